Context: an optimization exercise on an open-source flow, tuned for small area. The choices shown serve that exercise and are no tape-out recipe. At most, simulation tests tie the RTL to the original design; equivalence was not proved. The runs stand in the order in which they began. Some may have run side by side, so a run need not build on the results above it, and the first need not be the original design. The series may have gaps, and a smaller design here may also do less where the tests do not look. Only the layout flow was run in run 2; the RTL was not checked for function there.

==> flow/design.v <==
package apb_pkg;
  localparam int APB_ADDR_W = 32;
  localparam int APB_DATA_W = 32;
  localparam logic [APB_DATA_W-1:0] APB_ERR_RDATA = 32'hDEAD_BEEF;
  localparam logic [29:0] APB_ID_PREFIX = 30'h296C_0000;
  typedef enum logic [1:0] {
    IDLE  = 2'd0,
    SETUP = 2'd1,
    WAIT  = 2'd2,
    RESP  = 2'd3
  } apb_slv_state_e;
endpackage
import apb_pkg::*;
module apb_wait_gen
#(
  parameter int unsigned WAIT_CYCLES = 1
) (
  input  logic clk_i,
  input  logic rst_n_i,
  input  logic load_i,
  input  logic dec_i,
  output logic wait_zero_o,
  output logic wait_done_o
);
  logic [3:0] cnt_q;
  logic [3:0] cnt_d;
  logic [3:0] load_val;
  assign load_val = 4'(WAIT_CYCLES);
  always_comb begin
    cnt_d = cnt_q;
    if (load_i) begin
      cnt_d = load_val;
    end else if (dec_i && (cnt_q != 4'd0)) begin
      cnt_d = cnt_q - 4'd1;
    end
  end
  always_ff @(posedge clk_i) begin
    if (!rst_n_i) begin
      cnt_q <= 4'd0;
    end else begin
      cnt_q <= cnt_d;
    end
  end
  assign wait_zero_o = (cnt_q == 4'd0);
  assign wait_done_o = (cnt_q <= 4'd1);
endmodule
import apb_pkg::*;
module apb_slave_regbank
#(
  parameter logic [1:0]  SLAVE_ID    = 2'd2,
  parameter int unsigned WAIT_CYCLES = 1,
  parameter int unsigned NUM_REGS    = 64
) (
  input  logic                  pclk,
  input  logic                  presetn,
  input  logic                  psel,
  input  logic                  penable,
  input  logic                  pwrite,
  input  logic [APB_ADDR_W-1:0] paddr,
  input  logic [APB_DATA_W-1:0] pwdata,
  output logic [APB_DATA_W-1:0] prdata,
  output logic                  pready,
  output logic                  pslverr
);
  apb_pkg::apb_slv_state_e state_q;
  apb_pkg::apb_slv_state_e state_d;
  logic [7:0]            addr_q;
  logic                  write_q;
  logic [APB_DATA_W-1:0] wdata_q;
  logic [APB_DATA_W-1:0] regs_q [NUM_REGS];
  logic [APB_DATA_W-1:0] prdata_q;
  logic [APB_DATA_W-1:0] prdata_d;
  logic                  pready_q;
  logic                  pready_d;
  logic                  pslverr_q;
  logic                  pslverr_d;
  logic       cap_en;
  logic       wait_load;
  logic       wait_dec;
  logic       wait_zero;
  logic       wait_done;
  logic [5:0] idx;
  logic       in_range;
  logic       err_misalign;
  logic       err_ro;
  logic       err_any;
  logic       wr_commit;
  logic [APB_DATA_W-1:0] rd_value;
  logic unused_paddr_hi;
  assign unused_paddr_hi = ^paddr[APB_ADDR_W-1:8];
  apb_wait_gen #(
    .WAIT_CYCLES (WAIT_CYCLES)
  ) u_wait_gen (
    .clk_i       (pclk),
    .rst_n_i     (presetn),
    .load_i      (wait_load),
    .dec_i       (wait_dec),
    .wait_zero_o (wait_zero),
    .wait_done_o (wait_done)
  );
  assign idx          = addr_q[7:2];
  assign in_range     = (32'(idx) < NUM_REGS);
  assign err_misalign = (addr_q[1:0] != 2'b00);
  assign err_ro       = write_q && (idx == 6'd0);
  assign err_any      = err_misalign || err_ro;
  always_comb begin
    rd_value = '0;
    if (err_any) begin
      rd_value = APB_ERR_RDATA;
    end else if (idx == 6'd0) begin
      rd_value = {APB_ID_PREFIX, SLAVE_ID};
    end else if (in_range) begin
      rd_value = regs_q[idx];
    end
  end
  always_comb begin
    state_d   = state_q;
    cap_en    = 1'b0;
    wait_load = 1'b0;
    wait_dec  = 1'b0;
    case (state_q)
      IDLE: begin
        if (psel && !penable) begin
          state_d   = SETUP;
          cap_en    = 1'b1;
          wait_load = 1'b1;
        end
      end
      SETUP: begin
        if (!psel) begin
          state_d = IDLE;
        end else if (penable) begin
          state_d = wait_zero ? RESP : WAIT;
        end
      end
      WAIT: begin
        if (!psel) begin
          state_d = IDLE;
        end else begin
          wait_dec = 1'b1;
          if (wait_done) begin
            state_d = RESP;
          end
        end
      end
      RESP: begin
        state_d = IDLE;
      end
      default: begin
        state_d = IDLE;
      end
    endcase
  end
  always_comb begin
    pready_d  = (state_d == RESP);
    pslverr_d = (state_d == RESP) && err_any;
    prdata_d  = '0;
    if ((state_d == RESP) && !write_q) begin
      prdata_d = rd_value;
    end
  end
  assign wr_commit = (state_q == RESP) && write_q && !err_any && in_range;
  always_ff @(posedge pclk) begin
    if (!presetn) begin
      state_q   <= IDLE;
      addr_q    <= '0;
      write_q   <= 1'b0;
      wdata_q   <= '0;
      prdata_q  <= '0;
      pready_q  <= 1'b0;
      pslverr_q <= 1'b0;
    end else begin
      state_q   <= state_d;
      prdata_q  <= prdata_d;
      pready_q  <= pready_d;
      pslverr_q <= pslverr_d;
      if (cap_en) begin
        addr_q  <= paddr[7:0];
        write_q <= pwrite;
        wdata_q <= pwdata;
      end
    end
  end
  always_ff @(posedge pclk) begin
    if (!presetn) begin
      for (int i = 0; i < int'(NUM_REGS); i++) begin
        regs_q[i] <= '0;
      end
    end else if (wr_commit) begin
      regs_q[idx] <= wdata_q;
    end
  end
  assign prdata  = prdata_q;
  assign pready  = pready_q;
  assign pslverr = pslverr_q;
endmodule
==> flow/run.sh <==
#!/bin/bash
# synth_recipe.tcl (not shown) runs the flow's synth.tcl, then flattens the netlist and writes it again
# the make line also repeats each setting of config.mk as NAME=value (left out here)
make -C /OpenROAD-flow-scripts/flow DESIGN_CONFIG=/design/flow/config.mk WORK_HOME=/design/flow/orfs CLKGATE_MAP_FILE= SYNTH_SCRIPT=/design/flow/synth_recipe.tcl finish
==> flow/config.mk <==
export PLATFORM = sky130hd
export DESIGN_NAME = apb_slave_regbank
export DESIGN_NICKNAME = apb_slave_regbank
export VERILOG_FILES = /design/flow/design.v
export SDC_FILE = /design/flow/constraint.sdc
export NUM_CORES = 4
export LEC_CHECK = 0
export CAP_MARGIN = 20
export CORE_MARGIN = 2
export CORE_UTILIZATION = 40
export SLEW_MARGIN = 20
==> flow/constraint.sdc <==
create_clock -name core_clock -period 5.0 [get_ports {pclk}]
set_input_delay 1.0000 -clock core_clock [delete_from_list [all_inputs] [get_ports {pclk}]]
set_output_delay 1.0000 -clock core_clock [all_outputs]
set_load 0.01 [all_outputs]
==> results of run 1 <==
-- kinds of logic (layout without fill, tap and decap cells) --
group                      count (synthesis)  count (layout)  synth area share [%]
buffers and inverters                    646             769                  2.82
and+or+nand+nor                         2313            2313                  14.6
AOI/OAI and AO/OA                        259             259                  1.66
adders and majority gates                  3               3                0.0392
other                                      1              39               0.00392
DFF                                     2135            2135                  66.1
xor gates and xnor gates                   3               3                0.0275
muxes                                    714             714                  14.8
-- worst max-delay path: stages, from the launching register on --
cell,delay [ns]
dfxtp_4,0.81
nor2b_2,1.08
a22oi_1,0.32
a31oi_1,0.36
nand3_1,0.15
a21oi_1,0.68
o31ai_1,0.12
-- layer usage --
layer,vias up,global-route usage (%),part of all wire (%),wire length [µm]
li1,22158,-,-,-
met1,27770,30.7,39,113000
met2,2165,38.0,48,137000
met3,543,3.73,7.1,20400
met4,0,11.6,5.7,16200
met5,-,0,0,0
-- through the flow --
stage / utilization (%) / hold WS (ns) / instance area (µm²)
2_1_floorplan: - / 0.444 / 95800
3_3_place_gp: 42.5 / 0.453 / 101000
3_5_place_dp: 42.5 / 0.450 / 101000
4_1_cts: 45.6 / 0.383 / 108000
5_1_grt: 45.6 / 0.406 / 108000
6_report: 45.6 / 0.433 / 109000
-- worst paths after layout --
check | from | endpoint | slack (ns) | cells after the start
max | register | prdata_q[11]$_SDFF_PN0_ | 1.32 | 6
min | presetn | state_q[0]$_SDFF_PN0_ | 0.43 | 3
max reg2reg | register | prdata_q[11]$_SDFF_PN0_ | 1.32 | 6
min reg2reg | wdata_q[7]$_SDFFE_PN0P_ | wdata_q[7]$_SDFFE_PN0P_ | 0.47 | 2
-- state kept, by name, indices dropped and copies added, names as in the netlist, named ones only --
register	flops
regs_q	2048
addr_q	8
u_wait_gen.cnt_q	4
state_q	2
pready_q	1
pslverr_q	1
prdata_q	32
wdata_q	32
write_q	1
-- cell usage in the layout (no fill, tap or decap), types with 7 or more instances in the layout --
cell type,instances
and2_1,2019
a211oi_1,11
nor3_1,9
dfxtp_4,8
o21ai_4,63
nand4_1,7
bufinv_16,18
mux2i_1,138
nand3_1,22
mux2_2,15
nor2_1,23
a21oi_1,71
buf_12,33
clkinv_2,43
nand2_1,113
nor2b_1,19
conb_1,32
nor2_2,64
o221ai_1,10
inv_1,14
clkdlybuf4s50_1,77
mux4_2,560
clkinv_1,41
clkbuf_8,13
clkbuf_1,62
or3_1,9
buf_4,220
a22oi_1,38
diode_2,7
o22ai_1,10
dfxtp_1,49
edfxtp_1,2048
clkbuf_16,225
a31oi_1,14
dfxtp_2,30
o21ai_0,16
-- cell type report --
class,instances,area (µm²)
Multi-Input combinational cell,3324,30800
Fill cell,20476,129000
Clock buffer,300,6040
Clock inverter,122,1250
Tap cell,3167,3960
Sequential cell,2135,63300
Antenna cell,7,17.5
Inverter,16,62.6
Timing Repair Buffer,331,3090
==> impl_metrics.py, run 1 <==
metrics = {
    "clock_tree": {
        "clk_latency_ns": 0.89,
        "cts.sinks": 2135,
        "cts_setup_buffers": 0,
        "tritoncts": "done",
        "clk_path_buf_depth": 3,
        "postCtsResizedCells": 0,
        "clk_pin_slew_ns": 0.06,
        "htree_levels": 4,
        "root_buffer": "clkbuf_16",
        "cts_buffers": 222,
        "cts_hold_buf": 0,
    },
    "yosys": {
        "synth-main-ff-cell": "edfxtp_1",
        "netlist_top_cells_area": "edfxtp_1 64%, and2_1 13%, mux4_2 13%, clkbuf_1 1.9%, dfxtp_1 1.8%",
        "synth_cell_types": 48,
        "synth_edf_count": 2048,
        "syn_inst": 6074,
        "syn_avg_cell_area_um2": 15.8,
        "synth-async-reset-ratio_pct": 0,
        "syn_area_um2": 95700,
        "yosys-top-cells-count": "2048 x edfxtp_1, 2019 x and2_1, 560 x mux4_2, 482 x clkbuf_1, 139 x mux2i_1",
        "synth_top_area_cell": "edfxtp_1",
        "synth_warnings": 2,
        "synth_top_area_share_pct": 64.3,
        "synth_most_common_cell": "edfxtp_1",
        "ys_ff_latch": 2135,
        "seq_area_frac_synth_pct": 66.1,
    },
    "placement": {
        "dp_slack_ns": 1.20,
        "dpl.cell_count": 8973,
        "gp_congestion": 0.907,
        "portBuffers": 78,
        "dp_hpwl_mm": 163,
    },
    "routing": {
        "initialDrtViolationCount": 6083,
        "wl_per_cell_um": 30.4,
        "viasPerCell": 5.60,
        "routed_wl_mm": 286,
        "ant_nets": 0,
        "vias": 52636,
        "first_pass_iters": 5,
        "drc": 0,
    },
    "setup_path": {
        "critPathCaptureType": "register",
        "crit_path_start_kind": "register",
        "critical_path_arrival_ns": 4.41,
        "path_max_fanout": 32,
        "crit_type": "register to register",
        "crit_required_ns": 5.73,
    },
    "global_routing": {
        "overflow": 0,
        "grt_usage_pct": 23.4,
        "antenna_found_initial": 14,
        "grt_pass1_vias": 53362,
        "grt_pass1_wl_mm": 404,
        "grt_max_degree": 93,
    },
    "timing": {
        "fin_crit_ns": 3.68,
        "setup_viol": 0,
        "finalHoldViolCount": 0,
        "fin_crit_sh_pct": 73.6,
        "relSlewSlack_pct": 19.3,
        "final_max_slew_viol_count": 0,
        "clock_skew_ns": 0.0389,
        "setup_ws_ns": 1.32,
        "worst_slew_pin_slew_ns": 1.21,
        "rsz0062_at_grt": "no",
        "setup-tns-final_ns": 0,
        "fmax_mhz": 272,
    },
    "finish": {
        "syn_to_final_growth_pct": 13.4,
        "fin_cells": 9402,
        "drive_gt1_share_pct": 21.3,
        "final_nets": 6102,
    },
    "die": {
        "start_util_pct": 40.2,
        "fp.dieH_um": 493,
        "coreArea_um2": 238000,
        "rows": 179,
        "die_x_um": 493,
        "io_pins": 103,
        "die_area_um2": 243000,
    },
    "job": {
        "drv_cap": 0,
    },
    "outcome": {
        "run_status": "no timing/DRC/antenna violations",
    },
    "hold_path": {
        "hold_path_class": "input port to register",
    },
}
Power of run 1 is not shown: the default activity estimate is doubtful for this run.
==> inputs of run 2 (changes only) <==
==> flow/design.v (replaced) <==
package apb_pkg;
  localparam int APB_ADDR_W = 32;
  localparam int APB_DATA_W = 32;
  localparam logic [APB_DATA_W-1:0] APB_ERR_RDATA = 32'hDEAD_BEEF;
  localparam logic [29:0] APB_ID_PREFIX = 30'h296C_0000;
endpackage
module apb_slave_regbank
#(
  parameter logic [1:0]  SLAVE_ID    = 2'd2,
  parameter int unsigned WAIT_CYCLES = 1,
  parameter int unsigned NUM_REGS    = 64
) (
  input  logic                           pclk,
  input  logic                           presetn,
  input  logic                           psel,
  input  logic                           penable,
  input  logic                           pwrite,
  input  logic [apb_pkg::APB_ADDR_W-1:0] paddr,
  input  logic [apb_pkg::APB_DATA_W-1:0] pwdata,
  output logic [apb_pkg::APB_DATA_W-1:0] prdata,
  output logic                           pready,
  output logic                           pslverr
);
  localparam int DW = apb_pkg::APB_DATA_W;
  localparam logic [1:0] S_IDLE  = 2'd0;
  localparam logic [1:0] S_SETUP = 2'd1;
  localparam logic [1:0] S_WAIT  = 2'd2;
  localparam logic [1:0] S_RESP  = 2'd3;
  logic [1:0]    state_q;
  logic [1:0]    state_d;
  logic [7:0]    addr_q;
  logic          write_q;
  logic [DW-1:0] wdata_q;
  logic          clr_q;
  logic [DW-1:0] regs_q [1:63];
  logic [DW-1:0] prdata_q;
  logic          pready_q;
  logic          pslverr_q;
  logic          cap_en;
  logic          resp_d;
  logic [5:0]    idx;
  logic          err_misalign;
  logic          err_any;
  logic          wr_ok;
  logic [DW-1:0] rd_value;
  assign cap_en = (state_q == S_IDLE) && psel && !penable;
  always_comb begin
    state_d = S_IDLE;
    case (state_q)
      S_IDLE:  state_d = cap_en ? S_SETUP : S_IDLE;
      S_SETUP: state_d = !psel ? S_IDLE : (penable ? S_WAIT : S_SETUP);
      S_WAIT:  state_d = psel ? S_RESP : S_IDLE;
      default: state_d = S_IDLE;
    endcase
  end
  assign resp_d = (state_q == S_WAIT) && psel;
  assign idx          = addr_q[7:2];
  assign err_misalign = (addr_q[1:0] != 2'b00);
  assign err_any      = err_misalign || (write_q && (idx == 6'd0));
  assign wr_ok        = (state_q == S_RESP) && write_q && !err_misalign;
  always_comb begin
    if (err_misalign) begin
      rd_value = apb_pkg::APB_ERR_RDATA;
    end else if (idx == 6'd0) begin
      rd_value = {apb_pkg::APB_ID_PREFIX, SLAVE_ID};
    end else begin
      rd_value = regs_q[idx];
    end
  end
  always_ff @(posedge pclk) begin
    if (!presetn) begin
      state_q   <= S_IDLE;
      wdata_q   <= '0;
      prdata_q  <= '0;
      pready_q  <= 1'b0;
      pslverr_q <= 1'b0;
    end else begin
      state_q   <= state_d;
      pready_q  <= resp_d;
      pslverr_q <= resp_d && err_any;
      prdata_q  <= (resp_d && !write_q) ? rd_value : '0;
      if (cap_en) begin
        wdata_q <= pwdata;
      end
    end
  end
  always_ff @(posedge pclk) begin
    clr_q <= !presetn;
    if (cap_en) begin
      addr_q  <= paddr[7:0];
      write_q <= pwrite;
    end
  end
  for (genvar i = 1; i < 64; i++) begin : g_word
    always_ff @(posedge pclk) begin
      if (clr_q || (wr_ok && (idx == 6'(i)))) begin
        regs_q[i] <= wdata_q;
      end
    end
  end
  assign prdata  = prdata_q;
  assign pready  = pready_q;
  assign pslverr = pslverr_q;
endmodule
--- a/flow/config.mk
+++ b/flow/config.mk
@@ -8,4 +8,5 @@
 export CAP_MARGIN = 20
 export CORE_MARGIN = 2
 export CORE_UTILIZATION = 40
+export CTS_BUF_LIST = sky130_fd_sc_hd__clkbuf_4 sky130_fd_sc_hd__clkbuf_8
 export SLEW_MARGIN = 20
==> run 2 against run 1 <==
Still clean on timing, DRC and antenna. First-iteration DRC count up 84%. Non-clock buffer count rose by 100. Routed wire length grew 19%. Largest cell class unchanged. Highest routed layer is now met5.
==> impl_metrics.py, run 2 <==
metrics = {
    "global_routing": {
        "grt_pass1_vias": 48071,
        "grt_max_degree": 65,
        "grt_usage_pct": 34.1,
        "overflow": 0,
        "antenna_found_initial": 29,
        "grt_pass1_wl_mm": 443,
    },
    "yosys": {
        "synth_most_common_cell": "edfxtp_1",
        "syn_avg_cell_area_um2": 18.0,
        "synth-main-ff-cell": "edfxtp_1",
        "synth-async-reset-ratio_pct": 0,
        "synth_edf_count": 2025,
        "synth_warnings": 34,
        "ys_ff_latch": 2094,
        "synth_top_area_cell": "edfxtp_1",
        "synth_top_area_share_pct": 79.4,
        "yosys-top-cells-count": "2025 x edfxtp_1, 575 x a22oi_1, 152 x nand4_1, 131 x and3_1",
        "synth_cell_types": 75,
        "seq_area_frac_synth_pct": 81.2,
        "netlist_top_cells_area": "edfxtp_1 79%, a22oi_1 5.6%, dfxtp_1 1.8%, a22o_1 1.3%, nand4_1 1.2%",
        "syn_area_um2": 76600,
        "syn_inst": 4247,
    },
    "routing": {
        "vias": 52395,
        "ant_nets": 0,
        "viasPerCell": 6.97,
        "routed_wl_mm": 342,
        "initialDrtViolationCount": 11186,
        "wl_per_cell_um": 45.4,
        "drc": 0,
        "first_pass_iters": 6,
    },
    "timing": {
        "rsz0062_at_grt": "no",
        "relSlewSlack_pct": 18.1,
        "fin_crit_sh_pct": 87.8,
        "setup_viol": 0,
        "setup-tns-final_ns": 0,
        "fin_crit_ns": 4.39,
        "worst_slew_pin_slew_ns": 1.23,
        "clock_skew_ns": 0.0925,
        "fmax_mhz": 228,
        "final_max_slew_viol_count": 0,
        "finalHoldViolCount": 0,
    },
    "die": {
        "die_area_um2": 195000,
        "die_x_um": 442,
        "fp.dieH_um": 442,
        "coreArea_um2": 190000,
        "start_util_pct": 40.3,
        "rows": 160,
        "io_pins": 103,
    },
    "setup_path": {
        "crit_required_ns": 5.87,
        "crit_type": "register to register",
        "critPathCaptureType": "register",
        "crit_path_start_kind": "register",
        "critical_path_arrival_ns": 5.26,
        "path_max_fanout": 13,
    },
    "placement": {
        "gp_congestion": 0.931,
        "dp_hpwl_mm": 198,
        "portBuffers": 78,
    },
    "clock_tree": {
        "cts_hold_buf": 0,
        "clk_latency_ns": 1.09,
        "cts_buffers": 351,
        "root_buffer": "clkbuf_8",
        "clk_pin_slew_ns": 0.06,
        "tritoncts": "done",
        "htree_levels": 5,
        "clk_path_buf_depth": 4,
        "cts_setup_buffers": 0,
        "cts.sinks": 2094,
        "postCtsResizedCells": 0,
    },
    "finish": {
        "final_common_cell": "edfxtp_1",
        "drive_gt1_share_pct": 22.2,
        "top_regs": "regs_q (2016), prdata_q (32), wdata_q (32)",
        "regMostFlops": "regs_q",
        "syn_to_final_growth_pct": 17.4,
        "largest_register_ffs": 2016,
        "most-common-layout-cells": "2025 x edfxtp_1, 575 x a22oi_1, 363 x clkbuf_8",
        "final_nets": 4816,
    },
    "hold_path": {
        "hold_path_class": "register to register",
    },
    "outcome": {
        "run_status": "no timing/DRC/antenna violations",
    },
    "job": {
        "drv_cap": 0,
    },
}
[run 2: cell count changes after synthesis, moves of 130 or more]
cell / delta
a22oi_1: +537
nand4_1: +145
and3_1: +130
mux4_2: -560
clkbuf_1: -354
and2_1: -1989
[run 2: stage by stage]
stage                     worst slack [ns]  cell area (µm²)  util [%]  hold WS, ns  std cells
final                                0.609            90000      47.3        0.468       7519
after global routing                 0.856            89900      47.3        0.463       7504
after CTS                            0.928            89900      47.3        0.411       7502
after detailed placement             0.885            83400      43.8        0.458       6904
after global placement               0.861            83300      43.8        0.445       6902
after floorplan                       1.81            76600         -        0.485       4247
[run 2: metal layers]
metal	wire length [µm]	GRT usage (%)	part of all wire [%]	vias up
met5	249	0.293	0.073	-
met4	28300	23.3	8.3	28
met3	57600	13.9	17	1410
met2	143000	48.8	42	5819
met1	112000	42.1	33	26309
li1	-	-	-	18829
[run 2: final timing paths]
check,to,start,depth (start not counted),slack (ns)
max,prdata_q[15]$_SDFF_PN0_,addr_q[5]$_DFFE_PP_,9,0.61
min,wdata_q[23]$_SDFFE_PN0P_,wdata_q[23]$_SDFFE_PN0P_,2,0.47
min reg2reg,wdata_q[23]$_SDFFE_PN0P_,wdata_q[23]$_SDFFE_PN0P_,2,0.47
max reg2reg,prdata_q[15]$_SDFF_PN0_,addr_q[5]$_DFFE_PP_,9,0.61
[run 2: area by class of cell]
cell class              count  area (µm²)
well taps                2511        3140
multi-input cells        1863       13500
inverters                   6        22.5
repair buffers            431        4450
diodes                     16        40.0
clock inverters           104         528
flip-flops and latches   2094       62300
fillers                 16012      100000
clock buffers             494        5980
[run 2: cells by family (layout without fill, tap and decap cells)]
family | Yosys count | after routing | share of synthesized area [%]
AOI/OAI and AO/OA | 1065 | 1065 | 10.8
and+or+nand+nor | 754 | 754 | 5.68
other | 0 | 16 | 0
muxes | 44 | 44 | 0.603
buffers and inverters | 290 | 1035 | 1.78
DFF | 2094 | 2094 | 81.2
[run 2: critical path: stages (launching register included)]
cell and delay (ns):
edfxtp_1 0.66, buf_4 0.30, nor4b_2 0.94, buf_4 0.35, and2_2 0.71, buf_4 0.35, a22oi_1 0.11, nand3_1 0.11
or4_1 0.11, o21a_1 0.54
Power of run 2 is not shown: the default activity estimate is doubtful for this run.
==> inputs of run 3 (changes only) <==
--- a/flow/design.v
+++ b/flow/design.v
@@ -22,6 +22,7 @@
   output logic                           pslverr
 );
   localparam int DW = apb_pkg::APB_DATA_W;
+  localparam logic [DW-1:0] ID_VALUE = {apb_pkg::APB_ID_PREFIX, SLAVE_ID};
   localparam logic [1:0] S_IDLE  = 2'd0;
   localparam logic [1:0] S_SETUP = 2'd1;
   localparam logic [1:0] S_WAIT  = 2'd2;
@@ -31,8 +32,6 @@
   logic [7:0]    addr_q;
   logic          write_q;
   logic [DW-1:0] wdata_q;
-  logic          clr_q;
-  logic [DW-1:0] regs_q [1:63];
   logic [DW-1:0] prdata_q;
   logic          pready_q;
   logic          pslverr_q;
@@ -42,6 +41,10 @@
   logic          err_misalign;
   logic          err_any;
   logic          wr_ok;
+  logic          rd_ok;
+  logic [63:0]   word_sel;
+  logic [63:0]   rd_sel;
+  logic [DW-1:0] rd_const;
   logic [DW-1:0] rd_value;
   assign cap_en = (state_q == S_IDLE) && psel && !penable;
   always_comb begin
@@ -57,48 +60,84 @@
   assign idx          = addr_q[7:2];
   assign err_misalign = (addr_q[1:0] != 2'b00);
   assign err_any      = err_misalign || (write_q && (idx == 6'd0));
-  assign wr_ok        = (state_q == S_RESP) && write_q && !err_misalign;
+  assign wr_ok        = presetn && (state_q == S_RESP) && write_q && !err_misalign;
+  assign rd_ok        = presetn && resp_d && !write_q;
   always_comb begin
-    if (err_misalign) begin
-      rd_value = apb_pkg::APB_ERR_RDATA;
-    end else if (idx == 6'd0) begin
-      rd_value = {apb_pkg::APB_ID_PREFIX, SLAVE_ID};
-    end else begin
-      rd_value = regs_q[idx];
+    for (int i = 0; i < 64; i++) begin
+      word_sel[i] = (idx == 6'(i));
     end
+  end
+  assign rd_sel   = word_sel & {64{rd_ok && !err_misalign}};
+  assign rd_const = ({DW{rd_ok && err_misalign}} & apb_pkg::APB_ERR_RDATA)
+                  | ({DW{rd_sel[0]}} & ID_VALUE);
+  logic [DW-1:0] regs_q [64];
+  assign regs_q[0] = '0;
+  for (genvar i = 1; i < 64; i++) begin : g_word
+    logic we;
+    logic hold;
+    assign we   = wr_ok && word_sel[i];
+    assign hold = presetn && !we;
+    for (genvar b = 0; b < DW; b++) begin : g_bit
+      apb_regbit u_bit (
+        .clk  (pclk),
+        .hold (hold),
+        .we   (we),
+        .d    (wdata_q[b]),
+        .q    (regs_q[i][b])
+      );
+    end
+  end
+  for (genvar b = 0; b < DW; b++) begin : g_rd
+    logic [20:0] grp_n;
+    for (genvar g = 0; g < 21; g++) begin : g_grp
+      apb_rdsel3 u_sel (
+        .s   (rd_sel[3*g+3 -: 3]),
+        .d   ({regs_q[3*g+3][b], regs_q[3*g+2][b], regs_q[3*g+1][b]}),
+        .y_n (grp_n[g])
+      );
+    end
+    assign rd_value[b] = !(&grp_n) || rd_const[b];
   end
   always_ff @(posedge pclk) begin
     if (!presetn) begin
       state_q   <= S_IDLE;
-      wdata_q   <= '0;
-      prdata_q  <= '0;
       pready_q  <= 1'b0;
       pslverr_q <= 1'b0;
     end else begin
       state_q   <= state_d;
       pready_q  <= resp_d;
       pslverr_q <= resp_d && err_any;
-      prdata_q  <= (resp_d && !write_q) ? rd_value : '0;
-      if (cap_en) begin
-        wdata_q <= pwdata;
-      end
     end
   end
   always_ff @(posedge pclk) begin
-    clr_q <= !presetn;
+    prdata_q <= rd_value;
+  end
+  always_ff @(posedge pclk) begin
     if (cap_en) begin
       addr_q  <= paddr[7:0];
       write_q <= pwrite;
-    end
-  end
-  for (genvar i = 1; i < 64; i++) begin : g_word
-    always_ff @(posedge pclk) begin
-      if (clr_q || (wr_ok && (idx == 6'(i)))) begin
-        regs_q[i] <= wdata_q;
-      end
+      wdata_q <= pwdata;
     end
   end
   assign prdata  = prdata_q;
   assign pready  = pready_q;
   assign pslverr = pslverr_q;
 endmodule
+module apb_regbit (
+  input  logic clk,
+  input  logic hold,
+  input  logic we,
+  input  logic d,
+  output logic q
+);
+  always_ff @(posedge clk) begin
+    q <= (q & hold) | (d & we);
+  end
+endmodule
+module apb_rdsel3 (
+  input  logic [2:0] s,
+  input  logic [2:0] d,
+  output logic       y_n
+);
+  assign y_n = !(|(s & d));
+endmodule
--- a/flow/config.mk
+++ b/flow/config.mk
@@ -7,6 +7,10 @@
 export LEC_CHECK = 0
 export CAP_MARGIN = 20
 export CORE_MARGIN = 2
-export CORE_UTILIZATION = 40
+export CORE_UTILIZATION = 60
 export CTS_BUF_LIST = sky130_fd_sc_hd__clkbuf_4 sky130_fd_sc_hd__clkbuf_8
+export CTS_CLUSTER_DIAMETER = 50
+export CTS_CLUSTER_SIZE = 15
 export SLEW_MARGIN = 20
+export SYNTH_HIERARCHICAL = 1
+export SYNTH_MINIMUM_KEEP_SIZE = 0
==> run 3 against run 2 <==
Still clean on timing, DRC and antenna. Flip-flop and latch count shrank 1. Area after synthesis shrank 9.0%. Register-to-register slack gained 0.25 ns. Maximum frequency grew 6.2%. First-iteration DRC count shrank 6.4%. Critical path depth is the same. Die area shrank 39%. Synthesized cell count grew 26%. Global-route usage grew 7.3 points. Clock skew shrank 0.052 ns. Clock-buffer cell count shrank 269. Critical endpoint is now prdata_q[10]$_DFF_P_.
==> impl_metrics.py, run 3 <==
metrics = {
    "finish": {
        "syn_to_final_growth_pct": 13.3,
        "largest_register_ffs": 2016,
        "drive_gt1_share_pct": 13.1,
        "top_regs": "g_word.g_bit.u_bit.q (2016), prdata_q (32), wdata_q (32)",
        "final_nets": 5997,
        "regMostFlops": "g_word.g_bit.u_bit.q",
        "final_common_cell": "dfxtp_1",
        "most-common-layout-cells": "2052 x dfxtp_1, 2016 x a22o_1, 672 x a222oi_1",
        "nFillCells": 8621,
    },
    "timing": {
        "final_max_slew_viol_count": 0,
        "rsz0062_at_grt": "no",
        "relSlewSlack_pct": 18.2,
        "fin_crit_sh_pct": 82.7,
        "finalHoldViolCount": 0,
        "clock_skew_ns": 0.0403,
        "setup-tns-final_ns": 0,
        "worst_slew_pin_slew_ns": 1.23,
        "fmax_mhz": 242,
        "fin_crit_ns": 4.14,
        "setup_viol": 0,
    },
    "yosys": {
        "synth-main-ff-cell": "dfxtp_1",
        "synth-async-reset-ratio_pct": 0,
        "syn_avg_cell_area_um2": 13.0,
        "synth_top_area_cell": "dfxtp_1",
        "seq_area_frac_synth_pct": 60.7,
        "synth_warnings": 10,
        "netlist_top_cells_area": "dfxtp_1 59%, a22o_1 25%, a222oi_1 9.6%, edfxtp_1 1.8%, nand4_1 1.2%",
        "syn_inst": 5351,
        "synth_cell_types": 29,
        "synth_top_area_share_pct": 58.9,
        "syn_area_um2": 69700,
        "synth_most_common_cell": "dfxtp_1",
        "yosys-top-cells-count": "2052 x dfxtp_1, 2016 x a22o_1, 672 x a222oi_1, 163 x nor2_1, 129 x nand4_1",
        "synth_edf_count": 41,
        "ys_ff_latch": 2093,
    },
    "setup_path": {
        "crit_path_start_kind": "register",
        "cp_slowest_cell": "a222oi_1",
        "path_cells": "nor2b_1 > nand2_1 > nor2_2 > buf_4 > a222oi_1 > nand4_1 > nor4_1 > buf_4 > nand3_2",
        "path_max_fanout": 32,
        "crit_required_ns": 5.77,
        "path_buf_inv": 2,
        "critical_path_arrival_ns": 4.91,
        "crit_type": "register to register",
        "cp_top_family": "simple AND/OR/NAND/NOR gates",
        "crit_top_cell": "buf_4",
        "critPathMaxStageDelay_ns": 0.86,
        "critPathCaptureType": "register",
    },
    "hold_path": {
        "hold_path_class": "register to register",
    },
    "routing": {
        "routed_wl_mm": 255,
        "wl_per_cell_um": 33.8,
        "viasPerCell": 7.69,
        "drc": 0,
        "initialDrtViolationCount": 10474,
        "vias": 58080,
        "ant_nets": 0,
        "first_pass_iters": 12,
    },
    "clock_tree": {
        "cts_setup_buffers": 0,
        "cts_buffers": 175,
        "tritoncts": "done",
        "htree_levels": 4,
        "clk_path_buf_depth": 3,
        "cts_hold_buf": 0,
        "clk_pin_slew_ns": 0.09,
        "postCtsResizedCells": 0,
        "root_buffer": "clkbuf_8",
        "cts.sinks": 2093,
        "clk_latency_ns": 0.95,
    },
    "global_routing": {
        "grt_pass1_vias": 53184,
        "met3_usage_pct": 12.4,
        "grt_usage_pct": 41.3,
        "grtUsageMet1_pct": 56.8,
        "overflow": 0,
        "antenna_found_initial": 5,
        "grt_pass1_wl_mm": 366,
        "grtUsageMet2_pct": 58.3,
        "grt_max_degree": 65,
        "grt-busiest-layer": "met2",
    },
    "job": {
        "drv_cap": 0,
    },
    "die": {
        "start_util_pct": 60.3,
        "io_pins": 103,
        "die_area_um2": 119000,
        "rows": 125,
        "fp.dieH_um": 345,
        "die_x_um": 345,
        "coreArea_um2": 116000,
    },
    "placement": {
        "portBuffers": 78,
        "dp_hpwl_mm": 148,
        "gp_congestion": 0.958,
    },
    "outcome": {
        "run_status": "no timing/DRC/antenna violations",
    },
}
-- run 3: kinds of logic (layout without fill, tap and decap cells) --
family / count (synthesis) / in the layout / synth area share (%)
AO/OA/AOI/OAI: 2761 / 2761 / 35.7
flip-flops: 2093 / 2093 / 60.7
AND/OR/NAND/NOR: 455 / 455 / 3.32
buffers and inverters: 41 / 716 / 0.253
multiplexers: 1 / 1 / 0.0144
other: 0 / 3 / 0
-- run 3: path summary, 6_finish.rpt --
check | from | endpoint | slack, ns | depth (start not counted)
setup reg to reg | addr_q[5]$_DFFE_PN_ | prdata_q[10]$_DFF_P_ | 0.86 | 9
hold / removal | g_word[23].g_bit[9].u_bit.q$_DFF_P_ | g_word[23].g_bit[9].u_bit.q$_DFF_P_ | 0.49 | 1
hold reg to reg | g_word[23].g_bit[9].u_bit.q$_DFF_P_ | g_word[23].g_bit[9].u_bit.q$_DFF_P_ | 0.49 | 1
setup / recovery | addr_q[5]$_DFFE_PN_ | prdata_q[10]$_DFF_P_ | 0.86 | 9
-- run 3: metrics by stage --
stage          util, %  instances  instance area [µm²]  worst slack (ns)  hold slack [ns]
2_1_floorplan        -       5351                69800              1.23            0.455
3_3_place_gp      65.2       7274                75400             0.398            0.464
3_5_place_dp      65.2       7274                75400             0.283            0.469
4_1_cts           68.2       7549                79000              1.29            0.492
5_1_grt           68.3       7551                79000             0.944            0.497
6_report          68.3       7553                79000             0.864            0.489
-- run 3: layout make-up --
type | instances | area [µm²] | area share (%)
Antenna cell | 3 | 7.51 | 0.00950
Clock buffer | 225 | 2950 | 3.74
Clock inverter | 50 | 619 | 0.784
Multi-Input combinational cell | 3217 | 27600 | 35.0
Sequential cell | 2093 | 42300 | 53.6
Tap cell | 1524 | 1910 | 2.41
Timing Repair Buffer | 441 | 3590 | 4.55
-- run 3: worst reg2reg max path: stages (launching register included) --
cell and delay [ns]:
edfxtp_1 0.52, nor2b_1 0.22, nand2_1 0.73, nor2_2 0.08
buf_4 0.30, a222oi_1 0.87, nand4_1 0.55, nor4_1 0.39
buf_4 0.23, nand3_2 0.09
-- run 3: layer usage --
layer	vias up	part of all wire [%]
met2	3775	42
met4	6	6.0
li1	24636	-
met5	-	0.015
met3	591	13
met1	29072	39
-- run 3: per-module statistics from Yosys, one instance, submodules excluded --
| module | times used | flip-flops and latches | cells |
|---|---|---|---|
| apb_regbit | 2016 | 1 | 2 |
| apb_slave_regbank | 1 | 77 | 647 |
| apb_rdsel3 | 672 | 0 | 1 |
Power of run 3 is not shown: the default activity estimate is doubtful for this run.
==> inputs of run 4 (changes only) <==
--- a/flow/design.v
+++ b/flow/design.v
@@ -21,7 +21,9 @@
   output logic                           pready,
   output logic                           pslverr
 );
-  localparam int DW = apb_pkg::APB_DATA_W;
+  localparam int DW     = apb_pkg::APB_DATA_W;
+  localparam int NSLOT  = 63;
+  localparam int NTAP   = (NSLOT + 1) / 2;
   localparam logic [DW-1:0] ID_VALUE = {apb_pkg::APB_ID_PREFIX, SLAVE_ID};
   localparam logic [1:0] S_IDLE  = 2'd0;
   localparam logic [1:0] S_SETUP = 2'd1;
@@ -35,15 +37,25 @@
   logic [DW-1:0] prdata_q;
   logic          pready_q;
   logic          pslverr_q;
+  logic [5:0]    rot_q;       
+  logic [5:0]    pos_q;       
+  logic [1:0]    clr_q;       
+  logic          wpend_q;     
   logic          cap_en;
   logic          resp_d;
   logic [5:0]    idx;
   logic          err_misalign;
   logic          err_any;
-  logic          wr_ok;
+  logic          wr_cond;
+  logic          wr_active;
   logic          rd_ok;
-  logic [63:0]   word_sel;
-  logic [63:0]   rd_sel;
+  logic          clear;
+  logic [5:0]    rot_next;
+  logic [6:0]    cap_sum;
+  logic [5:0]    cap_pos;
+  logic [NSLOT-1:0] pos_hot;
+  logic          rd_slot;
+  logic [DW-1:0] wd;
   logic [DW-1:0] rd_const;
   logic [DW-1:0] rd_value;
   assign cap_en = (state_q == S_IDLE) && psel && !penable;
@@ -60,57 +72,109 @@
   assign idx          = addr_q[7:2];
   assign err_misalign = (addr_q[1:0] != 2'b00);
   assign err_any      = err_misalign || (write_q && (idx == 6'd0));
-  assign wr_ok        = presetn && (state_q == S_RESP) && write_q && !err_misalign;
-  assign rd_ok        = presetn && resp_d && !write_q;
+  assign wr_cond      = write_q && !err_any;
+  assign wr_active = presetn && wr_cond &&
+                     (resp_d || (state_q == S_RESP) || wpend_q);
+  assign rd_ok = presetn && resp_d && !write_q;
+  assign rot_next = (rot_q == 6'(NSLOT - 1)) ? '0 : rot_q + 6'd1;
+  assign cap_sum  = 7'(paddr[7:2]) + 7'(rot_next);
   always_comb begin
-    for (int i = 0; i < 64; i++) begin
-      word_sel[i] = (idx == 6'(i));
-    end
-  end
-  assign rd_sel   = word_sel & {64{rd_ok && !err_misalign}};
+    if (cap_sum == 7'd0) begin
+      cap_pos = 6'(NSLOT - 1);
+    end else if (cap_sum > 7'(NSLOT)) begin
+      cap_pos = 6'(cap_sum - 7'(NSLOT) - 7'd1);
+    end else begin
+      cap_pos = 6'(cap_sum - 7'd1);
+    end
+  end
+  always_comb begin
+    for (int s = 0; s < NSLOT; s++) begin
+      pos_hot[s] = (pos_q == 6'(s));
+    end
+  end
+  assign rd_slot  = rd_ok && !err_misalign && (idx != 6'd0);
   assign rd_const = ({DW{rd_ok && err_misalign}} & apb_pkg::APB_ERR_RDATA)
-                  | ({DW{rd_sel[0]}} & ID_VALUE);
-  logic [DW-1:0] regs_q [64];
-  assign regs_q[0] = '0;
-  for (genvar i = 1; i < 64; i++) begin : g_word
-    logic we;
-    logic hold;
-    assign we   = wr_ok && word_sel[i];
-    assign hold = presetn && !we;
-    for (genvar b = 0; b < DW; b++) begin : g_bit
-      apb_regbit u_bit (
-        .clk  (pclk),
-        .hold (hold),
-        .we   (we),
-        .d    (wdata_q[b]),
-        .q    (regs_q[i][b])
-      );
-    end
-  end
+                  | ({DW{rd_ok && !err_misalign && (idx == 6'd0)}} & ID_VALUE);
+  assign clear = !presetn || (clr_q != 2'd0);
+  assign wd    = wdata_q & {DW{!clear}};
+  logic [DW-1:0] slot_q [NSLOT];
+  for (genvar s = 0; s < NSLOT; s++) begin : g_slot
+    localparam int PREV = (s + NSLOT - 1) % NSLOT;
+    if (s % 3 == 0) begin : g_port
+      logic load;
+      logic hold;
+      assign load = clear || (wr_active && pos_hot[PREV]);
+      assign hold = !load;
+      for (genvar b = 0; b < DW; b++) begin : g_bit
+        apb_portbit u_bit (
+          .clk  (pclk),
+          .hold (hold),
+          .load (load),
+          .prev (slot_q[PREV][b]),
+          .d    (wd[b]),
+          .q    (slot_q[s][b])
+        );
+      end
+    end else begin : g_shift
+      always_ff @(posedge pclk) begin
+        slot_q[s] <= slot_q[PREV];
+      end
+    end
+  end
+  logic [NTAP-1:0] tap_sel;
+  logic [DW-1:0]   tap_value;
+  logic [DW-1:0]   stage_q;
+  logic            at_tap;
+  for (genvar t = 0; t < NTAP; t++) begin : g_tap_sel
+    assign tap_sel[t] = pos_hot[2*t];
+  end
+  assign at_tap = !pos_q[0];
   for (genvar b = 0; b < DW; b++) begin : g_rd
-    logic [20:0] grp_n;
-    for (genvar g = 0; g < 21; g++) begin : g_grp
+    logic [10:0] grp_n;
+    for (genvar g = 0; g < 10; g++) begin : g_grp
       apb_rdsel3 u_sel (
-        .s   (rd_sel[3*g+3 -: 3]),
-        .d   ({regs_q[3*g+3][b], regs_q[3*g+2][b], regs_q[3*g+1][b]}),
+        .s   (tap_sel[3*g+2 -: 3]),
+        .d   ({slot_q[6*g+4][b], slot_q[6*g+2][b], slot_q[6*g][b]}),
         .y_n (grp_n[g])
       );
     end
-    assign rd_value[b] = !(&grp_n) || rd_const[b];
-  end
+    apb_rdsel3 u_sel_last (
+      .s   ({1'b0, tap_sel[31:30]}),
+      .d   ({1'b0, slot_q[62][b], slot_q[60][b]}),
+      .y_n (grp_n[10])
+    );
+    assign tap_value[b] = !(&grp_n);
+  end
+  always_ff @(posedge pclk) begin
+    stage_q <= tap_value & {DW{!clear}};
+  end
+  assign rd_value = ({DW{rd_slot}} & (at_tap ? tap_value : stage_q)) | rd_const;
   always_ff @(posedge pclk) begin
     if (!presetn) begin
       state_q   <= S_IDLE;
       pready_q  <= 1'b0;
       pslverr_q <= 1'b0;
+      rot_q     <= '0;
+      clr_q     <= 2'd2;
+      wpend_q   <= 1'b0;
     end else begin
       state_q   <= state_d;
       pready_q  <= resp_d;
       pslverr_q <= resp_d && err_any;
+      rot_q     <= rot_next;
+      clr_q     <= (clr_q != 2'd0) ? clr_q - 2'd1 : 2'd0;
+      wpend_q   <= (state_q == S_RESP) && wr_cond;
     end
   end
   always_ff @(posedge pclk) begin
     prdata_q <= rd_value;
+  end
+  always_ff @(posedge pclk) begin
+    if (cap_en) begin
+      pos_q   <= cap_pos;
+    end else begin
+      pos_q   <= (pos_q == 6'(NSLOT - 1)) ? '0 : pos_q + 6'd1;
+    end
   end
   always_ff @(posedge pclk) begin
     if (cap_en) begin
@@ -123,15 +187,16 @@
   assign pready  = pready_q;
   assign pslverr = pslverr_q;
 endmodule
-module apb_regbit (
+module apb_portbit (
   input  logic clk,
   input  logic hold,
-  input  logic we,
+  input  logic load,
+  input  logic prev,
   input  logic d,
   output logic q
 );
   always_ff @(posedge clk) begin
-    q <= (q & hold) | (d & we);
+    q <= (prev & hold) | (d & load);
   end
 endmodule
 module apb_rdsel3 (
--- a/flow/config.mk
+++ b/flow/config.mk
@@ -7,7 +7,7 @@
 export LEC_CHECK = 0
 export CAP_MARGIN = 20
 export CORE_MARGIN = 2
-export CORE_UTILIZATION = 60
+export CORE_UTILIZATION = 50
 export CTS_BUF_LIST = sky130_fd_sc_hd__clkbuf_4 sky130_fd_sc_hd__clkbuf_8
 export CTS_CLUSTER_DIAMETER = 50
 export CTS_CLUSTER_SIZE = 15
==> run 4 against run 3 <==
Clock-buffer cell count shrank 23. Final cell count shrank 24%. Design area shrank 19%. Hold slack lost 0.18 ns. Utilization shrank 10 points. Maximum frequency shrank 0.84%. Area after synthesis shrank 20%. First-iteration DRC count shrank 47%.
==> impl_metrics.py, run 4 <==
metrics = {
    "finish": {
        "drive_gt1_share_pct": 12.3,
        "final_common_cell": "dfxtp_1",
        "syn_to_final_growth_pct": 15.2,
        "most-common-layout-cells": "2098 x dfxtp_1, 673 x a22o_1, 352 x a222oi_1",
        "nFillCells": 9034,
        "top_regs": "slot_q (1344), g_slot.g_port.g_bit.u_bit.q (672)",
        "regMostFlops": "slot_q",
        "largest_register_ffs": 1344,
        "final_nets": 4277,
    },
    "yosys": {
        "synth-async-reset-ratio_pct": 0,
        "syn_area_um2": 55800,
        "synth_edf_count": 41,
        "syn_inst": 3728,
        "synth_most_common_cell": "dfxtp_1",
        "synth_top_area_cell": "dfxtp_1",
        "netlist_top_cells_area": "dfxtp_1 75%, a22o_1 11%, a222oi_1 6.3%, edfxtp_1 2.2%, nand4_1 0.83%",
        "ys_ff_latch": 2140,
        "yosys-top-cells-count": "2099 x dfxtp_1, 673 x a22o_1, 352 x a222oi_1, 114 x nor2_1, 74 x nand4_1",
        "synth_cell_types": 58,
        "seq_area_frac_synth_pct": 77.5,
        "synth_warnings": 682,
        "synth-main-ff-cell": "dfxtp_1",
        "syn_avg_cell_area_um2": 15.0,
        "synth_top_area_share_pct": 75.3,
    },
    "setup_path": {
        "path_max_fanout": 18,
        "crit_required_ns": 5.82,
        "cp_slowest_cell": "ha_1",
        "crit_path_start_kind": "register",
        "path_cells": "inv_2 > ha_1 > nand2_1 > nor2_4 > buf_4 > a222oi_1 > nand4_1 > nor3_1 > nor2_1 > a21oi_1 > o21ai_0 > buf_4",
        "critPathMaxStageDelay_ns": 0.75,
        "crit_type": "register to register",
        "critical_path_arrival_ns": 4.99,
        "crit_top_cell": "buf_4",
        "cp_top_family": "simple AND/OR/NAND/NOR gates",
        "critPathCaptureType": "register",
        "path_buf_inv": 3,
    },
    "routing": {
        "initialDrtViolationCount": 5538,
        "ant_nets": 0,
        "first_pass_iters": 8,
        "vias": 35658,
        "wl_per_cell_um": 30.3,
        "drc": 0,
        "viasPerCell": 6.20,
        "routed_wl_mm": 175,
    },
    "clock_tree": {
        "cts_buffers": 171,
        "clk_path_buf_depth": 3,
        "cts.sinks": 2140,
        "postCtsResizedCells": 0,
        "root_buffer": "clkbuf_8",
        "cts_hold_buf": 0,
        "clk_latency_ns": 0.89,
        "cts_setup_buffers": 0,
        "tritoncts": "done",
        "htree_levels": 4,
        "clk_pin_slew_ns": 0.09,
    },
    "timing": {
        "fmax_mhz": 240,
        "clock_skew_ns": 0.0479,
        "finalHoldViolCount": 0,
        "fin_crit_sh_pct": 83.4,
        "fin_crit_ns": 4.17,
        "setup-tns-final_ns": 0,
        "final_max_slew_viol_count": 0,
        "rsz0062_at_grt": "no",
        "relSlewSlack_pct": 19.2,
        "worst_slew_pin_slew_ns": 1.21,
        "setup_viol": 0,
    },
    "die": {
        "fp.dieH_um": 338,
        "rows": 122,
        "die_x_um": 338,
        "start_util_pct": 50.4,
        "die_area_um2": 114000,
        "io_pins": 103,
        "coreArea_um2": 111000,
    },
    "global_routing": {
        "grt_usage_pct": 29.9,
        "grt_pass1_wl_mm": 249,
        "overflow": 0,
        "grt_max_degree": 54,
        "grt_pass1_vias": 34577,
        "antenna_found_initial": 4,
    },
    "hold_path": {
        "hold_path_class": "register to register",
    },
    "placement": {
        "dp_hpwl_mm": 108,
        "gp_congestion": 0.837,
        "portBuffers": 78,
    },
    "outcome": {
        "run_status": "no timing/DRC/antenna violations",
    },
    "job": {
        "drv_cap": 0,
    },
}
run 4: layer usage:
metal | GRT usage (%) | routed length, µm | share of wire (%) | up-vias
li1 | - | - | - | 15395
met2 | 43.3 | 73200 | 42 | 1885
met1 | 44.1 | 77400 | 44 | 18077
met5 | 0 | 11 | 0.0063 | -
met3 | 6.42 | 18000 | 10 | 299
met4 | 10.5 | 5810 | 3.3 | 2
run 4: final timing paths:
check | slack (ns) | endpoint | depth (start not counted) | from
max | 0.83 | prdata_q[0]$_DFF_P_ | 12 | pos_q[0]$_DFF_P_
min | 0.31 | slot_q[20][29]$_DFF_P_ | 0 | slot_q[19][29]$_DFF_P_
max reg2reg | 0.83 | prdata_q[0]$_DFF_P_ | 12 | pos_q[0]$_DFF_P_
min reg2reg | 0.31 | slot_q[20][29]$_DFF_P_ | 0 | slot_q[19][29]$_DFF_P_
run 4: per-module statistics from Yosys, one instance, submodules excluded:
module,flip-flops and latches,copies in the design
apb_rdsel3,0,352
apb_slave_regbank,1468,1
apb_portbit,1,672
run 4: cells by family after synthesis:
kind of cell,synth area share (%)
simple gates,3.24
fa+ha+maj,0.372
other cells,0.00672
compound gates,18.2
xor+xnor,0.155
flops,77.5
mux,0.200
buf+inv,0.312
run 4: layout make-up:
class                   instances  area [µm²]  area share [%]
flip-flops and latches       2140       43300            67.3
multi-input cells            1605       13400            20.9
clock buffers                 202        2660            4.13
repair buffers                261        2560            3.98
well taps                    1488        1860            2.90
clock inverters                40         482           0.749
inverters                      13        50.0          0.0779
diodes                          5        12.5          0.0195
run 4: worst reg2reg max path, cell delays in order, from the launching register on:
cell and delay [ns]:
dfxtp_2 0.33, inv_2 0.40, ha_1 0.75, nand2_1 0.50, nor2_4 0.65, buf_4 0.45, a222oi_1 0.27, nand4_1 0.16
nor3_1 0.09, nor2_1 0.10, a21oi_1 0.05, o21ai_0 0.19, buf_4 0.18
run 4: metrics by stage:
stage | instance area (µm²) | setup slack [ns] | hold slack (ns) | instances | util [%]
floorplan | 56100 | 1.14 | 0.310 | 3791 | -
global placement | 61000 | 0.856 | 0.310 | 5503 | 55.1
detailed placement | 61100 | 0.984 | 0.312 | 5506 | 55.2
CTS | 64200 | 0.976 | 0.305 | 5748 | 58.0
global route | 64300 | 0.731 | 0.306 | 5750 | 58.1
finish | 64300 | 0.829 | 0.305 | 5754 | 58.1
Power of run 4 is not shown: the default activity estimate is doubtful for this run.
==> inputs of run 5 (changes only) <==
--- a/flow/config.mk
+++ b/flow/config.mk
@@ -8,9 +8,9 @@
 export CAP_MARGIN = 20
 export CORE_MARGIN = 2
 export CORE_UTILIZATION = 50
-export CTS_BUF_LIST = sky130_fd_sc_hd__clkbuf_4 sky130_fd_sc_hd__clkbuf_8
-export CTS_CLUSTER_DIAMETER = 50
-export CTS_CLUSTER_SIZE = 15
+export CTS_BUF_LIST = sky130_fd_sc_hd__clkbuf_8 sky130_fd_sc_hd__clkbuf_16
+export CTS_CLUSTER_DIAMETER = 80
+export CTS_CLUSTER_SIZE = 30
 export SLEW_MARGIN = 20
 export SYNTH_HIERARCHICAL = 1
 export SYNTH_MINIMUM_KEEP_SIZE = 0
==> run 5 against run 4 <==
Register-to-register slack hardly changed. Routed wire length down 0.87%. Maximum frequency is essentially flat. Design area down 1.4%. Critical path depth fell by 3. Hold slack worse by 0.0013 ns. Die area did not move. Clock-buffer cell count is 117 lower. Synthesized cell count is the same. Still clean on timing, DRC and antenna.
==> impl_metrics.py, run 5 <==
metrics = {
    "yosys": {
        "syn_area_um2": 55800,
        "synth_top_area_cell": "dfxtp_1",
        "ys_ff_latch": 2140,
        "yosys-top-cells-count": "2099 x dfxtp_1, 673 x a22o_1, 352 x a222oi_1, 114 x nor2_1, 74 x nand4_1",
        "synth_warnings": 682,
        "netlist_top_cells_area": "dfxtp_1 75%, a22o_1 11%, a222oi_1 6.3%, edfxtp_1 2.2%, nand4_1 0.83%",
        "synth_most_common_cell": "dfxtp_1",
        "syn_inst": 3728,
        "syn_avg_cell_area_um2": 15.0,
        "seq_area_frac_synth_pct": 77.5,
        "synth-main-ff-cell": "dfxtp_1",
        "synth_edf_count": 41,
        "synth_top_area_share_pct": 75.3,
        "synth-async-reset-ratio_pct": 0,
        "synth_cell_types": 58,
    },
    "setup_path": {
        "path_max_fanout": 18,
        "critPathCaptureType": "register",
        "critical_path_arrival_ns": 4.70,
        "crit_type": "register to register",
        "crit_required_ns": 5.53,
        "crit_path_start_kind": "register",
    },
    "finish": {
        "syn_to_final_growth_pct": 13.6,
        "top_regs": "slot_q (1344), g_slot.g_port.g_bit.u_bit.q (672)",
        "antenna_cells": 0,
        "drive_gt1_share_pct": 9.06,
        "nFillCells": 9062,
        "final_common_cell": "dfxtp_1",
        "seqCellArea_um2": 43300,
        "multi_input_area_um2": 13400,
        "largest_register_ffs": 1344,
        "final_nets": 4188,
        "most-common-layout-cells": "2098 x dfxtp_1, 673 x a22o_1, 352 x a222oi_1",
        "regMostFlops": "slot_q",
    },
    "hold_path": {
        "hold_path_class": "register to register",
    },
    "die": {
        "start_util_pct": 50.4,
        "io_pins": 103,
        "die_area_um2": 114000,
        "coreArea_um2": 111000,
        "die_x_um": 338,
        "rows": 122,
        "fp.dieH_um": 338,
    },
    "clock_tree": {
        "cts.sinks": 2140,
        "cts_setup_buffers": 0,
        "clk_path_buf_depth": 3,
        "clk_pin_slew_ns": 0.11,
        "cts_buffers": 82,
        "tritoncts": "done",
        "postCtsResizedCells": 0,
        "root_buffer": "clkbuf_16",
        "clk_latency_ns": 0.70,
        "htree_levels": 3,
        "cts_hold_buf": 0,
    },
    "timing": {
        "finalHoldViolCount": 0,
        "final_max_slew_viol_count": 0,
        "clock_skew_ns": 0.0444,
        "fin_crit_sh_pct": 83.4,
        "whs_ns": 0.304,
        "fin_crit_ns": 4.17,
        "fmax_mhz": 240,
        "setup-tns-final_ns": 0,
        "setup_viol": 0,
        "rsz0062_at_grt": "no",
        "relSlewSlack_pct": 22.1,
        "worst_slew_pin_slew_ns": 1.16,
    },
    "outcome": {
        "run_status": "no timing/DRC/antenna violations",
    },
    "routing": {
        "vias": 34865,
        "initialDrtViolationCount": 5956,
        "ant_nets": 0,
        "routed_wl_mm": 173,
        "wl_per_cell_um": 30.8,
        "viasPerCell": 6.21,
        "drc": 0,
        "first_pass_iters": 8,
    },
    "global_routing": {
        "grt_pass1_wl_mm": 246,
        "overflow": 0,
        "grt_pass1_vias": 33557,
        "antenna_found_initial": 5,
        "grt_max_degree": 54,
        "grt_usage_pct": 29.5,
    },
    "job": {
        "drv_cap": 0,
    },
    "placement": {
        "dp_hpwl_mm": 108,
        "portBuffers": 78,
        "gp_congestion": 0.837,
    },
}
==> run 5: changes by cell type in the layout (fill, tap and decap cells not counted), moves of 7 or more <==
cell,delta
clkinvlp_4,-7
clkbuf_8,-181
clkinv_2,-8
inv_1,+18
clkbuf_4,-20
bufinv_16,-7
clkbuf_16,+84
==> run 5: worst max-delay path, stage by stage (launching register included) <==
cell      delay, ns
dfxtp_2        0.34
inv_2          0.39
ha_1           0.74
nand2_1        0.49
nor2_4         0.81
buf_4          0.31
a222oi_1       0.12
nand4_1        0.16
mux2i_1        0.09
a21oi_1        0.54
==> run 5: cells by family after synthesis <==
kind of cell	count (synthesis)	synth area share (%)
multiplexers	11	0.200
other	1	0.00672
adder cells (fa/ha/maj)	16	0.372
XOR/XNOR	9	0.155
AO/OA/AOI/OAI	1153	18.2
flip-flops	2140	77.5
buffers and inverters	46	0.312
AND/OR/NAND/NOR	352	3.24
==> run 5: area by class of cell <==
class | count | area share [%]
Sequential cell | 2140 | 68.2
Multi-Input combinational cell | 1605 | 21.1
Timing Repair Buffer | 261 | 4.03
Clock buffer | 85 | 3.34
Tap cell | 1488 | 2.94
Clock inverter | 25 | 0.247
Inverter | 13 | 0.0789
==> run 5: path summary, 6_finish.rpt <==
path                            slack [ns]  cells after the start                      to              startpoint
worst max register to register        0.83                      9     prdata_q[1]$_DFF_P_        pos_q[0]$_DFF_P_
worst max-delay path                  0.83                      9     prdata_q[1]$_DFF_P_        pos_q[0]$_DFF_P_
worst min register to register        0.30                      0  slot_q[38][23]$_DFF_P_  slot_q[37][23]$_DFF_P_
worst min-delay path                  0.30                      0  slot_q[38][23]$_DFF_P_  slot_q[37][23]$_DFF_P_
==> run 5: per-module statistics from Yosys (local to each module, per instance) <==
module             area, µm²  cells inside  copies in the design  flip-flops and latches
apb_portbit             28.8             2                   672                       1
apb_rdsel3              10.0             1                   352                       0
apb_slave_regbank      33000          2032                     1                    1468
==> run 5: metrics by stage <==
| stage | instance area, µm² | setup WS [ns] | util [%] | cells |
|---|---|---|---|---|
| detailed placement | 61100 | 0.984 | 55.2 | 5506 |
| global placement | 61000 | 0.856 | 55.1 | 5503 |
| CTS | 63400 | 0.996 | 57.3 | 5616 |
| finish | 63400 | 0.830 | 57.3 | 5617 |
| floorplan | 56100 | 1.14 | - | 3791 |
| global route | 63400 | 0.747 | 57.3 | 5617 |
==> run 5: routing by layer <==
| metal | share of wire, % | up-vias | track usage (%) |
|---|---|---|---|
| met2 | 42 | 1633 | 43.3 |
| li1 | - | 15180 | - |
| met4 | 3.0 | 4 | 8.64 |
| met5 | 0.013 | - | 0 |
| met1 | 45 | 17807 | 44.2 |
| met3 | 9.6 | 241 | 5.55 |
Power of run 5 is not shown: the default activity estimate is doubtful for this run.
==> inputs of run 6 (changes only) <==
--- a/flow/design.v
+++ b/flow/design.v
@@ -31,7 +31,8 @@
   localparam logic [1:0] S_RESP  = 2'd3;
   logic [1:0]    state_q;
   logic [1:0]    state_d;
-  logic [7:0]    addr_q;
+  logic          misal_q;     
+  logic          id_q;        
   logic          write_q;
   logic [DW-1:0] wdata_q;
   logic [DW-1:0] prdata_q;
@@ -43,7 +44,6 @@
   logic          wpend_q;     
   logic          cap_en;
   logic          resp_d;
-  logic [5:0]    idx;
   logic          err_misalign;
   logic          err_any;
   logic          wr_cond;
@@ -69,9 +69,8 @@
     endcase
   end
   assign resp_d = (state_q == S_WAIT) && psel;
-  assign idx          = addr_q[7:2];
-  assign err_misalign = (addr_q[1:0] != 2'b00);
-  assign err_any      = err_misalign || (write_q && (idx == 6'd0));
+  assign err_misalign = misal_q;
+  assign err_any      = err_misalign || (write_q && id_q);
   assign wr_cond      = write_q && !err_any;
   assign wr_active = presetn && wr_cond &&
                      (resp_d || (state_q == S_RESP) || wpend_q);
@@ -92,9 +91,9 @@
       pos_hot[s] = (pos_q == 6'(s));
     end
   end
-  assign rd_slot  = rd_ok && !err_misalign && (idx != 6'd0);
+  assign rd_slot  = rd_ok && !err_misalign && !id_q;
   assign rd_const = ({DW{rd_ok && err_misalign}} & apb_pkg::APB_ERR_RDATA)
-                  | ({DW{rd_ok && !err_misalign && (idx == 6'd0)}} & ID_VALUE);
+                  | ({DW{rd_ok && !err_misalign && id_q}} & ID_VALUE);
   assign clear = !presetn || (clr_q != 2'd0);
   assign wd    = wdata_q & {DW{!clear}};
   logic [DW-1:0] slot_q [NSLOT];
@@ -138,9 +137,9 @@
         .y_n (grp_n[g])
       );
     end
-    apb_rdsel3 u_sel_last (
-      .s   ({1'b0, tap_sel[31:30]}),
-      .d   ({1'b0, slot_q[62][b], slot_q[60][b]}),
+    apb_rdsel2 u_sel_last (
+      .s   (tap_sel[31:30]),
+      .d   ({slot_q[62][b], slot_q[60][b]}),
       .y_n (grp_n[10])
     );
     assign tap_value[b] = !(&grp_n);
@@ -178,7 +177,8 @@
   end
   always_ff @(posedge pclk) begin
     if (cap_en) begin
-      addr_q  <= paddr[7:0];
+      misal_q <= (paddr[1:0] != 2'b00);
+      id_q    <= (paddr[7:2] == 6'd0);
       write_q <= pwrite;
       wdata_q <= pwdata;
     end
@@ -206,3 +206,10 @@
 );
   assign y_n = !(|(s & d));
 endmodule
+module apb_rdsel2 (
+  input  logic [1:0] s,
+  input  logic [1:0] d,
+  output logic       y_n
+);
+  assign y_n = !(|(s & d));
+endmodule
==> run 6 against run 5 <==
Largest cell class unchanged. Area after synthesis fell by 0.42%. Critical path type unchanged. Critical path depth down 1. Design area shrank 2.3%.
==> impl_metrics.py, run 6 <==
metrics = {
    "yosys": {
        "netlist_top_cells_area": "dfxtp_1 76%, a22o_1 11%, a222oi_1 5.8%, edfxtp_1 1.9%, nor2_1 0.82%",
        "yosys-top-cells-count": "2099 x dfxtp_1, 673 x a22o_1, 320 x a222oi_1, 121 x nor2_1, 65 x nand4_1",
        "syn_avg_cell_area_um2": 15.0,
        "synth_cell_types": 56,
        "synthAdderAreaFrac_pct": 0.374,
        "synth_most_common_cell": "dfxtp_1",
        "synth_top_area_share_pct": 75.6,
        "synth-simple-area-share_pct": 3.23,
        "synth-main-ff-cell": "dfxtp_1",
        "synth_warnings": 682,
        "synth_top_area_cell": "dfxtp_1",
        "syn_area_um2": 55600,
        "synth-async-reset-ratio_pct": 0,
        "syn_inst": 3717,
        "synth_edf_count": 35,
        "synth-compound-area-share_pct": 18.3,
        "synth_comb_area_leader": "compound AO/OA/AOI/OAI gates",
        "seq_area_frac_synth_pct": 77.5,
        "synthXorXnorAreaFrac_pct": 0.155,
        "synth_mux_area_share_pct": 0.0563,
        "ys_ff_latch": 2134,
    },
    "timing": {
        "setup_viol": 0,
        "clock_skew_ns": 0.0447,
        "whs_ns": 0.317,
        "fin_crit_sh_pct": 80.7,
        "finalHoldViolCount": 0,
        "worst_slew_pin_slew_ns": 1.29,
        "fin_crit_ns": 4.03,
        "rsz0062_at_grt": "no",
        "fmax_mhz": 248,
        "relSlewSlack_pct": 14.1,
        "final_max_slew_viol_count": 0,
    },
    "global_routing": {
        "grt_usage_pct": 30.1,
        "antenna_found_initial": 3,
        "grt_max_degree": 64,
        "grt_pass1_vias": 32418,
        "overflow": 0,
        "grt_pass1_wl_mm": 242,
    },
    "finish": {
        "antenna_cells": 0,
        "regMostFlops": "slot_q",
        "drive_gt1_share_pct": 8.49,
        "syn_to_final_growth_pct": 11.4,
        "final_nets": 4056,
        "top_regs": "slot_q (1344), g_slot.g_port.g_bit.u_bit.q (672)",
        "final_core_util_pct": 56.1,
        "final_common_cell": "dfxtp_1",
        "largest_register_ffs": 1344,
        "most-common-layout-cells": "2098 x dfxtp_1, 673 x a22o_1, 320 x a222oi_1",
    },
    "routing": {
        "drc": 0,
        "vias": 34319,
        "wl_per_cell_um": 31.7,
        "ant_nets": 0,
        "viasPerCell": 6.26,
        "initialDrtViolationCount": 5606,
        "routed_wl_mm": 174,
        "first_pass_iters": 9,
    },
    "clock_tree": {
        "postCtsResizedCells": 0,
        "cts_buffers": 83,
        "clk_latency_ns": 0.72,
        "root_buffer": "clkbuf_16",
        "htree_levels": 3,
        "tritoncts": "done",
        "clk_pin_slew_ns": 0.11,
        "cts.sinks": 2134,
        "clk_path_buf_depth": 3,
        "cts_hold_buf": 0,
        "cts_setup_buffers": 0,
    },
    "setup_path": {
        "cp_slowest_cell": "a222oi_1",
        "critical_path_arrival_ns": 4.61,
        "path_cells": "or2_1 > nor2_4 > a222oi_1 > nand4_1 > nor3_1 > nor2_1 > a21oi_1 > o21ai_0",
        "crit_required_ns": 5.57,
        "reg2reg_to": "prdata_q[18]$_DFF_P_",
        "critPathCaptureType": "register",
        "crit_path_start_kind": "register",
        "path_max_fanout": 17,
        "rr_worst_depth": 8,
        "critPathMaxStageDelay_ns": 0.75,
        "regToRegStartpoint": "pos_q[5]$_DFF_P_",
        "reg2reg_slack_ns": 0.97,
        "crit_type": "register to register",
    },
    "die": {
        "rows": 122,
        "die_area_um2": 114000,
        "io_pins": 103,
        "die_x_um": 337,
        "coreArea_um2": 111000,
        "fp.dieH_um": 337,
        "start_util_pct": 50.3,
    },
    "placement": {
        "gp_congestion": 0.834,
        "portBuffers": 78,
        "dp_hpwl_mm": 102,
    },
    "hold_path": {
        "hold_path_end": "slot_q[46][15]$_DFF_P_",
        "hold_path_class": "register to register",
        "min_path_cells": 0,
        "hold_start": "g_slot[45].g_port.g_bit[15].u_bit.q$_DFF_P_",
    },
    "job": {
        "drv_cap": 0,
    },
    "outcome": {
        "run_status": "no timing/DRC/antenna violations",
    },
}
-- run 6: worst max-delay path by stage --
| stage | startpoint | end | slack [ns] | cells past startpoint |
|---|---|---|---|---|
| after floorplan | presetn | g_slot[21].g_port.g_bit[0].u_bit.q$_DFF_P_ | -0.11 | 6 |
| after global placement | presetn | g_slot[60].g_port.g_bit[22].u_bit.q$_DFF_P_ | 1.06 | 9 |
| after detailed placement | presetn | g_slot[60].g_port.g_bit[22].u_bit.q$_DFF_P_ | 1.01 | 9 |
| after CTS | pos_q[4]$_DFF_P_ | prdata_q[18]$_DFF_P_ | 1.15 | 8 |
| after global routing | pos_q[4]$_DFF_P_ | prdata_q[18]$_DFF_P_ | 0.98 | 8 |
| final | pos_q[5]$_DFF_P_ | prdata_q[18]$_DFF_P_ | 0.97 | 8 |
-- run 6: per-module statistics from Yosys (local to each module, per instance) --
module | cells inside | times used
apb_slave_regbank | 2021 | 1
apb_portbit | 2 | 672
apb_rdsel3 | 1 | 320
apb_rdsel2 | 1 | 32
-- run 6: layout make-up --
type / count / area, µm²
timing repair buffer: 194 / 1780
inverter: 33 / 124
sequential: 2134 / 43100
clock inverter: 23 / 231
fill: 9136 / 48600
tap: 1488 / 1860
clock buffer: 84 / 2090
multi-input combinational: 1525 / 12800
-- run 6: critical path, delay by kind of cell (launching register included) --
family / cells / cell delay, ns
simple gates: 5 / 2.07
compound gates: 3 / 1.36
flops: 1 / 0.44
-- run 6: kinds of logic after synthesis --
group           Yosys count
flops                  2134
compound gates         1142
simple gates            355
buf+inv                  58
fa+ha+maj                16
xor+xnor                  9
mux                       3
-- run 6: metrics by stage --
step / setup slack [ns] / cells / cell area (µm²) / setup TNS, ns
2_1_floorplan: -0.111 / 3717 / 55600 / -7.09
3_3_place_gp: 1.06 / 5373 / 59600 / 0
3_5_place_dp: 1.01 / 5374 / 59600 / 0
4_1_cts: 1.15 / 5481 / 61900 / 0
5_1_grt: 0.975 / 5481 / 61900 / 0
6_report: 0.965 / 5481 / 61900 / 0
-- run 6: layer usage --
layer  global-route usage, %  routed length [µm]  up-vias
met5                       0                  11        -
met4                    9.24                5830        2
met3                    7.47               19100      294
met2                    44.1               73300     1777
met1                    43.8               75400    17391
li1                        -                   -    14855
Power of run 6 is not shown: the default activity estimate is doubtful for this run.
==> inputs of run 7 (changes only) <==
==> flow/flow/run.sh (new file) <==
#!/bin/bash
# Own layout flow: the standard ORFS flow (standard.sh), with the port
# buffers that global placement inserts on every input and output made the
# smallest buffer cell (sky130_fd_sc_hd__buf_1) instead of the default pick.
# Everything else, synthesis included, is the standard flow unchanged.
# The full output of the run goes to flow_standard.log in the work folder;
# ORFS's per-step logs are under orfs/logs/.
set -euo pipefail
export BUFFER_PORTS_ARGS="-buffer_cell sky130_fd_sc_hd__buf_1"
bash standard.sh > flow_standard.log 2>&1
==> flow/standard.sh (new file) <==
#!/bin/bash
# synth_recipe.tcl (not shown) runs the flow's synth.tcl, then flattens the netlist and writes it again
# the make line also repeats each setting of config.mk as NAME=value (left out here)
make -C /OpenROAD-flow-scripts/flow DESIGN_CONFIG=/design/flow/config.mk WORK_HOME=/design/flow/orfs CLKGATE_MAP_FILE= SYNTH_SCRIPT=/design/flow/synth_recipe.tcl "${@:-finish}"
removed: flow/run.sh
==> run 7 against run 6 <==
Register-to-register slack improved by 0.17 ns. Sequential share of layout area increased by 0.70 points. Global-route usage rose by 0.14 points. Routed wire length is 0.63% higher. Still clean on timing, DRC and antenna. Flip-flop and latch count unchanged. Hold slack better by 0.0020 ns. First-iteration DRC count is 4.1% higher. Design area shrank 0.99%. Non-clock buffer count decreased by 13. Maximum frequency up 4.5%. Synthesized cell count unchanged. Clock-buffer cell count grew 3.
==> impl_metrics.py, run 7 <==
metrics = {
    "outcome": {
        "run_status": "no timing/DRC/antenna violations",
    },
    "setup_path": {
        "path_buf_inv": 2,
        "critical_path_arrival_ns": 4.41,
        "cp_top_family": "simple AND/OR/NAND/NOR gates",
        "crit_required_ns": 5.55,
        "regToRegStartpoint": "pos_q[0]$_DFF_P_",
        "reg2reg_to": "prdata_q[23]$_DFF_P_",
        "critPathMaxStageDelay_ns": 0.46,
        "crit_type": "register to register",
        "crit_path_start_kind": "register",
        "rr_worst_depth": 11,
        "critical_path.startpoint": "pos_q[0]$_DFF_P_",
        "critPathCaptureType": "register",
        "path_cells": "inv_1 > ha_1 > nand2_1 > nor2_4 > buf_4 > a222oi_1 > nand4_1 > nor3_1 > nor2_1 > a21oi_1 > o21ai_0",
        "path_max_fanout": 21,
        "reg2reg_slack_ns": 1.14,
        "cp_slowest_cell": "nand2_1",
    },
    "routing": {
        "vias": 34283,
        "wl_per_cell_um": 32.0,
        "routed_wl_mm": 175,
        "first_pass_iters": 9,
        "drc": 0,
        "top_layer": "met5",
        "ant_nets": 0,
        "met1_length_mm": 75.8,
        "wl_met3_mm": 18.0,
        "dr_wl_met2_mm": 75.1,
        "viasPerCell": 6.27,
        "initialDrtViolationCount": 5836,
    },
    "die": {
        "io_pins": 103,
        "rows": 122,
        "coreArea_um2": 111000,
        "fp.dieH_um": 337,
        "start_util_pct": 50.3,
        "die_x_um": 337,
        "die_area_um2": 114000,
    },
    "yosys": {
        "synth_most_common_cell": "dfxtp_1",
        "synth-async-reset-ratio_pct": 0,
        "synth_cell_types": 56,
        "syn_inst": 3717,
        "syn_area_um2": 55600,
        "synth_edf_count": 35,
        "synth_warnings": 682,
        "seq_area_frac_synth_pct": 77.5,
        "synth_top_area_cell": "dfxtp_1",
        "netlist_top_cells_area": "dfxtp_1 76%, a22o_1 11%, a222oi_1 5.8%, edfxtp_1 1.9%, nor2_1 0.82%",
        "ys_ff_latch": 2134,
        "syn_avg_cell_area_um2": 15.0,
        "yosys-top-cells-count": "2099 x dfxtp_1, 673 x a22o_1, 320 x a222oi_1, 121 x nor2_1, 65 x nand4_1",
        "synth-main-ff-cell": "dfxtp_1",
        "synth_top_area_share_pct": 75.6,
    },
    "clock_tree": {
        "cts.sinks": 2134,
        "cts_hold_buf": 0,
        "htree_levels": 3,
        "tritoncts": "done",
        "clk_pin_slew_ns": 0.11,
        "cts_buffers": 83,
        "clk_path_buf_depth": 3,
        "root_buffer": "clkbuf_16",
        "clk_latency_ns": 0.71,
        "postCtsResizedCells": 0,
        "cts_setup_buffers": 0,
    },
    "placement": {
        "gp_congestion": 0.830,
        "portBuffers": 78,
        "dp_hpwl_mm": 101,
        "dp_slack_ns": 1.05,
    },
    "finish": {
        "regMostFlops": "slot_q",
        "nFillCells": 9159,
        "syn_to_final_growth_pct": 10.3,
        "drive_gt1_share_pct": 8.17,
        "largest_register_ffs": 1344,
        "final_common_cell": "dfxtp_1",
        "top_regs": "slot_q (1344), g_slot.g_port.g_bit.u_bit.q (672)",
        "most-common-layout-cells": "2098 x dfxtp_1, 673 x a22o_1, 320 x a222oi_1",
        "multi_input_area_um2": 12800,
        "seqCellArea_um2": 43100,
        "final_nets": 4043,
    },
    "global_routing": {
        "overflow": 0,
        "antenna_found_initial": 13,
        "grt_usage_pct": 30.2,
        "grt_pass1_wl_mm": 243,
        "grt_pass1_vias": 32538,
        "grt_max_degree": 64,
    },
    "hold_path": {
        "min_path_cells": 0,
        "hold_start": "g_slot[39].g_port.g_bit[31].u_bit.q$_DFF_P_",
        "hold_path_end": "slot_q[40][31]$_DFF_P_",
        "hold_path_class": "register to register",
    },
    "timing": {
        "fin_crit_ns": 3.86,
        "relSlewSlack_pct": 15.9,
        "fmax_mhz": 259,
        "setup_ws_ns": 1.14,
        "setup_viol": 0,
        "rsz0062_at_grt": "no",
        "clock_skew_ns": 0.0346,
        "fin_crit_sh_pct": 77.2,
        "finalHoldViolCount": 0,
        "worst_slew_pin_slew_ns": 1.26,
        "final_max_slew_viol_count": 0,
    },
    "job": {
        "drv_cap": 0,
    },
}
-- run 7: cell counts after synthesis --
Identical to the previous run, type by type.
-- run 7: layout make-up --
cell class | instances | share of cell area (%)
Sequential cell | 2134 | 70.2
Multi-Input combinational cell | 1525 | 20.9
Clock buffer | 87 | 3.55
Tap cell | 1488 | 3.04
Timing Repair Buffer | 181 | 1.88
Clock inverter | 17 | 0.245
Inverter | 33 | 0.202
Antenna cell | 2 | 0.00816
-- run 7: per-stage QoR --
step	utilization [%]	hold WS, ns	area (µm²)	TNS, ns	instances
after floorplan	-	0.310	55600	-7.09	3717
after global placement	53.3	0.310	58900	0	5358
after detailed placement	53.4	0.312	59000	0	5360
after CTS	55.5	0.323	61300	0	5464
after global routing	55.5	0.332	61300	0	5465
final	55.5	0.319	61300	0	5467
-- run 7: cell families (layout without fill, tap and decap cells) --
logic type	Yosys count	after routing	share of synthesized area, %
xor gates and xnor gates	9	9	0.155
AOI/OAI and AO/OA	1142	1142	18.3
and+or+nand+nor	355	355	3.23
adders and majority gates	16	16	0.374
other	0	2	0
buffers and inverters	58	318	0.392
muxes	3	3	0.0563
DFF	2134	2134	77.5
-- run 7: worst max path at each step --
stage,end,slack (ns),cells after the start
6_report,prdata_q[23]$_DFF_P_,1.14,11
5_1_grt,prdata_q[21]$_DFF_P_,1.07,11
4_1_cts,prdata_q[23]$_DFF_P_,1.27,11
3_5_place_dp,g_slot[21].g_port.g_bit[4].u_bit.q$_DFF_P_,1.05,7
3_3_place_gp,g_slot[21].g_port.g_bit[3].u_bit.q$_DFF_P_,1.10,7
2_1_floorplan,g_slot[21].g_port.g_bit[0].u_bit.q$_DFF_P_,-0.11,6
-- run 7: metal layers --
layer	GRT usage, %	vias up
met1	43.8	17421
met3	6.49	308
met4	9.84	8
met2	45.1	1732
li1	-	14814
met5	0	-
-- run 7: per-module statistics from Yosys (local to each module, per instance) --
module	copies in the design	flip-flops and latches	area [µm²]	cells
apb_slave_regbank	1	1462	32600	2021
apb_rdsel2	32	0	12.5	1
apb_portbit	672	1	28.8	2
apb_rdsel3	320	0	10.0	1
Power of run 7 is not shown: the default activity estimate is doubtful for this run.
==> inputs of run 8 (changes only) <==
--- a/flow/design.v
+++ b/flow/design.v
@@ -23,7 +23,6 @@
 );
   localparam int DW     = apb_pkg::APB_DATA_W;
   localparam int NSLOT  = 63;
-  localparam int NTAP   = (NSLOT + 1) / 2;
   localparam logic [DW-1:0] ID_VALUE = {apb_pkg::APB_ID_PREFIX, SLAVE_ID};
   localparam logic [1:0] S_IDLE  = 2'd0;
   localparam logic [1:0] S_SETUP = 2'd1;
@@ -56,6 +55,7 @@
   logic [NSLOT-1:0] pos_hot;
   logic          rd_slot;
   logic [DW-1:0] wd;
+  logic [DW-1:0] wd_n;
   logic [DW-1:0] rd_const;
   logic [DW-1:0] rd_value;
   assign cap_en = (state_q == S_IDLE) && psel && !penable;
@@ -96,23 +96,36 @@
                   | ({DW{rd_ok && !err_misalign && id_q}} & ID_VALUE);
   assign clear = !presetn || (clr_q != 2'd0);
   assign wd    = wdata_q & {DW{!clear}};
+  assign wd_n  = ~wd;
   logic [DW-1:0] slot_q [NSLOT];
   for (genvar s = 0; s < NSLOT; s++) begin : g_slot
     localparam int PREV = (s + NSLOT - 1) % NSLOT;
+    localparam int SEG  = s / 3;
     if (s % 3 == 0) begin : g_port
       logic load;
       logic hold;
       assign load = clear || (wr_active && pos_hot[PREV]);
       assign hold = !load;
       for (genvar b = 0; b < DW; b++) begin : g_bit
-        apb_portbit u_bit (
-          .clk  (pclk),
-          .hold (hold),
-          .load (load),
-          .prev (slot_q[PREV][b]),
-          .d    (wd[b]),
-          .q    (slot_q[s][b])
-        );
+        if (SEG == 0) begin : g_keep
+          apb_portbit u_bit (
+            .clk  (pclk),
+            .hold (hold),
+            .load (load),
+            .prev (slot_q[PREV][b]),
+            .d    (wd[b]),
+            .q    (slot_q[s][b])
+          );
+        end else begin : g_inv
+          apb_portbit_n u_bit (
+            .clk  (pclk),
+            .hold (hold),
+            .load (load),
+            .prev (slot_q[PREV][b]),
+            .d    ((SEG % 2 == 1) ? wd[b] : wd_n[b]),
+            .q    (slot_q[s][b])
+          );
+        end
       end
     end else begin : g_shift
       always_ff @(posedge pclk) begin
@@ -120,29 +133,34 @@
       end
     end
   end
-  logic [NTAP-1:0] tap_sel;
   logic [DW-1:0]   tap_value;
   logic [DW-1:0]   stage_q;
   logic            at_tap;
-  for (genvar t = 0; t < NTAP; t++) begin : g_tap_sel
-    assign tap_sel[t] = pos_hot[2*t];
-  end
   assign at_tap = !pos_q[0];
   for (genvar b = 0; b < DW; b++) begin : g_rd
-    logic [10:0] grp_n;
-    for (genvar g = 0; g < 10; g++) begin : g_grp
+    logic [7:0]  grp_n;
+    logic [4:0]  grp_i;
+    for (genvar g = 0; g < 7; g++) begin : g_grp
+      localparam int S0 = 6 * ((3*g)   / 2) + 2 * ((3*g)   % 2);
+      localparam int S1 = 6 * ((3*g+1) / 2) + 2 * ((3*g+1) % 2);
+      localparam int S2 = 6 * ((3*g+2) / 2) + 2 * ((3*g+2) % 2);
       apb_rdsel3 u_sel (
-        .s   (tap_sel[3*g+2 -: 3]),
-        .d   ({slot_q[6*g+4][b], slot_q[6*g+2][b], slot_q[6*g][b]}),
+        .s   ({pos_hot[S2], pos_hot[S1], pos_hot[S0]}),
+        .d   ({slot_q[S2][b], slot_q[S1][b], slot_q[S0][b]}),
         .y_n (grp_n[g])
       );
     end
-    apb_rdsel2 u_sel_last (
-      .s   (tap_sel[31:30]),
-      .d   ({slot_q[62][b], slot_q[60][b]}),
-      .y_n (grp_n[10])
-    );
-    assign tap_value[b] = !(&grp_n);
+    assign grp_n[7] = !(pos_hot[62] && slot_q[62][b]);
+    for (genvar h = 0; h < 5; h++) begin : g_grpi
+      localparam int S0 = 12 * h + 4;
+      localparam int S1 = 12 * h + 10;
+      apb_rdsel2i u_sel (
+        .s_n ({!pos_hot[S1], !pos_hot[S0]}),
+        .d_n ({slot_q[S1][b], slot_q[S0][b]}),
+        .y   (grp_i[h])
+      );
+    end
+    assign tap_value[b] = !(&grp_n) || (|grp_i);
   end
   always_ff @(posedge pclk) begin
     stage_q <= tap_value & {DW{!clear}};
@@ -206,10 +224,22 @@
 );
   assign y_n = !(|(s & d));
 endmodule
-module apb_rdsel2 (
-  input  logic [1:0] s,
-  input  logic [1:0] d,
-  output logic       y_n
-);
-  assign y_n = !(|(s & d));
-endmodule
+module apb_portbit_n (
+  input  logic clk,
+  input  logic hold,
+  input  logic load,
+  input  logic prev,
+  input  logic d,
+  output logic q
+);
+  always_ff @(posedge clk) begin
+    q <= !((prev | load) & (d | hold));
+  end
+endmodule
+module apb_rdsel2i (
+  input  logic [1:0] s_n,
+  input  logic [1:0] d_n,
+  output logic       y
+);
+  assign y = !(&(s_n | d_n));
+endmodule
==> flow/run.sh (new file) <==
#!/bin/bash
# synth_recipe.tcl (not shown) runs the flow's synth.tcl, then flattens the netlist and writes it again
# the make line also repeats each setting of config.mk as NAME=value (left out here)
make -C /OpenROAD-flow-scripts/flow DESIGN_CONFIG=/design/flow/config.mk WORK_HOME=/design/flow/orfs CLKGATE_MAP_FILE= SYNTH_SCRIPT=/design/flow/synth_recipe.tcl finish
removed: flow/flow/run.sh
removed: flow/standard.sh
==> run 8 against run 7 <==
Synthesized cell count grew 2.1%. Register-to-register slack lost 0.26 ns. Design area shrank 1.3%. Hold slack lost 0.013 ns. Maximum frequency shrank 6.3%. Critical path type unchanged. Critical endpoint is now prdata_q[14]$_DFF_P_. Largest cell class unchanged.
==> impl_metrics.py, run 8 <==
metrics = {
    "routing": {
        "routed_wl_mm": 179,
        "ant_nets": 0,
        "viasPerCell": 6.41,
        "vias": 35092,
        "first_pass_iters": 9,
        "drc": 0,
        "initialDrtViolationCount": 5022,
        "wl_per_cell_um": 32.6,
    },
    "yosys": {
        "syn_area_um2": 54200,
        "synth_top_area_share_pct": 77.5,
        "synth_edf_count": 35,
        "synth_top_area_cell": "dfxtp_1",
        "ys_ff_latch": 2134,
        "seq_area_frac_synth_pct": 79.4,
        "synthAdderAreaFrac_pct": 0.383,
        "synthXorXnorAreaFrac_pct": 0.178,
        "synth-compound-area-share_pct": 15.9,
        "synth-simple-area-share_pct": 3.27,
        "syn_inst": 3794,
        "synth-async-reset-ratio_pct": 0,
        "synth_comb_area_leader": "compound AO/OA/AOI/OAI gates",
        "synth_mux_area_share_pct": 0.136,
        "syn_avg_cell_area_um2": 14.3,
        "synth_cell_types": 54,
        "synth-main-ff-cell": "dfxtp_1",
        "netlist_top_cells_area": "dfxtp_1 77%, o22ai_1 9.3%, a222oi_1 4.1%, edfxtp_1 1.9%, nand2_1 0.62%",
        "yosys-top-cells-count": "2099 x dfxtp_1, 802 x o22ai_1, 224 x a222oi_1, 90 x nand2_1, 71 x nor2_1",
        "synth_warnings": 683,
        "synth_most_common_cell": "dfxtp_1",
    },
    "timing": {
        "setup-tns-final_ns": 0,
        "finalHoldViolCount": 0,
        "fin_crit_ns": 4.12,
        "fin_crit_sh_pct": 82.4,
        "rsz0062_at_grt": "no",
        "final_max_slew_viol_count": 0,
        "relSlewSlack_pct": 20.9,
        "worst_slew_pin_slew_ns": 1.18,
        "fmax_mhz": 243,
        "clock_skew_ns": 0.0383,
        "setup_viol": 0,
    },
    "outcome": {
        "run_status": "no timing/DRC/antenna violations",
    },
    "clock_tree": {
        "clk_latency_ns": 0.71,
        "cts_setup_buffers": 0,
        "cts_buffers": 83,
        "cts_hold_buf": 0,
        "root_buffer": "clkbuf_16",
        "clk_path_buf_depth": 3,
        "postCtsResizedCells": 0,
        "htree_levels": 3,
        "tritoncts": "done",
        "cts.sinks": 2134,
        "clk_pin_slew_ns": 0.11,
    },
    "setup_path": {
        "rr_worst_depth": 9,
        "crit_type": "register to register",
        "critPathMaxStageDelay_ns": 1.04,
        "path_cells": "nor2b_1 > nand2_1 > nor2_4 > buf_4 > a222oi_1 > nand4b_1 > a2111oi_1 > o21ai_0 > and2_1",
        "crit_required_ns": 5.61,
        "critPathCaptureType": "register",
        "worst-path-stages": 9,
        "path_max_fanout": 21,
        "cp_top_family": "simple AND/OR/NAND/NOR gates",
        "critical_path_arrival_ns": 4.73,
        "cp_slowest_cell": "nor2_4",
        "crit_path_start_kind": "register",
        "path_buf_inv": 1,
    },
    "die": {
        "die_area_um2": 111000,
        "rows": 120,
        "coreArea_um2": 107000,
        "io_pins": 103,
        "die_x_um": 333,
        "fp.dieH_um": 333,
        "start_util_pct": 50.5,
    },
    "hold_path": {
        "min_path_cells": 0,
        "hold_path_class": "register to register",
    },
    "global_routing": {
        "grt_usage_pct": 31.3,
        "antenna_found_initial": 3,
        "overflow": 0,
        "grt_pass1_wl_mm": 247,
        "grt_max_degree": 64,
        "grt_pass1_vias": 33541,
    },
    "finish": {
        "final_nets": 4125,
        "drive_gt1_share_pct": 7.87,
        "syn_to_final_growth_pct": 11.6,
        "top_regs": "slot_q (1344), g_slot.g_port.g_bit.g_inv.u_bit.q (640)",
        "most-common-layout-cells": "2098 x dfxtp_1, 802 x o22ai_1, 224 x a222oi_1",
        "final_common_cell": "dfxtp_1",
        "regMostFlops": "slot_q",
        "largest_register_ffs": 1344,
    },
    "job": {
        "drv_cap": 0,
    },
    "placement": {
        "portBuffers": 78,
        "gp_congestion": 0.857,
        "dp_hpwl_mm": 105,
    },
}
==> run 8: cell count changes after synthesis, sizes merged, moves of 33 or more <==
cell    delta
nor2      -49
o22ai    +800
a222oi    -96
a22o     -641
nand2     +62
a22oi     -33
==> run 8: worst register-to-register path: cells and delay by family (launching register included) <==
kind                   cells  cell delay (ns)
AND/OR/NAND/NOR            5             2.65
buffers and inverters      1             0.49
flip-flops                 1             0.41
AO/OA/AOI/OAI              3             0.50
==> run 8: worst paths after layout <==
path                          start                endpoint  slack (ns)
min reg2reg  slot_q[13][24]$_DFF_P_  slot_q[14][24]$_DFF_P_        0.31
max reg2reg        pos_q[3]$_DFF_P_    prdata_q[14]$_DFF_P_        0.88
max                pos_q[3]$_DFF_P_    prdata_q[14]$_DFF_P_        0.88
min          slot_q[13][24]$_DFF_P_  slot_q[14][24]$_DFF_P_        0.31
==> run 8: per-module statistics from Yosys (local to each module, per instance) <==
| module | copies in the design | flops+latches | area (µm²) | cells inside |
|---|---|---|---|---|
| apb_slave_regbank | 1 | 1462 | 33300 | 2066 |
| apb_portbit | 32 | 1 | 28.8 | 2 |
| apb_portbit_n | 640 | 1 | 26.3 | 2 |
| apb_rdsel3 | 224 | 0 | 10.0 | 1 |
| apb_rdsel2i | 160 | 0 | 6.26 | 1 |
==> run 8: cells by family after synthesis <==
family,Yosys count
AOI/OAI and AO/OA,1197
xor gates and xnor gates,11
adders and majority gates,16
buffers and inverters,100
DFF,2134
muxes,7
and+or+nand+nor,329
==> run 8: layout make-up <==
cell class	instances	area, µm²
fillers	8771	46800
multi-input cells	1560	11300
clock inverters	28	191
inverters	65	244
clock buffers	85	2130
well taps	1403	1760
diodes	4	10.0
flip-flops and latches	2134	43100
repair buffers	196	1850
==> run 8: stage by stage <==
stage          instance area (µm²)  setup WS (ns)  hold slack [ns]  utilization (%)  cells
3_5_place_dp                 58200          0.895            0.312             54.2   5357
4_1_cts                      60500           1.08            0.309             56.4   5470
3_3_place_gp                 58200          0.921            0.310             54.2   5357
2_1_floorplan                54200          0.163            0.310                -   3794
6_report                     60500          0.881            0.306             56.4   5475
5_1_grt                      60500          0.814            0.323             56.4   5471
==> run 8: layer usage <==
metal / up-vias / GRT usage [%] / wire, µm
met4: 2 / 14.1 / 8590
li1: 15075 / - / -
met2: 1857 / 48.7 / 79900
met3: 456 / 6.40 / 17100
met5: - / 0 / 15
met1: 17702 / 42.4 / 73100
Power of run 8 is not shown: the default activity estimate is doubtful for this run.
==> inputs of run 9 (changes only) <==
==> flow/flow/run.sh (new file) <==
#!/bin/bash
# Own layout flow: the standard ORFS flow (standard.sh), with the port
# buffers that global placement inserts on every input and output made the
# smallest buffer cell (sky130_fd_sc_hd__buf_1) instead of the default pick.
# Everything else, synthesis included, is the standard flow unchanged.
# The full output of the run goes to flow_standard.log in the work folder;
# ORFS's per-step logs are under orfs/logs/.
set -euo pipefail
export BUFFER_PORTS_ARGS="-buffer_cell sky130_fd_sc_hd__buf_1"
bash standard.sh > flow_standard.log 2>&1
==> flow/standard.sh (new file) <==
#!/bin/bash
# synth_recipe.tcl (not shown) runs the flow's synth.tcl, then flattens the netlist and writes it again
# the make line also repeats each setting of config.mk as NAME=value (left out here)
make -C /OpenROAD-flow-scripts/flow DESIGN_CONFIG=/design/flow/config.mk WORK_HOME=/design/flow/orfs CLKGATE_MAP_FILE= SYNTH_SCRIPT=/design/flow/synth_recipe.tcl "${@:-finish}"
--- a/flow/config.mk
+++ b/flow/config.mk
@@ -7,10 +7,11 @@
 export LEC_CHECK = 0
 export CAP_MARGIN = 20
 export CORE_MARGIN = 2
-export CORE_UTILIZATION = 50
+export CORE_UTILIZATION = 70
 export CTS_BUF_LIST = sky130_fd_sc_hd__clkbuf_8 sky130_fd_sc_hd__clkbuf_16
 export CTS_CLUSTER_DIAMETER = 80
 export CTS_CLUSTER_SIZE = 30
+export PLACE_DENSITY = 0.9
 export SLEW_MARGIN = 20
 export SYNTH_HIERARCHICAL = 1
 export SYNTH_MINIMUM_KEEP_SIZE = 0
removed: flow/run.sh
==> run 9 against run 8 <==
Critical path type unchanged. Still clean. Non-clock buffer count shrank 35. Hold slack gained 0.0047 ns. Die area shrank 28%. Global-route usage grew 15 points. Area after synthesis is the same. Critical endpoint is now prdata_q[8]$_DFF_P_. Via count grew 12%. Sequential share of layout area grew 1.7 points.
==> impl_metrics.py, run 9 <==
metrics = {
    "outcome": {
        "run_status": "no timing/DRC/antenna violations",
    },
    "clock_tree": {
        "cts_buffers": 81,
        "root_buffer": "clkbuf_16",
        "tritoncts": "done",
        "clk_path_buf_depth": 3,
        "clk_pin_slew_ns": 0.12,
        "cts_setup_buffers": 0,
        "cts.sinks": 2134,
        "postCtsResizedCells": 0,
        "clk_latency_ns": 0.71,
        "cts_hold_buf": 0,
        "htree_levels": 3,
    },
    "yosys": {
        "synth_top_area_share_pct": 77.5,
        "synth_most_common_cell": "dfxtp_1",
        "syn_inst": 3794,
        "ys_ff_latch": 2134,
        "synth_top_area_cell": "dfxtp_1",
        "synth-main-ff-cell": "dfxtp_1",
        "synth_edf_count": 35,
        "syn_area_um2": 54200,
        "seq_area_frac_synth_pct": 79.4,
        "yosys-top-cells-count": "2099 x dfxtp_1, 802 x o22ai_1, 224 x a222oi_1, 90 x nand2_1, 71 x nor2_1",
        "syn_avg_cell_area_um2": 14.3,
        "synth_warnings": 683,
        "synth_cell_types": 54,
        "synth-async-reset-ratio_pct": 0,
        "netlist_top_cells_area": "dfxtp_1 77%, o22ai_1 9.3%, a222oi_1 4.1%, edfxtp_1 1.9%, nand2_1 0.62%",
    },
    "die": {
        "fp.dieH_um": 282,
        "io_pins": 103,
        "coreArea_um2": 77100,
        "die_area_um2": 79700,
        "die_x_um": 282,
        "start_util_pct": 70.4,
        "rows": 102,
    },
    "setup_path": {
        "crit_type": "register to register",
        "crit_required_ns": 5.59,
        "crit_path_start_kind": "register",
        "path_max_fanout": 19,
        "critical_path_arrival_ns": 4.95,
        "critPathCaptureType": "register",
    },
    "routing": {
        "ant_nets": 0,
        "first_pass_iters": 10,
        "initialDrtViolationCount": 7605,
        "routed_wl_mm": 188,
        "wl_per_cell_um": 37.0,
        "vias": 39148,
        "viasPerCell": 7.71,
        "drc": 0,
    },
    "finish": {
        "final_common_cell": "dfxtp_1",
        "regMostFlops": "slot_q",
        "top_regs": "slot_q (1344), g_slot.g_port.g_bit.g_inv.u_bit.q (640)",
        "nFillCells": 4023,
        "largest_register_ffs": 1344,
        "drive_gt1_share_pct": 7.03,
        "final_nets": 4088,
        "syn_to_final_growth_pct": 9.02,
        "most-common-layout-cells": "2098 x dfxtp_1, 802 x o22ai_1, 224 x a222oi_1",
    },
    "timing": {
        "rsz0062_at_grt": "no",
        "fin_crit_sh_pct": 87.2,
        "finalHoldViolCount": 0,
        "relSlewSlack_pct": 6.00,
        "final_max_slew_viol_count": 0,
        "fmax_mhz": 229,
        "fin_crit_ns": 4.36,
        "setup-tns-final_ns": 0,
        "worst_slew_pin_slew_ns": 1.41,
        "clock_skew_ns": 0.0375,
        "setup_viol": 0,
    },
    "global_routing": {
        "grt_pass1_vias": 39134,
        "grt_usage_pct": 46.4,
        "grt_max_degree": 64,
        "antenna_found_initial": 8,
        "grt_pass1_wl_mm": 263,
        "overflow": 0,
    },
    "job": {
        "drv_cap": 0,
    },
    "placement": {
        "portBuffers": 78,
        "dp_hpwl_mm": 102,
        "gp_congestion": 0.904,
    },
    "hold_path": {
        "hold_path_class": "register to register",
    },
}
-- run 9: cell counts after synthesis --
Identical to the previous run, type by type.
-- run 9: cell families (layout without fill, tap and decap cells) --
| logic type | Yosys count | in the layout | share of synthesized area, % |
|---|---|---|---|
| buffers and inverters | 100 | 334 | 0.731 |
| muxes | 7 | 7 | 0.136 |
| xor gates and xnor gates | 11 | 11 | 0.178 |
| and+or+nand+nor | 329 | 329 | 3.27 |
| adders and majority gates | 16 | 16 | 0.383 |
| other | 0 | 8 | 0 |
| AOI/OAI and AO/OA | 1197 | 1197 | 15.9 |
| DFF | 2134 | 2134 | 79.4 |
-- run 9: critical path, cell delays in order (launching register included) --
cell and delay [ns]:
dfxtp_1 0.64, nand2b_1 0.69, nor2_4 0.35, buf_4 0.35
a222oi_1 0.53, nand4_1 0.18, a2111oi_1 0.68, o21ai_0 0.46
and2_1 0.31
-- run 9: area by class of cell --
type / count / area [µm²] / area share, %
tap: 1040 / 1300 / 2.20
antenna: 8 / 20.0 / 0.0339
clock inverter: 23 / 160 / 0.271
sequential: 2134 / 43100 / 72.9
inverter: 65 / 248 / 0.419
clock buffer: 85 / 2100 / 3.56
multi-input combinational: 1560 / 11200 / 19.0
timing repair buffer: 161 / 978 / 1.65
-- run 9: Yosys stat by module, one instance, submodules excluded --
module | copies in the design | flip-flops and latches | cell area [µm²]
apb_portbit_n | 640 | 1 | 26.3
apb_rdsel3 | 224 | 0 | 10.0
apb_slave_regbank | 1 | 1462 | 33300
apb_rdsel2i | 160 | 0 | 6.26
apb_portbit | 32 | 1 | 28.8
-- run 9: final timing paths --
kind | start | end | depth (start not counted) | slack [ns]
max | pos_q[5]$_DFF_P_ | prdata_q[8]$_DFF_P_ | 8 | 0.64
min | g_slot[9].g_port.g_bit[17].g_inv.u_bit.q$_DFF_P_ | slot_q[10][17]$_DFF_P_ | 0 | 0.31
max reg2reg | pos_q[5]$_DFF_P_ | prdata_q[8]$_DFF_P_ | 8 | 0.64
min reg2reg | g_slot[9].g_port.g_bit[17].g_inv.u_bit.q$_DFF_P_ | slot_q[10][17]$_DFF_P_ | 0 | 0.31
-- run 9: metrics by stage --
| step | utilization (%) | std cells | instance area [µm²] | hold slack [ns] | setup WS (ns) |
|---|---|---|---|---|---|
| global placement | 73.7 | 4958 | 56800 | 0.310 | 1.20 |
| finish | 76.7 | 5076 | 59100 | 0.311 | 0.640 |
| detailed placement | 73.7 | 4958 | 56800 | 0.312 | 0.923 |
| floorplan | - | 3794 | 54200 | 0.310 | 0.163 |
| CTS | 76.6 | 5066 | 59100 | 0.318 | 0.946 |
| global route | 76.7 | 5069 | 59100 | 0.324 | 0.612 |
-- run 9: per-layer routing --
layer	global-route usage (%)	up-vias	share of wire, %
li1	-	14964	-
met1	54.3	18424	31
met2	65.8	4223	41
met3	20.8	1531	17
met4	37.9	6	11
met5	0.427	-	0.018
Power of run 9 is not shown: the default activity estimate is doubtful for this run.
==> inputs of run 10 (changes only) <==
--- a/flow/design.v
+++ b/flow/design.v
@@ -33,7 +33,7 @@
   logic          misal_q;     
   logic          id_q;        
   logic          write_q;
-  logic [DW-1:0] wdata_q;
+  logic [DW-1:0] data_q;      
   logic [DW-1:0] prdata_q;
   logic          pready_q;
   logic          pslverr_q;
@@ -95,7 +95,7 @@
   assign rd_const = ({DW{rd_ok && err_misalign}} & apb_pkg::APB_ERR_RDATA)
                   | ({DW{rd_ok && !err_misalign && id_q}} & ID_VALUE);
   assign clear = !presetn || (clr_q != 2'd0);
-  assign wd    = wdata_q & {DW{!clear}};
+  assign wd    = data_q & {DW{!clear}};
   assign wd_n  = ~wd;
   logic [DW-1:0] slot_q [NSLOT];
   for (genvar s = 0; s < NSLOT; s++) begin : g_slot
@@ -134,7 +134,6 @@
     end
   end
   logic [DW-1:0]   tap_value;
-  logic [DW-1:0]   stage_q;
   logic            at_tap;
   assign at_tap = !pos_q[0];
   for (genvar b = 0; b < DW; b++) begin : g_rd
@@ -162,10 +161,24 @@
     end
     assign tap_value[b] = !(&grp_n) || (|grp_i);
   end
-  always_ff @(posedge pclk) begin
-    stage_q <= tap_value & {DW{!clear}};
-  end
-  assign rd_value = ({DW{rd_slot}} & (at_tap ? tap_value : stage_q)) | rd_const;
+  assign rd_value = ({DW{rd_slot}} & (at_tap ? tap_value : data_q)) | rd_const;
+  logic stage_en;
+  logic data_st;
+  logic data_hold;
+  assign stage_en  = ((state_q == S_SETUP) || (state_q == S_WAIT)) && !write_q;
+  assign data_st   = stage_en && !clear;
+  assign data_hold = !(cap_en || stage_en);
+  for (genvar b = 0; b < DW; b++) begin : g_data
+    apb_databit u_bit (
+      .clk  (pclk),
+      .ld   (cap_en),
+      .st   (data_st),
+      .hold (data_hold),
+      .d    (pwdata[b]),
+      .t    (tap_value[b]),
+      .q    (data_q[b])
+    );
+  end
   always_ff @(posedge pclk) begin
     if (!presetn) begin
       state_q   <= S_IDLE;
@@ -198,7 +211,6 @@
       misal_q <= (paddr[1:0] != 2'b00);
       id_q    <= (paddr[7:2] == 6'd0);
       write_q <= pwrite;
-      wdata_q <= pwdata;
     end
   end
   assign prdata  = prdata_q;
@@ -243,3 +255,16 @@
 );
   assign y = !(&(s_n | d_n));
 endmodule
+module apb_databit (
+  input  logic clk,
+  input  logic ld,
+  input  logic st,
+  input  logic hold,
+  input  logic d,
+  input  logic t,
+  output logic q
+);
+  always_ff @(posedge clk) begin
+    q <= (ld & d) | (st & t) | (hold & q);
+  end
+endmodule
==> run 10 against run 9 <==
Final cell count up 0.61%. Flip-flop and latch count is 32 lower. Non-clock buffer count is 50 higher. Via count grew 5.2%.
==> impl_metrics.py, run 10 <==
metrics = {
    "setup_path": {
        "crit_path_start_kind": "register",
        "path_buf_inv": 1,
        "worst-path-stages": 10,
        "path_cells": "nor2b_1 > nand2_1 > nor2_4 > buf_4 > a222oi_1 > nand4b_1 > nor2_1 > nand3_1 > mux2i_1 > o21ai_0",
        "critPathMaxStageDelay_ns": 0.91,
        "cp_slowest_cell": "nor2_4",
        "path_max_fanout": 18,
        "critPathCaptureType": "register",
        "critical_path_arrival_ns": 5.02,
        "rr_worst_depth": 10,
        "crit_required_ns": 5.63,
        "cp_top_family": "simple AND/OR/NAND/NOR gates",
        "crit_type": "register to register",
    },
    "die": {
        "start_util_pct": 70.6,
        "die_area_um2": 78700,
        "coreArea_um2": 75800,
        "die_x_um": 281,
        "fp.dieH_um": 281,
        "io_pins": 103,
        "rows": 101,
    },
    "yosys": {
        "synth_warnings": 684,
        "netlist_top_cells_area": "dfxtp_1 78%, o22ai_1 9.4%, a222oi_1 4.8%, inv_1 0.69%, nand2_1 0.68%",
        "synth-async-reset-ratio_pct": 0,
        "synth_top_area_cell": "dfxtp_1",
        "synth_edf_count": 3,
        "yosys-top-cells-count": "2099 x dfxtp_1, 804 x o22ai_1, 256 x a222oi_1, 98 x inv_1, 97 x nand2_1",
        "syn_avg_cell_area_um2": 14.0,
        "syn_inst": 3835,
        "synth_top_area_share_pct": 78.5,
        "synth-main-ff-cell": "dfxtp_1",
        "ys_ff_latch": 2102,
        "seq_area_frac_synth_pct": 78.7,
        "synth_most_common_cell": "dfxtp_1",
        "syn_area_um2": 53500,
        "synth_cell_types": 50,
    },
    "clock_tree": {
        "htree_levels": 3,
        "cts_setup_buffers": 0,
        "cts_buffers": 81,
        "clk_path_buf_depth": 3,
        "clk_latency_ns": 0.72,
        "cts_hold_buf": 0,
        "cts.sinks": 2102,
        "postCtsResizedCells": 0,
        "clk_pin_slew_ns": 0.11,
        "tritoncts": "done",
        "root_buffer": "clkbuf_16",
    },
    "timing": {
        "setup_viol": 0,
        "finalHoldViolCount": 0,
        "relSlewSlack_pct": 12.9,
        "rsz0062_at_grt": "no",
        "clock_skew_ns": 0.0388,
        "fin_crit_ns": 4.39,
        "setup-tns-final_ns": 0,
        "final_max_slew_viol_count": 0,
        "fin_crit_sh_pct": 87.8,
        "fmax_mhz": 228,
        "worst_slew_pin_slew_ns": 1.30,
    },
    "routing": {
        "routed_wl_mm": 199,
        "ant_nets": 0,
        "first_pass_iters": 17,
        "initialDrtViolationCount": 10152,
        "wl_per_cell_um": 38.9,
        "vias": 41184,
        "viasPerCell": 8.06,
        "drc": 0,
    },
    "global_routing": {
        "grt_max_degree": 54,
        "overflow": 0,
        "grt_pass1_vias": 40410,
        "grt_pass1_wl_mm": 275,
        "antenna_found_initial": 11,
        "grt_usage_pct": 49.4,
    },
    "job": {
        "drv_cap": 0,
    },
    "placement": {
        "gp_congestion": 0.939,
        "portBuffers": 78,
        "dp_hpwl_mm": 108,
        "place_area_um2": 56500,
    },
    "finish": {
        "drive_gt1_share_pct": 7.70,
        "fin_area_um2": 58800,
        "largest_register_ffs": 1344,
        "final_common_cell": "dfxtp_1",
        "regMostFlops": "slot_q",
        "top_regs": "slot_q (1344), g_slot.g_port.g_bit.g_inv.u_bit.q (640)",
        "most-common-layout-cells": "2099 x dfxtp_1, 804 x o22ai_1, 256 x a222oi_1",
        "syn_to_final_growth_pct": 9.82,
        "final_nets": 4194,
    },
    "outcome": {
        "run_status": "no timing/DRC/antenna violations",
    },
    "hold_path": {
        "min_path_cells": 0,
        "hold_path_class": "register to register",
    },
}
[run 10: kinds of logic (layout without fill, tap and decap cells)]
kind of cell | count (synthesis) | count (layout) | synth area share [%]
flip-flops | 2102 | 2102 | 78.7
XOR/XNOR | 10 | 10 | 0.164
AO/OA/AOI/OAI | 1167 | 1167 | 15.5
multiplexers | 34 | 34 | 0.636
buffers and inverters | 123 | 405 | 0.869
AND/OR/NAND/NOR | 379 | 379 | 3.66
other | 0 | 12 | 0
adder cells (fa/ha/maj) | 20 | 20 | 0.481
[run 10: worst register-to-register path: cells and delay by family (launching register included)]
family,cells,cell delay [ns]
AO/OA/AOI/OAI,2,0.37
buffers and inverters,1,0.43
flip-flops,1,0.81
multiplexers,1,0.15
AND/OR/NAND/NOR,6,2.55
[run 10: metrics by stage]
step / utilization, % / worst slack [ns] / instances / hold slack [ns]
CTS: 77.5 / 0.983 / 5094 / 0.328
global placement: 74.5 / 1.42 / 4999 / 0.310
detailed placement: 74.5 / 1.16 / 4999 / 0.312
finish: 77.5 / 0.612 / 5107 / 0.316
floorplan: - / 0.155 / 3835 / 0.310
global route: 77.5 / 0.731 / 5095 / 0.332
[run 10: metal layers]
metal | vias to the layer above | global-route usage, % | wire, µm
met3 | 1930 | 27.1 | 38100
met2 | 4960 | 67.6 | 77800
met1 | 19079 | 56.7 | 60400
met5 | - | 3.19 | 416
met4 | 22 | 39.1 | 22200
li1 | 15193 | - | -
[run 10: modules after synthesis (local to each module, per instance)]
module / times used / cells / flops+latches
apb_databit: 32 / 3 / 1
apb_portbit: 32 / 2 / 1
apb_portbit_n: 640 / 2 / 1
apb_rdsel2i: 160 / 1 / 0
apb_rdsel3: 224 / 1 / 0
apb_slave_regbank: 1 / 2011 / 1398
[run 10: cell type report]
class | instances | area (µm²)
well taps | 978 | 1220
clock inverters | 9 | 90.1
flip-flops and latches | 2102 | 42100
multi-input cells | 1610 | 11400
inverters | 99 | 372
fillers | 3696 | 17000
diodes | 12 | 30.0
clock buffers | 86 | 2140
repair buffers | 211 | 1430
[run 10: path summary, 6_finish.rpt]
path	from	end	slack (ns)
max	pos_q[2]$_DFF_P_	prdata_q[20]$_DFF_P_	0.61
min	slot_q[43][31]$_DFF_P_	slot_q[44][31]$_DFF_P_	0.32
max reg2reg	pos_q[2]$_DFF_P_	prdata_q[20]$_DFF_P_	0.61
min reg2reg	slot_q[43][31]$_DFF_P_	slot_q[44][31]$_DFF_P_	0.32
Power of run 10 is not shown: the default activity estimate is doubtful for this run.

afterwards: timing with drivers on the ports:
The results above use ideal ports. As a check the final layouts listed here were re-extracted and re-timed, cells and wires unchanged. Step 1 assumes that a clkbuf_16 drives the clock port and a buf_2 every other input. Step 2 times the ports against the registers' clock, not the clock port: input delays grow and output delays shrink by t, the midpoint of the rising clock arrivals with the driver on. Slacks: ideal ports / drivers / drivers and shift; pairs: ideal ports / drivers.
run | t (ns) | setup WS [ns] | worst setup path after step 2 | clock arrival spread, ns | cell pins on the clock port's net
run 1 | 0.957 | 1.318 / 1.318 / 1.044 | input to register | 0.039 / 0.039 | 1
run 2 | 1.145 | 0.609 / 0.609 / 0.609 | register to register | 0.093 / 0.093 | 1
run 3 | 1.008 | 0.864 / 0.864 / 0.025 | input to register | 0.041 / 0.041 | 1
run 4 | 0.932 | 0.829 / 0.829 / 0.829 | register to register | 0.054 / 0.054 | 1
run 5 | 0.762 | 0.830 / 0.830 / 0.830 | register to register | 0.064 / 0.064 | 1
run 6 | 0.767 | 0.965 / 0.965 / 0.952 | input to register | 0.046 / 0.046 | 1
run 7 | 0.764 | 1.140 / 1.140 / 0.941 | input to register | 0.038 / 0.039 | 1
run 8 | 0.762 | 0.881 / 0.881 / 0.857 | input to register | 0.056 / 0.055 | 1
run 9 | 0.760 | 0.640 / 0.640 / 0.640 | register to register | 0.041 / 0.042 | 1
run 10 | 0.772 | 0.612 / 0.612 / 0.612 | register to register | 0.042 / 0.042 | 1
After both steps setup and hold are still met in every run listed. The setup slack of run 3, which loses most, moves by 0.000 ns with the drivers and by -0.839 ns with both steps.
